This design comes from an exercise in tuning for small area on the open sky130 flow, not from production work.
Where RTL was checked, it was by simulation tests only, not by an equivalence proof against the original.
The runs stand in the order in which they began. Some may have run side by side, so a run need not build on the results above it, and the first need not be the original design.
The series may have gaps, and a smaller design here may also do less where the tests do not look.
Function not checked in run 1: the RTL went through the layout flow alone.
No driver is modelled on the clock port, so clocking that relies on it looks cheaper here than on a real chip.
No activity file was given, so power comes from the tool's default toggle rates.

File: flow/run.sh
#!/bin/bash
# synth_recipe.tcl (not shown) runs the flow's synth.tcl, then flattens the netlist and writes it again
# the make line also repeats each setting of config.mk as NAME=value (left out here)
make -C /OpenROAD-flow-scripts/flow DESIGN_CONFIG=/design/flow/config.mk WORK_HOME=/design/flow/orfs CLKGATE_MAP_FILE= SYNTH_SCRIPT=/design/flow/synth_recipe.tcl finish
File: flow/config.mk
export PLATFORM = sky130hd
export DESIGN_NAME = ex_stage
export DESIGN_NICKNAME = ex_stage
export VERILOG_FILES = /design/flow/design.v
export SDC_FILE = /design/flow/constraint.sdc
export NUM_CORES = 4
export LEC_CHECK = 0
export CAP_MARGIN = 20
export CORE_MARGIN = 2
export CORE_UTILIZATION = 40
export SETUP_SLACK_MARGIN = 0.2
export SLEW_MARGIN = 20
export SYNTH_HIERARCHICAL = 1
File: flow/constraint.sdc
create_clock -name core_clock -period 8.0 [get_ports {iw_clk}]
set_input_delay 1.6000 -clock core_clock [delete_from_list [all_inputs] [get_ports {iw_clk}]]
set_output_delay 1.6000 -clock core_clock [all_outputs]
set_load 0.01 [all_outputs]
File: flow/design.v
package ex_isa_pkg;
    typedef enum logic [6-1:0] {
        OPC_MOV   = 6'h00,
        OPC_ADD   = 6'h01,
        OPC_SUB   = 6'h02,
        OPC_AND   = 6'h03,
        OPC_OR    = 6'h04,
        OPC_XOR   = 6'h05,
        OPC_SHL   = 6'h06,
        OPC_SHR   = 6'h07,
        OPC_CMP   = 6'h08,
        OPC_JCC   = 6'h09,
        OPC_MOVI  = 6'h10,
        OPC_ADDI  = 6'h11,
        OPC_SUBI  = 6'h12,
        OPC_ANDI  = 6'h13,
        OPC_ORI   = 6'h14,
        OPC_XORI  = 6'h15,
        OPC_CMPI  = 6'h16,
        OPC_ADDS  = 6'h20,
        OPC_SUBS  = 6'h21,
        OPC_MOVIS = 6'h30,
        OPC_ADDIS = 6'h31,
        OPC_SUBIS = 6'h32
    } opcode_e;
    typedef enum logic [4-1:0] {
        CC_RA = 4'd0,
        CC_EQ = 4'd1,
        CC_NE = 4'd2,
        CC_LT = 4'd3,
        CC_GT = 4'd4,
        CC_GE = 4'd5,
        CC_LE = 4'd6,
        CC_BT = 4'd7,
        CC_AT = 4'd8,
        CC_BE = 4'd9,
        CC_AE = 4'd10
    } cc_e;
    typedef struct packed {
        opcode_e                  opcode;
        logic [4-1:0] tgt;
        logic [4-1:0] src;
        cc_e                      cc;
        logic [24-6-2*4-4-1:0] pad;
    } r_form_t;
    typedef struct packed {
        opcode_e                  opcode;
        logic [4-1:0] tgt;
        logic [24-6-4-12-1:0] pad;
        logic [12-1:0]     imm;
    } i_form_t;
    typedef union packed {
        r_form_t r;
        i_form_t i;
    } instr_u;
endpackage
package ex_pipe_pkg;
    typedef struct packed {
        logic z;
        logic c;
        logic n;
        logic v;
    } flags_t;
    typedef struct packed {
        logic [24-1:0] src_val;
        logic [24-1:0] tgt_val;
        logic [24-1:0] imm_val;
    } operands_t;
    typedef struct packed {
        logic                     valid;
        logic                     we;
        logic [4-1:0] tgt;
        logic [24-1:0]    data;
    } result_t;
    typedef struct packed {
        logic                  taken;
        logic [24-1:0] pc;
    } branch_t;
endpackage
`timescale 1ns/1ps
module ex_regfile (
    input  logic [16*24-1:0] regs,
    input  logic [16-1:0]            tsel,
    input  logic [16-1:0]            ssel,
    input  logic                              t_xsel,
    input  logic [24-1:0]             t_x,
    input  logic                              s_xsel,
    input  logic [24-1:0]             s_x,
    output logic [24-1:0]             t_val,
    output logic [24-1:0]             s_val
);
    always_comb begin
        t_val = t_xsel ? t_x : '0;
        s_val = s_xsel ? s_x : '0;
        for (int i = 0; i < 16; i++) begin
            t_val = t_val | (regs[i*24 +: 24] & {24{tsel[i]}});
            s_val = s_val | (regs[i*24 +: 24] & {24{ssel[i]}});
        end
    end
endmodule
`timescale 1ns/1ps
module ex_alu (
    input  logic [24-1:0] a,         
    input  logic [24-1:0] b,         
    input  logic                  sub,
    input  logic                  sel_sum,
    input  logic                  sel_and,
    input  logic                  sel_or,
    input  logic                  sel_xor,
    input  logic                  sel_shl,
    input  logic                  sel_shr,
    output logic [24-1:0] res,
    output logic                  cout,
    output logic                  ovf,
    output logic                  big        
);
    localparam int W = 24;
    logic [W-1:0] bx, g, p, sum;
    logic [W-1:0] gg, pp;
    logic [W:0]   c;
    assign bx = b ^ {W{sub}};
    assign g  = a & bx;
    assign p  = a ^ bx;
    always_comb begin
        gg = g;
        pp = p;
        gg[0] = g[0] | (p[0] & sub);
        for (int d = 1; d < W; d = d * 2)
            for (int i = 2 * d - 1; i < W; i += 2 * d) begin
                gg[i] = gg[i] | (pp[i] & gg[i-d]);
                pp[i] = pp[i] & pp[i-d];
            end
        for (int d = 8; d >= 1; d = d / 2)
            for (int i = 3 * d - 1; i < W; i += 2 * d) begin
                gg[i] = gg[i] | (pp[i] & gg[i-d]);
                pp[i] = pp[i] & pp[i-d];
            end
    end
    assign c    = {gg, sub};
    assign sum  = p ^ c[W-1:0];
    assign cout = c[W];
    assign ovf  = c[W] ^ c[W-1];
    logic [W-1:0] x, y;
    assign big = (|b[W-1:5]) | (b[4] & b[3]);
    always_comb
        for (int i = 0; i < W; i++) x[i] = sel_shl ? a[W-1-i] : a[i];
    assign y = x >> b[4:0];
    always_comb begin
        for (int i = 0; i < W; i++) begin
            res[i] = (sel_sum & sum[i]) |
                     (sel_and & g[i]) |
                     (sel_or  & (g[i] | p[i])) |
                     (sel_xor & p[i]) |
                     (sel_shr & ~big & y[i]) |
                     (sel_shl & ~big & y[W-1-i]);
        end
    end
endmodule
`timescale 1ns/1ps
module ex_result_reg (
    input  logic [3:0] cc,
    input  logic [3:0] flags,
    output logic       hit
);
    logic fz, fc, fn, fv, lt;
    assign {fz, fc, fn, fv} = flags;
    assign lt = fn ^ fv;
    always_comb begin
        case (cc)
            4'd0:  hit = 1'b1;
            4'd1:  hit = fz;
            4'd2:  hit = ~fz;
            4'd3:  hit = lt;
            4'd4:  hit = ~fz & ~lt;
            4'd5:  hit = ~lt;
            4'd6:  hit = fz | lt;
            4'd7:  hit = fc;
            4'd8:  hit = ~fz & ~fc;
            4'd9:  hit = fc | fz;
            4'd10: hit = ~fc;
            default: hit = 1'b0;
        endcase
    end
endmodule
`timescale 1ns/1ps
module ex_stage (
    input  logic                  iw_clk,
    input  logic                  iw_rst,
    input  logic                  instr_valid,
    input  logic [24-1:0] instr,     
    input  logic [24-1:0] pc,
    output logic [24+5:0] result,    
    output logic [24:0]   branch,    
    output logic [3:0]            flags      
);
    localparam int W = 24;
    localparam int N = 16;
    logic [5:0]  opc;
    logic [3:0]  ta, sa, cc;
    logic [11:0] imm;
    assign opc = instr[23:18];
    assign ta  = instr[17:14];
    assign sa  = instr[13:10];
    assign cc  = instr[9:6];
    assign imm = instr[11:0];
    logic op_mov, op_movis, op_add, op_sub, op_cmp, op_adds, op_subs;
    logic op_and, op_or, op_xor, op_shl, op_shr, op_jcc;
    always_comb begin
        {op_mov, op_movis, op_add, op_sub, op_cmp, op_adds, op_subs} = '0;
        {op_and, op_or, op_xor, op_shl, op_shr, op_jcc} = '0;
        case (opc)
            6'h00, 6'h10: op_mov   = 1'b1;
            6'h30:        op_movis = 1'b1;
            6'h01, 6'h11: op_add   = 1'b1;
            6'h02, 6'h12: op_sub   = 1'b1;
            6'h08, 6'h16: op_cmp   = 1'b1;
            6'h20, 6'h31: op_adds  = 1'b1;
            6'h21, 6'h32: op_subs  = 1'b1;
            6'h03, 6'h13: op_and   = 1'b1;
            6'h04, 6'h14: op_or    = 1'b1;
            6'h05, 6'h15: op_xor   = 1'b1;
            6'h06:        op_shl   = 1'b1;
            6'h07:        op_shr   = 1'b1;
            6'h09:        op_jcc   = 1'b1;
            default: ;
        endcase
    end
    logic moveop, signed_op, sub, wr, upd_z, sext;
    assign moveop    = op_mov | op_movis;
    assign signed_op = op_adds | op_subs;
    assign sub       = op_sub | op_cmp | op_subs;
    assign wr        = moveop | op_add | op_sub | signed_op | op_and | op_or |
                       op_xor | op_shl | op_shr;
    assign upd_z     = wr | op_cmp;
    assign sext      = (opc == 6'h30) || (opc == 6'h31) || (opc == 6'h32);
    logic [N*W-1:0] regs;
    logic [N-1:0]   vld;
    logic [W-1:0]   res;
    logic           we;
    assign we = instr_valid & wr;
    always_ff @(posedge iw_clk) begin
        for (int i = 0; i < N; i++)
            if (we && ta == i) regs[i*W +: W] <= res;
    end
    always_ff @(posedge iw_clk or posedge iw_rst) begin
        if (iw_rst)
            vld <= '0;
        else
            for (int i = 0; i < N; i++)
                if (we && ta == i) vld[i] <= 1'b1;
    end
    logic [N-1:0] tsel, ssel;
    logic [W-1:0] a, b;
    always_comb
        for (int i = 0; i < N; i++) begin
            tsel[i] = vld[i] && (ta == i) && !op_jcc && !moveop;
            ssel[i] = vld[i] && (sa == i) && !opc[4];
        end
    ex_regfile rf_i (
        .regs   (regs),
        .tsel   (tsel),
        .ssel   (ssel),
        .t_xsel (op_jcc),
        .t_x    (pc),
        .s_xsel (opc[4]),
        .s_x    ({{(W-12){sext & imm[11]}}, imm}),
        .t_val  (a),
        .s_val  (b)
    );
    logic cout, ovf, big;
    ex_alu alu_i (
        .a       (a),
        .b       (b),
        .sub     (sub),
        .sel_sum (moveop | op_add | sub | signed_op | op_jcc),
        .sel_and (op_and),
        .sel_or  (op_or),
        .sel_xor (op_xor),
        .sel_shl (op_shl),
        .sel_shr (op_shr),
        .res     (res),
        .cout    (cout),
        .ovf     (ovf),
        .big     (big)
    );
    logic [3:0] fl, nfl, fl_out;
    logic       zsrc, zq, z;
    logic       hit;
    logic [W-1:0] r_data;
    assign z      = zsrc ? (r_data == '0) : zq;
    assign fl_out = {z, fl[2:0]};
    ex_result_reg cond_i (.cc(cc), .flags(fl_out), .hit(hit));
    always_comb begin
        nfl = fl;
        if (op_add)               nfl[2] = cout;
        if (op_sub | op_cmp)      nfl[2] = ~cout;
        if (signed_op | op_movis) nfl[1] = res[W-1];
        if (signed_op)            nfl[0] = ovf;
        if (op_movis)             nfl[0] = 1'b0;
        if (op_shl | op_shr)      nfl[0] = big;
    end
    logic         r_valid, r_we, r_taken;
    logic [3:0]   r_tgt;
    always_ff @(posedge iw_clk or posedge iw_rst) begin
        if (iw_rst) begin
            r_valid <= 1'b0;
            r_we    <= 1'b0;
            r_taken <= 1'b0;
            fl      <= '0;
            zsrc    <= 1'b0;
            zq      <= 1'b0;
        end else begin
            r_valid <= instr_valid;
            r_we    <= we;
            r_taken <= instr_valid & op_jcc & hit;
            zsrc    <= instr_valid & upd_z;
            zq      <= z;
            if (instr_valid)
                fl <= nfl;
        end
    end
    always_ff @(posedge iw_clk) begin
        r_tgt  <= ta;
        r_data <= res;
    end
    assign result = {r_valid, r_we, r_tgt, r_data};
    assign branch = {r_taken, r_data};
    assign flags  = fl_out;
endmodule
==> reports/qor.yml, run 1 <==
status: "finished clean"
cts_inserted_buffers: 48
setup_tns_ns: 0
power.total_w: 0.00610
yosys-top-cells-count: "384 x edfxtp_1, 191 x a22oi_1, 102 x nand2_1, 89 x and3_1"
max_stage_delay_ns: 0.48
arrival_ns: 7.87
critical_path.top_delay_family: "compound AO/OA/AOI/OAI gates"
cpMostUsedCell: "a21oi_1"
endpoint_kind: "register"
critPathSlowestCell: "clkdlybuf4s50_1"
worst_slew_pin_slew_ns: 1.14
antenna_found_initial: 2
clock.fmax_mhz: 133
p_seq_frac: 0.435
finalHoldViolations: 0
routed_wirelength_um: 94500
ys_warn_count: 10
synth_top_cell_by_area: "edfxtp_1"
finalNetCount: 2116
synth_top_area_share: 0.505
via_count: 19300
io_pins: 110
r2r_start: "vld[3]$_DFFE_PP0P_"
clock_latency_ns: 0.60
cts_root_buf: "clkbuf_16"
grt.total_usage: 0.313
syn_inst: 1817
critical_path_required_ns: 8.34
dpl.hpwl_um: 61900
synth.distinct_cells: 81
clkTransAtPathRegs_ns: 0.07
clock_path_buffers: 3
start_util: 0.405
viasPerCell: 6.88
synthMostInstantiatedCell: "edfxtp_1"
diodes: 0
ys.flop_type: "edfxtp_1"
grt.overflow.total: 0
drt-initial-drc-count: 3547
synth_edf_count: 384
routedWlPerCell_um: 33.7
power_density_nw_per_um2: 221
cp_cell_sequence: "clkdlybuf4s50_1 -> or4bb_1 -> o31ai_1 -> buf_4 -> a21oi_1 -> and3_1 -> buf_4 -> a22oi_1 -> nand2_1 -> a221oi_1 -> nand3_1 -> ha_1 -> a21o_1 -> a21oi_1 -> a21oi_1 -> or2_2 -> a21oi_1 -> o21ai_0 -> fa_1 -> xor2_1 -> a221oi_1 -> o221ai_1 -> or3_1 -> buf_12"
fp-row-count: 87
die-area_sq_um: 59000
drv_slew: 0
fin_crit_sh: 0.940
clock_sinks: 436
crit_fanout: 20
skew_ns: 0.0253
synth_area_leaders: "edfxtp_1 50%, a22oi_1 6.3%, a221oi_1 2.9%"
place_congestion: 1.04
fp.coreArea_sq_um: 56400
min_from: "vld[9]$_DFFE_PP0P_"
syn_area_per_cell_sq_um: 12.6
cts_resized: 0
grt_start_max_net_pins: 33
synth_area_sq_um: 22800
post-cts-setup-buffers: 0
ys_async_sr_fraction: 0.0550
maxSlewHeadroom: 0.237
ant_nets: 0
h-tree-depth: 2
port_buffers: 109
max-vdd-ir-drop_mv: 0.170
maxCapViolations: 0
drc: 0
timing.final.crit_period_ns: 7.52
final-setup-viol-count: 0
seq_area_frac_synth: 0.556
drive_gt1_frac: 0.181
crit_start: "instr[21]"
switching_share: 0.276
area_growth_pct: 21.1
cp_num_buf_inv: 4
crit_type: "in2reg"
p_comb_frac: 0.186
hold_buffers: 0
power_switching_w: 0.00168
die_w_um: 243
cts_tree: "done"
rsz0062_at_grt: "no"
grt_first_pass_wirelength_um: 133000
leakage_nw: 9.82
intPower_w: 0.00442
drtPass1Iterations: 10
start_kind: "input pin"
die_y_um: 243
clock_power_share: 0.379
hold_path.class: "reg2reg"
grt_pass1_vias: 18700
ys_seq_elements: 436
[per-module statistics from Yosys, one instance, submodules excluded]
module,area [sq um],times used
ex_stage,14000,1
ex_regfile,4440,1
ex_alu,4290,1
ex_result_reg,125,1
[worst paths after layout]
kind	endpoint	slack, ns	cells after the start
worst max register to register	regs[239]$_DFFE_PP_	2.41	19
worst min register to register	vld[9]$_DFFE_PP0P_	0.51	1
worst min-delay path	vld[9]$_DFFE_PP0P_	0.51	1
min in group asynchronous	zq$_DFF_PP0_	1.40	2
worst max-delay path	regs[239]$_DFFE_PP_	0.48	24
max in group asynchronous	vld[7]$_DFFE_PP0P_	6.19	2
[power groups by stage]
stage / clock, W / sequential (W) / combinational, W
finish: 0.00231 / 0.00265 / 0.00114
global route: 0.00241 / 0.00266 / 0.00120
CTS: 0.00233 / 0.00265 / 0.00111
detailed placement: 0 / 0.00270 / 0.00111
global placement: 0 / 0.00270 / 0.00110
floorplan: 0 / 0.00269 / 0.000579
[cell type report]
cell class                 instances  area [sq um]
fill                            5031         28700
timing repair buffer             286          2830
tap                              756           946
inverter                          77           289
clock inverter                    25           278
multi-input combinational       1156          9240
sequential                       436         12700
clock buffer                      65          1380
[registers in the layout, indices dropped and copies added, names as in the netlist]
signal / count
regs: 384
r_taken: 1
r_valid: 1
r_data: 24
r_tgt: 4
vld: 16
r_we: 1
zsrc: 1
zq: 1
flags: 3
[routing by layer]
metal  up-vias  track usage  wire (um)
li1       7799            -          -
met1      9485        0.398      34300
met5         -            0          0
met2      1602        0.483      41900
met4         0        0.164       5870
met3       387       0.0914      12400
[kinds of logic (layout without fill, tap and decap cells)]
logic type                 Yosys count  after routing  synth area share
AOI/OAI and AO/OA                  599            599             0.213
xor gates and xnor gates            30             30            0.0115
adders and majority gates           61             61            0.0372
buffers and inverters              225            453            0.0487
DFF                                436            436             0.556
muxes                               70             70            0.0455
and+or+nand+nor                    396            396            0.0887
[cell usage in the layout (no fill, tap or decap), types with 13 or more instances in the layout]
cell type / count
clkdlybuf4s50_1: 108
a221oi_1: 76
xor2_1: 28
o21bai_1: 15
ha_1: 48
nand3_1: 60
clkbuf_16: 49
buf_12: 30
a22oi_1: 191
nor2_1: 45
nand2_1: 102
a21o_1: 17
inv_1: 75
a222oi_1: 48
nand2b_1: 13
buf_4: 145
mux2i_1: 26
a22o_1: 48
a221oi_2: 26
o21ai_0: 34
nor2_4: 13
dfrtp_1: 24
dfxtp_1: 28
a21oi_1: 42
mux2_2: 13
and3_1: 88
edfxtp_1: 384
nand4_1: 14
mux4_2: 23
[worst reg2reg max path: stages (launching register included)]
cell	delay, ns
dfrtp_1	0.40
and3_1	0.43
buf_4	0.33
a221oi_1	0.25
and3_1	0.24
nand3_1	0.30
xor2_1	0.28
inv_1	0.06
ha_1	0.33
a21oi_1	0.30
a21oi_1	0.14
or2_2	0.31
a21oi_1	0.17
o21ai_0	0.17
fa_1	0.46
xor2_1	0.18
a221oi_1	0.26
o221ai_1	0.15
or3_1	0.39
buf_12	0.18
[stage by stage]
| stage | std cells | utilization | hold WS [ns] | worst slack, ns | instance area [sq um] |
|---|---|---|---|---|---|
| 2_1_floorplan | 1817 | - | 0.436 | 0.770 | 22800 |
| 3_3_place_gp | 2707 | 0.459 | 0.480 | 0.0592 | 25900 |
| 3_5_place_dp | 2710 | 0.461 | 0.477 | 0.0720 | 26000 |
| 4_1_cts | 2800 | 0.490 | 0.499 | 0.662 | 27600 |
| 5_1_grt | 2801 | 0.490 | 0.525 | 0.280 | 27700 |
| 6_report | 2801 | 0.490 | 0.513 | 0.479 | 27700 |
==> inputs of run 2 (changes only) <==
--- a/flow/design.v
+++ b/flow/design.v
@@ -90,12 +90,38 @@
     output logic [24-1:0]             s_val
 );
-    always_comb begin
-        t_val = t_xsel ? t_x : '0;
-        s_val = s_xsel ? s_x : '0;
-        for (int i = 0; i < 16; i++) begin
-            t_val = t_val | (regs[i*24 +: 24] & {24{tsel[i]}});
-            s_val = s_val | (regs[i*24 +: 24] & {24{ssel[i]}});
+    for (genvar j = 0; j < 24; j++) begin : g_bit
+        logic [16:0] td, sd;
+        for (genvar i = 0; i < 16; i++) begin : g_reg
+            assign td[i] = regs[i*24 + j];
         end
+        assign sd = {s_x[j], td[15:0]};
+        ex_rf_bit t_i (.d({t_x[j], td[15:0]}), .s({t_xsel, tsel}), .y(t_val[j]));
+        ex_rf_bit s_i (.d(sd), .s({s_xsel, ssel}), .y(s_val[j]));
+    end
+endmodule
+module ex_rf_bit (
+    input  logic [16:0] d,
+    input  logic [16:0] s,
+    output logic        y
+);
+    logic [4:0] n;
+    for (genvar k = 0; k < 5; k++) begin : g_aoi
+        ex_rf_aoi222 a_i (.a0(d[3*k]), .b0(s[3*k]), .a1(d[3*k+1]), .b1(s[3*k+1]),
+                          .a2(d[3*k+2]), .b2(s[3*k+2]), .y(n[k]));
     end
+    ex_rf_fin c_i (.n(n[4:0]), .a0(d[15]), .b0(s[15]), .a1(d[16]), .b1(s[16]), .y(y));
+endmodule
+module ex_rf_aoi222 (
+    input  logic a0, b0, a1, b1, a2, b2,
+    output logic y
+);
+    assign y = ~((a0 & b0) | (a1 & b1) | (a2 & b2));
+endmodule
+module ex_rf_fin (
+    input  logic [4:0] n,
+    input  logic       a0, b0, a1, b1,
+    output logic       y
+);
+    assign y = ~(&n & ~((a0 & b0) | (a1 & b1)));
 endmodule
 `timescale 1ns/1ps
@@ -143,17 +169,19 @@
     logic [W-1:0] x, y;
     assign big = (|b[W-1:5]) | (b[4] & b[3]);
-    always_comb
-        for (int i = 0; i < W; i++) x[i] = sel_shl ? a[W-1-i] : a[i];
-    assign y = x >> b[4:0];
     always_comb begin
-        for (int i = 0; i < W; i++) begin
-            res[i] = (sel_sum & sum[i]) |
-                     (sel_and & g[i]) |
-                     (sel_or  & (g[i] | p[i])) |
-                     (sel_xor & p[i]) |
-                     (sel_shr & ~big & y[i]) |
-                     (sel_shl & ~big & y[W-1-i]);
-        end
+        for (int i = 0; i < W; i++) x[i] = sel_shl ? a[W-1-i] : a[i];
+        y = x;
+        for (int k = 0; k < 5; k++)
+            if (b[k]) y = y >> (1 << k);
     end
+    logic sel_g, sel_p, en_shr, en_shl;
+    assign sel_g  = sel_and | sel_or;
+    assign sel_p  = sel_or | sel_xor;
+    assign en_shr = sel_shr & ~big;
+    assign en_shl = sel_shl & ~big;
+    always_comb
+        for (int i = 0; i < W; i++)
+            res[i] = (sel_sum & sum[i]) | (sel_g & g[i]) | (sel_p & p[i]) |
+                     (en_shr & y[i]) | (en_shl & y[W-1-i]);
 endmodule
 `timescale 1ns/1ps
--- a/flow/config.mk
+++ b/flow/config.mk
@@ -8,6 +8,8 @@
 export CAP_MARGIN = 20
 export CORE_MARGIN = 2
-export CORE_UTILIZATION = 40
-export SETUP_SLACK_MARGIN = 0.2
+export CORE_UTILIZATION = 45
+export CTS_BUF_LIST = sky130_fd_sc_hd__clkbuf_8
+export GPL_TIMING_DRIVEN = 0
+export SETUP_SLACK_MARGIN = 0
 export SLEW_MARGIN = 20
 export SYNTH_HIERARCHICAL = 1
==> reports/qor.yml, run 2 <==
status: "finished clean"
clock_power_share: 0.326  # -0.053
grt_pass1_vias: 17100  # -8.9%
start_kind: "input pin"
grt.overflow.total: 0  # unchanged
max_stage_delay_ns: 0.58  # +0.10 ns
r2r_end: "regs[359]$_DFFE_PP_"
routed_wirelength_um: 85300  # -9.7%
power.total_w: 0.00558  # -8.6%
fp-row-count: 79  # -9.2%
synth_area_leaders: "edfxtp_1 54%, a222oi_1 12%, dfrtp_1 2.8%"
dpl.hpwl_um: 53600  # -13%
final_common_cell: "edfxtp_1"
grt.total_usage: 0.330  # +0.0176
syn_inst: 1528  # -16%
clock_latency_ns: 0.66  # +0.06 ns
maxSlewHeadroom: 0.269  # +0.0325
fin_crit_sh: 0.976  # +0.0363
ys.flop_type: "edfxtp_1"
synth_top_cell_by_area: "edfxtp_1"
fp.coreArea_sq_um: 46600  # -17%
intPower_w: 0.00393  # -11%
die-area_sq_um: 48800  # -17%
min_from: "vld[3]$_DFFE_PP0P_"
largest_register_ffs: 384  # unchanged
rr_worst_depth: 21  # +2
drc: 0  # unchanged
hold_path.class: "reg2reg"
largestRegisters: "regs: 384 flops, r_data: 24 flops, vld: 16 flops"
setup_tns_ns: 0  # unchanged
cpMostUsedCell: "buf_4"
drtPass1Iterations: 11  # +1
maxCapViolations: 0  # unchanged
critPathSlowestCell: "clkdlybuf4s50_1"
via_count: 17900  # -7.1%
leakage_nw: 9.33  # -5.1%
synth_area_sq_um: 21200  # -7.2%
area_growth_pct: 20.5
synth_top_area_share: 0.544  # +0.0393
seq_area_frac_synth: 0.599  # +0.0432
hold_path_end: "vld[3]$_DFFE_PP0P_"
p_seq_frac: 0.480  # +0.045
timing.final.crit_period_ns: 7.81  # +0.291 ns
cts_inserted_buffers: 72  # +50%
ant_nets: 0  # unchanged
power_switching_w: 0.00165  # -2.1%
syn_area_per_cell_sq_um: 13.9  # +10%
arrival_ns: 8.20  # +0.33 ns
clkTransAtPathRegs_ns: 0.06  # about the same
clock_path_buffers: 3  # unchanged
yosys-top-cells-count: "384 x edfxtp_1, 250 x a222oi_1, 83 x nand2_1, 58 x nand3_1, 53 x or3_1"
top_register: "regs"
crit_type: "in2reg"
drt-initial-drc-count: 3351  # -5.5%
port_buffers: 108  # -0.92%
regToRegSetupSlack_ns: 1.76  # -0.65 ns
skew_ns: 0.0349  # +0.00956 ns
max-vdd-ir-drop_mv: 0.141  # -17%
endpoint_kind: "register"
switching_share: 0.295  # +0.0195
finalWorstSetupSlack_ns: 0.188  # -0.291 ns
routedWlPerCell_um: 35.0  # +3.6%
finalNetCount: 1868  # -12%
power_density_nw_per_um2: 218  # -0.99%
drive_gt1_frac: 0.180  # -0.00105
layout_common_cells: "384 x edfxtp_1, 250 x a222oi_1, 106 x clkdlybuf4s50_1, 83 x nand2_1, 76 x clkbuf_8"
worst_slew_pin_slew_ns: 1.10  # -0.0460 ns
start_util: 0.455  # +0.0501
cp_cell_sequence: "clkdlybuf4s50_1 -> or4bb_1 -> o31ai_4 -> buf_4 -> a21oi_2 -> and3_4 -> a222oi_1 -> nand3_1 -> or3_1 -> mux2_2 -> fa_1 -> a21o_1 -> nand4_1 -> a21oi_1 -> or2_2 -> a31oi_2 -> o21bai_1 -> fa_2 -> and3_1 -> a221oi_1 -> o31a_1 -> o311ai_4 -> buf_4"
grt_first_pass_wirelength_um: 118000  # -11%
p_comb_frac: 0.194  # +0.008
placed_area_sq_um: 23800  # -8.3%
r2r_start: "vld[12]$_DFFE_PP0P_"
crit_fanout: 12  # -40%
die_w_um: 221  # -9.0%
grt_start_max_net_pins: 27  # -18%
clock_sinks: 436  # unchanged
synthMostInstantiatedCell: "edfxtp_1"
clock.fmax_mhz: 128  # -3.7%
antenna_found_initial: 3  # +1
synth.distinct_cells: 79  # -2.5%
ys_seq_elements: 436  # unchanged
cts_tree: "done"
ys_async_sr_fraction: 0.0550  # unchanged
synth_edf_count: 384  # unchanged
h-tree-depth: 3  # +1
whs_path_depth: 1  # unchanged
drv_slew: 0  # unchanged
dp_slack_ns: -1.44  # -1.51 ns
finalHoldViolations: 0  # unchanged
die_y_um: 221  # -9.0%
final-setup-viol-count: 0  # unchanged
place_congestion: 0.968  # -7.1%
critical_path_required_ns: 8.39  # +0.05 ns
cts_root_buf: "clkbuf_8"
ys_warn_count: 9  # -1
io_pins: 110  # unchanged
fin_area_sq_um: 25500  # -7.7%
viasPerCell: 7.34  # +6.6%
## run 2: cell count changes after synthesis, sizes merged, moves of 46 or more
cell | previous run | this run
or3 | 4 | 53
a222oi | 48 | 250
a22oi | 196 | 7
a221oi | 102 | 6
and3 | 89 | 40
inv | 77 | 31
## run 2: how the worst max path moves through the flow
stage | start | end | slack, ns | cells past startpoint
2_1_floorplan | instr[22] | flags[1]$_DFFE_PP0P_ | 0.29 | 24
3_3_place_gp | instr[22] | regs[167]$_DFFE_PP_ | -5.35 | 11
3_5_place_dp | instr[22] | regs[191]$_DFFE_PP_ | -1.44 | 25
4_1_cts | instr[23] | regs[359]$_DFFE_PP_ | 0.005 | 23
5_1_grt | instr[21] | regs[119]$_DFFE_PP_ | -0.0007 | 23
6_report | instr[21] | regs[359]$_DFFE_PP_ | 0.19 | 23
## run 2: logic make-up (layout without fill, tap and decap cells)
| kind of cell | count (synthesis) | count (layout) | synth area share |
|---|---|---|---|
| AOI/OAI and AO/OA | 479 | 479 | 0.197 |
| xor gates and xnor gates | 27 | 27 | 0.0112 |
| adders and majority gates | 37 | 37 | 0.0260 |
| buffers and inverters | 108 | 391 | 0.0267 |
| DFF | 436 | 436 | 0.599 |
| muxes | 60 | 60 | 0.0455 |
| other | 0 | 4 | 0 |
| and+or+nand+nor | 381 | 399 | 0.0945 |
## run 2: per-layer routing
metal / up-vias / wire length (um) / GRT usage
li1: 7271 / - / -
met4: 0 / 4950 / 0.167
met3: 247 / 10800 / 0.0726
met1: 8949 / 31200 / 0.446
met5: - / 0 / 0
met2: 1436 / 38400 / 0.505
## run 2: worst max-delay path: cells and delay by family
| family | cells | cell delay [ns] |
|---|---|---|
| compound gates | 10 | 2.03 |
| mux | 1 | 0.32 |
| buf+inv | 3 | 1.08 |
| simple gates | 7 | 2.29 |
| fa+ha+maj | 2 | 0.85 |
## run 2: through the flow
step                hold WS (ns)  utilization  instances
finish                     0.518        0.548       2440
CTS                        0.499        0.544       2424
global route               0.534        0.548       2437
floorplan                  0.436            -       1528
detailed placement         0.472        0.512       2293
global placement           0.466        0.495       2243
## run 2: layout make-up
class	instances	area (sq um)
Fill cell	3800	21000
Sequential cell	436	12700
Multi-Input combinational cell	1002	8520
Timing Repair Buffer	162	1700
Clock buffer	76	1050
Tap cell	607	759
Buffer	74	445
Clock inverter	46	236
Inverter	33	124
Antenna cell	4	10.0
## run 2: power groups by stage
stage	clock [W]	combinational (W)	sequential, W
6_report	0.00182	0.00108	0.00268
2_1_floorplan	0	0.000539	0.00270
3_5_place_dp	0	0.00103	0.00270
5_1_grt	0.00193	0.00114	0.00268
4_1_cts	0.00183	0.00104	0.00267
3_3_place_gp	0	0.000981	0.00271
## run 2: Yosys stat by module (local to each module, per instance), a selection
module / flip-flops and latches / copies in the design / cell area (sq um)
ex_stage: 436 / 1 / 14000
ex_alu: 0 / 1 / 3530
ex_result_reg: 0 / 1 / 125
ex_rf_fin: 0 / 48 / 23.8
ex_rf_aoi222: 0 / 240 / 10.0
## run 2: repair_timing
item	CTS	global route
setup buffers	1	3
gates cloned	9	9
setup endpoints to repair	281	189
gates resized for setup	34	33
hold buffers	0	0
pin swaps	9	12
==> inputs of run 3 (changes only) <==
--- a/flow/design.v
+++ b/flow/design.v
@@ -142,6 +142,30 @@
 );
     localparam int W = 24;
-    logic [W-1:0] bx, g, p, sum;
-    logic [W-1:0] gg, pp;
+    logic [W-1:0] g, p, sum, y;
+    ex_add add_i (.a(a), .b(b), .sub(sub), .g(g), .p(p), .sum(sum), .cout(cout), .ovf(ovf));
+    ex_shift shift_i (.a(a), .amt(b[4:0]), .rev(sel_shl), .y(y));
+    logic sel_g, sel_p, en_shr, en_shl;
+    assign big    = (|b[W-1:5]) | (b[4] & b[3]);
+    assign sel_g  = sel_and | sel_or;
+    assign sel_p  = sel_or | sel_xor;
+    assign en_shr = sel_shr & ~big;
+    assign en_shl = sel_shl & ~big;
+    for (genvar i = 0; i < W; i++) begin : g_res
+        ex_ao5 res_i (.s0(sel_sum), .d0(sum[i]), .s1(sel_g), .d1(g[i]), .s2(sel_p), .d2(p[i]),
+                      .s3(en_shr), .d3(y[i]), .s4(en_shl), .d4(y[W-1-i]), .y(res[i]));
+    end
+endmodule
+module ex_add (
+    input  logic [24-1:0] a,
+    input  logic [24-1:0] b,
+    input  logic                  sub,
+    output logic [24-1:0] g,
+    output logic [24-1:0] p,
+    output logic [24-1:0] sum,
+    output logic                  cout,
+    output logic                  ovf
+);
+    localparam int W = 24;
+    logic [W-1:0] bx, gg, pp;
     logic [W:0]   c;
     assign bx = b ^ {W{sub}};
@@ -167,21 +191,52 @@
     assign cout = c[W];
     assign ovf  = c[W] ^ c[W-1];
-    logic [W-1:0] x, y;
-    assign big = (|b[W-1:5]) | (b[4] & b[3]);
-    always_comb begin
-        for (int i = 0; i < W; i++) x[i] = sel_shl ? a[W-1-i] : a[i];
-        y = x;
-        for (int k = 0; k < 5; k++)
-            if (b[k]) y = y >> (1 << k);
+endmodule
+module ex_shift (
+    input  logic [24-1:0] a,
+    input  logic [4:0]            amt,
+    input  logic                  rev,
+    output logic [24-1:0] y
+);
+    localparam int W = 24;
+    logic [W-1:0] l [6];    
+    for (genvar i = 0; i < W; i++) begin : g_rev
+        ex_mx2i m_i (.a(a[i]), .b(a[W-1-i]), .s(rev), .y(l[0][i]));
     end
-    logic sel_g, sel_p, en_shr, en_shl;
-    assign sel_g  = sel_and | sel_or;
-    assign sel_p  = sel_or | sel_xor;
-    assign en_shr = sel_shr & ~big;
-    assign en_shl = sel_shl & ~big;
-    always_comb
-        for (int i = 0; i < W; i++)
-            res[i] = (sel_sum & sum[i]) | (sel_g & g[i]) | (sel_p & p[i]) |
-                     (en_shr & y[i]) | (en_shl & y[W-1-i]);
+    for (genvar k = 0; k < 5; k++) begin : g_lvl
+        for (genvar i = 0; i < W; i++) begin : g_bit
+            if (i + (1 << k) < W) begin : g_mux
+                ex_mx2i m_i (.a(l[k][i]), .b(l[k][i + (1 << k)]), .s(amt[k]), .y(l[k+1][i]));
+            end else if (k % 2 == 0) begin : g_fill_n
+                ex_nor2 f_i (.a(l[k][i]), .b(amt[k]), .y(l[k+1][i]));
+            end else begin : g_fill_t
+                ex_nand2b f_i (.a(l[k][i]), .b_n(amt[k]), .y(l[k+1][i]));
+            end
+        end
+    end
+    assign y = l[5];
+endmodule
+module ex_mx2i (
+    input  logic a, b, s,
+    output logic y
+);
+    assign y = ~(s ? b : a);
+endmodule
+module ex_nor2 (
+    input  logic a, b,
+    output logic y
+);
+    assign y = ~(a | b);
+endmodule
+module ex_nand2b (
+    input  logic a, b_n,
+    output logic y
+);
+    assign y = ~(a & ~b_n);
+endmodule
+module ex_ao5 (
+    input  logic s0, d0, s1, d1, s2, d2, s3, d3, s4, d4,
+    output logic y
+);
+    assign y = (s0 & d0) | (s1 & d1) | (s2 & d2) | (s3 & d3) | (s4 & d4);
 endmodule
 `timescale 1ns/1ps
==> flow/flow/run.sh (new file) <==
#!/bin/bash
# Own layout flow: the standard flow (standard.sh, unchanged synthesis)
# with two changes to how the layout is made:
#  - port buffers are buf_1 instead of the default buffer cell,
#  - clock tree synthesis without dummy loads, with clkbuf_8 buffers and
#    sink clusters of up to 18 flip-flops.
# standard.sh's output goes to standard_flow.log here; ORFS keeps each
# step's own log under orfs/logs/.
set -euo pipefail
bash standard.sh \
  "BUFFER_PORTS_ARGS=-buffer_cell sky130_fd_sc_hd__buf_1" \
  "CTS_ARGS=-sink_clustering_enable -repair_clock_nets -buf_list sky130_fd_sc_hd__clkbuf_8 -sink_clustering_size 18 -sink_clustering_max_diameter 60 -dont_use_dummy_load" \
  finish > standard_flow.log 2>&1
==> flow/standard.sh (new file) <==
#!/bin/bash
# synth_recipe.tcl (not shown) runs the flow's synth.tcl, then flattens the netlist and writes it again
# the make line also repeats each setting of config.mk as NAME=value (left out here)
make -C /OpenROAD-flow-scripts/flow DESIGN_CONFIG=/design/flow/config.mk WORK_HOME=/design/flow/orfs CLKGATE_MAP_FILE= SYNTH_SCRIPT=/design/flow/synth_recipe.tcl "${@:-finish}"
--- a/flow/config.mk
+++ b/flow/config.mk
@@ -9,7 +9,6 @@
 export CORE_MARGIN = 2
 export CORE_UTILIZATION = 45
-export CTS_BUF_LIST = sky130_fd_sc_hd__clkbuf_8
 export GPL_TIMING_DRIVEN = 0
-export SETUP_SLACK_MARGIN = 0
+export SETUP_SLACK_MARGIN = 0.05
 export SLEW_MARGIN = 20
 export SYNTH_HIERARCHICAL = 1
removed: flow/run.sh
==> reports/qor.yml, run 3 <==
status: "finished clean"
routed_wirelength_um: 73700  # -14%
area_growth_pct: 11.4
place_congestion: 0.944  # -2.4%
r2r_start: "vld[11]$_DFFE_PP0P_"
fin_hold_ws_ns: 0.495  # -0.0222 ns
grt_start_max_net_pins: 27  # unchanged
die_w_um: 219  # -0.81%
port_buffers: 108  # unchanged
skew_ns: 0.118  # +0.0834 ns
leakage_nw: 8.33  # -11%
ys_seq_elements: 436  # unchanged
cts_resized: 1  # -97%
layout.cells.non_filler: 2266  # -7.1%
hold_buffers: 0  # unchanged
rsz0062_at_grt: "no"
syn_area_per_cell_sq_um: 14.1  # +1.5%
ys.flop_type: "edfxtp_1"
p_comb_frac: 0.186  # -0.008
yosys-top-cells-count: "384 x edfxtp_1, 264 x a222oi_1, 114 x mux2i_1, 92 x nand2_1, 55 x nor2_1"
drive_gt1_frac: 0.115  # -0.0650
finalNetCount: 1752  # -6.2%
maxCapViolations: 0  # unchanged
drc: 0  # unchanged
final-setup-viol-count: 0  # unchanged
switching_share: 0.289  # -0.00638
p_seq_frac: 0.573  # +0.093
timing.final.crit_period_ns: 7.67  # -0.144 ns
synth_top_cell_by_area: "edfxtp_1"
start_util: 0.457  # +0.00213
dpl.hpwl_um: 47900  # -11%
crit_fanout: 26  # +14
drv_slew: 0  # unchanged
via_count: 16300  # -8.7%
synthMostInstantiatedCell: "edfxtp_1"
ys_async_sr_fraction: 0.0550  # unchanged
max-vdd-ir-drop_mv: 0.138  # -2.8%
dp_slack_ns: -0.617  # +0.823 ns
grt.total_usage: 0.303  # -0.0272
start_kind: "input pin"
grt_pass1_vias: 15700  # -8.1%
rr_worst_depth: 17  # -19%
clock_power_share: 0.241  # -0.085
regToRegSetupSlack_ns: 1.90  # +0.14 ns
clkTransAtPathRegs_ns: 0.06  # about the same
h-tree-depth: 2  # -1
min_from: "vld[15]$_DFFE_PP0P_"
endpoint_kind: "register"
finalHoldViolations: 0  # unchanged
power_density_nw_per_um2: 197  # -9.8%
n_fill_cell: 3907  # +2.8%
synth_top_area_share: 0.553  # +0.00911
synth.distinct_cells: 70  # -11%
drt-initial-drc-count: 2878  # -14%
die-area_sq_um: 48100  # -1.6%
synth_edf_count: 384  # unchanged
cts_root_buf: "clkbuf_8"
clock_path_buffers: 3  # unchanged
cp_cell_sequence: "buf_2 -> buf_4 -> clkbuf_1 -> nor3b_1 -> and3_2 -> a222oi_1 -> nand3_1 -> or3_2 -> mux2i_1 -> fa_1 -> nand2b_1 -> a21oi_2 -> nand3b_2 -> a41oi_4 -> nor3_2 -> a211oi_2 -> fa_1 -> xnor2_1 -> a222oi_1 -> nand2_2 -> mux2_2"
intPower_w: 0.00325  # -17%
cts_inserted_buffers: 35  # -51%
finalWorstSetupSlack_ns: 0.332  # +0.144 ns
final_common_cell: "edfxtp_1"
layout_common_cells: "384 x edfxtp_1, 264 x a222oi_1, 114 x mux2i_1, 110 x buf_1, 91 x nand2_1"
dp_cells: 2227  # -2.9%
hold_path.class: "reg2reg"
largestRegisters: "regs: 384 flops, r_data: 24 flops, vld: 16 flops"
maxSlewHeadroom: 0.420  # +0.150
clock_latency_ns: 0.65  # about the same
fp.coreArea_sq_um: 45600  # -2.1%
critical_path_required_ns: 8.44  # +0.05 ns
io_pins: 110  # unchanged
cts_tree: "done"
crit_type: "in2reg"
critPathSlowestCell: "and3_2"
die_y_um: 219  # -0.81%
post-cts-setup-buffers: 0  # -1
syn_inst: 1480  # -3.1%
max_stage_delay_ns: 0.81  # +0.23 ns
drtPass1Iterations: 12  # +1
power_switching_w: 0.00132  # -20%
r2r_end: "flags[1]$_DFFE_PP0P_"
crit_start: "instr[22]"
seq_area_frac_synth: 0.609  # +0.0100
synth_area_sq_um: 20800  # -1.6%
worst_slew_pin_slew_ns: 0.868  # -0.227 ns
largest_register_ffs: 384  # unchanged
clock.fmax_mhz: 130  # +1.9%
ant_nets: 0  # unchanged
viasPerCell: 7.21  # -1.7%
routedWlPerCell_um: 32.5  # -7.0%
fin_crit_sh: 0.959  # -0.0179
grt_first_pass_wirelength_um: 105000  # -11%
grt.overflow.total: 0  # unchanged
antenna_found_initial: 2  # -1
top_register: "regs"
ys_warn_count: 11  # +2
endpoint: "flags[1]$_DFFE_PP0P_"
clock_sinks: 436  # unchanged
arrival_ns: 8.11  # -0.09 ns
fp-row-count: 78  # -1.3%
synth_area_leaders: "edfxtp_1 55%, a222oi_1 13%, mux2i_1 5.5%"
==> run 3: cell types whose count changed after synthesis, sizes merged, moves of 8 or more <==
| cell | delta |
|---|---|
| a21o | -9 |
| mux2 | -15 |
| a22oi | +18 |
| nand2 | +9 |
| a31oi | -8 |
| a222oi | +14 |
| mux4 | -24 |
| o21ai | -18 |
| a21oi | -20 |
| clkbuf | -23 |
| mux2i | +95 |
==> run 3: Yosys stat by module, one instance, submodules excluded, a selection <==
module,cells inside,area [sq um],copies in the design,flip-flops and latches
ex_nor2,1,3.75,21,0
ex_stage,648,14000,1,436
ex_alu,16,91.3,1,0
ex_rf_fin,4,23.8,48,0
ex_nand2b,1,6.26,10,0
ex_rf_aoi222,1,10.0,240,0
ex_result_reg,17,125,1,0
ex_mx2i,1,10.0,113,0
ex_add,151,1310,1,0
ex_ao5,3,21.3,24,0
==> run 3: layout make-up <==
type                            instances  area (sq um)  share of cell area
Antenna cell                            3          7.51            0.000323
Buffer                                 46           299              0.0129
Clock buffer                           35           482              0.0207
Inverter                               31           116             0.00501
Multi-Input combinational cell        967          7950               0.342
Sequential cell                       436         12700               0.546
Tap cell                              600           751              0.0323
Timing Repair Buffer                  148           930              0.0400
==> run 3: critical path, delay by kind of cell <==
kind            cells  cell delay, ns
compound gates      5            0.96
xor+xnor            1            0.17
fa+ha+maj           2            0.87
buf+inv             3            0.55
mux                 2            0.63
simple gates        8            3.27
==> run 3: through the flow <==
stage / utilization / cell area, sq um / TNS, ns / total power, W
floorplan: - / 20800 / 0 / 0.00318
global placement: 0.483 / 22000 / -1261.60 / 0.00347
detailed placement: 0.498 / 22700 / -24.68 / 0.00350
CTS: 0.509 / 23200 / 0 / 0.00456
global route: 0.509 / 23200 / 0 / 0.00472
finish: 0.510 / 23200 / 0 / 0.00458
==> run 3: logic make-up (layout without fill, tap and decap cells) <==
family / Yosys count / count (layout) / share of synthesized area
compound gates: 411 / 411 / 0.182
other cells: 0 / 3 / 0
simple gates: 365 / 365 / 0.0905
fa+ha+maj: 37 / 37 / 0.0264
flops: 436 / 436 / 0.609
mux: 116 / 116 / 0.0558
xor+xnor: 38 / 38 / 0.0160
buf+inv: 77 / 260 / 0.0199
==> run 3: power by group through the flow <==
stage                     Clock [W]  Combinational (W)  Sequential, W
after floorplan                   0           0.000513        0.00266
after global placement            0           0.000807        0.00267
after detailed placement          0           0.000828        0.00267
after CTS                   0.00111           0.000833        0.00262
after global routing        0.00118           0.000910        0.00263
final                       0.00110           0.000852        0.00262
==> run 3: worst min path at each step <==
stage / end / slack (ns) / cells after the start
finish: vld[15]$_DFFE_PP0P_ / 0.50 / 1
global route: vld[1]$_DFFE_PP0P_ / 0.50 / 1
CTS: vld[15]$_DFFE_PP0P_ / 0.49 / 1
detailed placement: vld[15]$_DFFE_PP0P_ / 0.47 / 1
global placement: vld[15]$_DFFE_PP0P_ / 0.47 / 1
floorplan: vld[4]$_DFFE_PP0P_ / 0.44 / 2
==> run 3: metal layers <==
metal  global-route usage  up-vias  part of all wire
li1                     -     6823                 -
met1                0.419     8270              0.39
met2                0.469     1105              0.45
met3               0.0675      146              0.12
met4                0.112        0             0.032
met5                    0        -                 0
==> inputs of run 4 (changes only) <==
==> flow/run.sh (new file) <==
#!/bin/bash
# synth_recipe.tcl (not shown) runs the flow's synth.tcl, then flattens the netlist and writes it again
# the make line also repeats each setting of config.mk as NAME=value (left out here)
make -C /OpenROAD-flow-scripts/flow DESIGN_CONFIG=/design/flow/config.mk WORK_HOME=/design/flow/orfs CLKGATE_MAP_FILE= SYNTH_SCRIPT=/design/flow/synth_recipe.tcl finish
--- a/flow/config.mk
+++ b/flow/config.mk
@@ -9,6 +9,7 @@
 export CORE_MARGIN = 2
 export CORE_UTILIZATION = 45
+export CTS_BUF_LIST = sky130_fd_sc_hd__clkbuf_8
 export GPL_TIMING_DRIVEN = 0
-export SETUP_SLACK_MARGIN = 0.05
+export SETUP_SLACK_MARGIN = 0
 export SLEW_MARGIN = 20
 export SYNTH_HIERARCHICAL = 1
removed: flow/flow/run.sh
removed: flow/standard.sh
==> reports/qor.yml, run 4 <==
status: "finished clean"
viasPerCell: 6.99  # -3.1%
synth_area_sq_um: 20800  # unchanged
postLayoutCoreUtil: 0.546  # +0.0367
place_congestion: 0.947  # +0.31%
skew_ns: 0.0407  # -0.0776 ns
ys_async_sr_fraction: 0.0550  # unchanged
ys_warn_count: 11  # unchanged
io_pins: 110  # unchanged
port_buffers: 108  # unchanged
grt.overflow.total: 0  # unchanged
met3_length_um: 9000  # +0.77%
drtPass1Iterations: 10  # -2
grt.total_usage: 0.305  # +0.00170
final-setup-viol-count: 0  # unchanged
dpl.hpwl_um: 47700  # -0.49%
largest_register_ffs: 384  # unchanged
ys_seq_elements: 436  # unchanged
hold_path.class: "reg2reg"
endpoint_kind: "register"
min_from: "vld[12]$_DFFE_PP0P_"
critical_path_required_ns: 8.55  # +0.11 ns
start_util: 0.457  # unchanged
setup_tns_ns: 0  # unchanged
maxCapViolations: 0  # unchanged
yosys-top-cells-count: "384 x edfxtp_1, 264 x a222oi_1, 114 x mux2i_1, 92 x nand2_1, 55 x nor2_1"
worst_slew_pin_slew_ns: 1.11  # +0.246 ns
fin_crit_sh: 0.973  # +0.0148
whs_path_depth: 1  # unchanged
drive_gt1_frac: 0.147  # +0.0322
maxSlewHeadroom: 0.257  # -0.162
synth_top_cell_by_area: "edfxtp_1"
antenna_found_initial: 3  # +1
finalNetCount: 1789  # +2.1%
dp_slack_ns: -0.783  # -0.165 ns
seq_area_frac_synth: 0.609  # unchanged
hold_buffers: 0  # unchanged
synth.distinct_cells: 70  # unchanged
clock_path_buffers: 3  # unchanged
top_layer_used: "met4"
synth_top_area_share: 0.553  # unchanged
fin_hold_ws_ns: 0.491  # -0.00398 ns
crit_fanout: 24  # -7.7%
n_fill_cell: 3730  # -4.5%
clock.fmax_mhz: 128  # -1.5%
grt_first_pass_wirelength_um: 105000  # +0.61%
die_w_um: 219  # unchanged
syn_area_per_cell_sq_um: 14.1  # unchanged
cts_inserted_buffers: 74  # +110%
layout.cells.non_filler: 2362  # +4.2%
rsz0062_at_grt: "no"
rr_worst_depth: 17  # unchanged
syn_inst: 1480  # unchanged
arrival_ns: 8.34  # +0.23 ns
ys.flop_type: "edfxtp_1"
grt_pass1_vias: 16200  # +2.8%
timing.final.crit_period_ns: 7.79  # +0.119 ns
die_y_um: 219  # unchanged
final_common_cell: "edfxtp_1"
grt_start_max_net_pins: 27  # unchanged
r2r_start: "vld[12]$_DFFE_PP0P_"
top_register: "regs"
via_count: 16500  # +1.0%
finalHoldViolations: 0  # unchanged
largestRegisters: "regs: 384 flops, r_data: 24 flops, vld: 16 flops"
clock_sinks: 436  # unchanged
routed_wirelength_um: 74000  # +0.48%
drc: 0  # unchanged
die-area_sq_um: 48100  # unchanged
post-cts-setup-buffers: 0  # unchanged
clock_latency_ns: 0.67  # +0.02 ns
synth_edf_count: 384  # unchanged
cts_tree: "done"
crit_start: "instr[23]"
crit_type: "in2reg"
leakage_nw: 9.19  # +10%
area_growth_pct: 19.4
finalWorstSetupSlack_ns: 0.213  # -0.119 ns
cts_root_buf: "clkbuf_8"
dp_cells: 2225  # -0.090%
ant_nets: 0  # unchanged
drt-initial-drc-count: 2936  # +2.0%
fp-row-count: 78  # unchanged
max-vdd-ir-drop_mv: 0.127  # -7.7%
drv_slew: 0  # unchanged
routedWlPerCell_um: 31.3  # -3.6%
layout_common_cells: "384 x edfxtp_1, 264 x a222oi_1, 114 x mux2i_1, 107 x clkdlybuf4s50_1, 91 x nand2_1"
wl_met1_um: 29300  # +0.89%
start_kind: "input pin"
fp.coreArea_sq_um: 45600  # unchanged
power_density_nw_per_um2: 223  # +13%
synth_area_leaders: "edfxtp_1 55%, a222oi_1 13%, mux2i_1 5.5%"
wl_met2_um: 33700  # +1.0%
clkTransAtPathRegs_ns: 0.06  # about the same
cts_resized: 3  # +2
h-tree-depth: 3  # +1
synthMostInstantiatedCell: "edfxtp_1"
run 4: cell count changes in the layout (fill, tap and decap cells not counted), sizes merged:
cell	before	now
inv	30	56
clkinv	1	21
buf	186	76
clkdlybuf4s50	0	107
clkbuf	43	92
clkinvlp	0	2
bufinv	0	4
diode	3	1
run 4: metal layers:
| metal | vias to the layer above | global-route usage |
|---|---|---|
| li1 | 6949 | - |
| met1 | 8282 | 0.410 |
| met2 | 1133 | 0.474 |
| met3 | 143 | 0.0823 |
| met4 | 0 | 0.112 |
| met5 | - | 0 |
run 4: layout make-up:
cell class / instances / area (sq um) / area share
Timing Repair Buffer: 146 / 1590 / 0.0638
Sequential cell: 436 / 12700 / 0.510
Tap cell: 600 / 751 / 0.0302
Antenna cell: 1 / 2.50 / 0.000101
Buffer: 46 / 299 / 0.0120
Multi-Input combinational cell: 967 / 7970 / 0.320
Inverter: 31 / 116 / 0.00467
Clock buffer: 83 / 1140 / 0.0459
Clock inverter: 52 / 339 / 0.0136
run 4: stage by stage:
step                area (sq um)  total power [W]
CTS                        24800          0.00555
detailed placement         23300          0.00356
finish                     24900          0.00555
floorplan                  20800          0.00318
global route               24900          0.00574
global placement           22700          0.00354
run 4: cells by family after synthesis:
| logic type | after synthesis | synth area share |
|---|---|---|
| xor gates and xnor gates | 38 | 0.0160 |
| AOI/OAI and AO/OA | 411 | 0.182 |
| DFF | 436 | 0.609 |
| buffers and inverters | 77 | 0.0199 |
| adders and majority gates | 37 | 0.0264 |
| muxes | 116 | 0.0558 |
| and+or+nand+nor | 365 | 0.0905 |
run 4: path summary, 6_finish.rpt:
path | endpoint | slack, ns
worst max-delay path | flags[1]$_DFFE_PP0P_ | 0.21
worst min-delay path | vld[12]$_DFFE_PP0P_ | 0.49
worst max register to register | flags[1]$_DFFE_PP0P_ | 1.88
worst min register to register | vld[12]$_DFFE_PP0P_ | 0.49
max in group asynchronous | vld[4]$_DFFE_PP0P_ | 6.45
min in group asynchronous | r_valid$_DFF_PP0_ | 1.13
run 4: worst max-delay path, stage by stage:
cell and delay (ns):
clkdlybuf4s50_1 0.47, clkbuf_1 0.24, nor2b_1 0.21, o31ai_1 0.51
a21oi_1 0.24, and3_2 0.52, a222oi_1 0.49, nand3_1 0.31
or3_1 0.52, ha_1 0.38, o211ai_2 0.10, a21oi_2 0.23
nand3b_2 0.22, a41oi_4 0.18, nor3_2 0.24, a211oi_2 0.07
fa_1 0.51, xnor2_1 0.18, a222oi_1 0.45, nand2_4 0.29
mux2_2 0.34
run 4: power breakdown:
| part | leakage (nW) | total (W) | switching, W | internal, W |
|---|---|---|---|---|
| clock network | 0.852 | 0.00202 | 0.000930 | 0.00109 |
| registers | 4.07 | 0.00262 | 0.0000390 | 0.00259 |
| logic | 4.27 | 0.000913 | 0.000571 | 0.000342 |
run 4: Yosys stat by module, one instance, submodules excluded, a selection:
| module | copies in the design | flip-flops and latches | area, sq um | cells inside |
|---|---|---|---|---|
| ex_rf_fin | 48 | 0 | 23.8 | 4 |
| ex_nand2b | 10 | 0 | 6.26 | 1 |
| ex_rf_aoi222 | 240 | 0 | 10.0 | 1 |
| ex_mx2i | 113 | 0 | 10.0 | 1 |
| ex_ao5 | 24 | 0 | 21.3 | 3 |
| ex_nor2 | 21 | 0 | 3.75 | 1 |
| ex_stage | 1 | 436 | 14000 | 648 |
| ex_result_reg | 1 | 0 | 125 | 17 |
| ex_alu | 1 | 0 | 91.3 | 16 |
| ex_add | 1 | 0 | 1310 | 151 |
==> inputs of run 5 (changes only) <==
==> flow/flow/run.sh (new file) <==
#!/bin/bash
# Own layout flow: the standard flow (standard.sh, unchanged synthesis)
# with two changes to how the layout is made:
#  - port buffers are buf_1 instead of the default buffer cell,
#  - clock tree synthesis without dummy loads, with clkbuf_8 buffers and
#    sink clusters of up to 18 flip-flops.
# standard.sh's output goes to standard_flow.log here; ORFS keeps each
# step's own log under orfs/logs/.
set -euo pipefail
bash standard.sh \
  "BUFFER_PORTS_ARGS=-buffer_cell sky130_fd_sc_hd__buf_1" \
  "CTS_ARGS=-sink_clustering_enable -repair_clock_nets -buf_list sky130_fd_sc_hd__clkbuf_8 -sink_clustering_size 18 -sink_clustering_max_diameter 60 -dont_use_dummy_load" \
  finish > standard_flow.log 2>&1
==> flow/standard.sh (new file) <==
#!/bin/bash
# synth_recipe.tcl (not shown) runs the flow's synth.tcl, then flattens the netlist and writes it again
# the make line also repeats each setting of config.mk as NAME=value (left out here)
make -C /OpenROAD-flow-scripts/flow DESIGN_CONFIG=/design/flow/config.mk WORK_HOME=/design/flow/orfs CLKGATE_MAP_FILE= SYNTH_SCRIPT=/design/flow/synth_recipe.tcl "${@:-finish}"
--- a/flow/config.mk
+++ b/flow/config.mk
@@ -9,7 +9,6 @@
 export CORE_MARGIN = 2
 export CORE_UTILIZATION = 45
-export CTS_BUF_LIST = sky130_fd_sc_hd__clkbuf_8
-export GPL_TIMING_DRIVEN = 0
-export SETUP_SLACK_MARGIN = 0
+export GPL_TIMING_DRIVEN = 1
+export SETUP_SLACK_MARGIN = 0.05
 export SLEW_MARGIN = 20
 export SYNTH_HIERARCHICAL = 1
removed: flow/run.sh
==> reports/qor.yml, run 5 <==
grt.total_usage: 0.302  # -0.00310
routedWlPerCell_um: 32.4  # +3.5%
fin_crit_sh: 0.892  # -0.0810
crit_fanout: 18  # -25%
use_met3: 0.0782  # -0.00416
largest_register_ffs: 384  # unchanged
ant_nets: 0  # unchanged
grtUsageMet1: 0.415  # +0.00532
synth_area_sq_um: 20800  # unchanged
grt.overflow.total: 0  # unchanged
post-cts-setup-buffers: 0  # unchanged
drc: 0  # unchanged
status: "finished clean"
switching_share: 0.287  # +0.00963
place_congestion: 1.00  # +5.8%
leakage_nw: 8.42  # -8.4%
crit_type: "in2reg"
intPower_w: 0.00325  # -19%
port_buffers: 109  # +0.93%
clock_latency_ns: 0.65  # -0.02 ns
yosys-top-cells-count: "384 x edfxtp_1, 264 x a222oi_1, 114 x mux2i_1, 92 x nand2_1, 55 x nor2_1"
power_switching_w: 0.00131  # -15%
maxSlewHeadroom: 0.182  # -0.0756
maxCapViolations: 0  # unchanged
grt_pass1_vias: 15800  # -2.2%
synth_top_cell_by_area: "edfxtp_1"
grt_first_pass_wirelength_um: 105000  # -0.82%
clock_sinks: 436  # unchanged
max_stage_delay_ns: 0.60  # +0.08 ns
rsz0062_at_grt: "no"
critPathSlowestCell: "and3_1"
power_density_nw_per_um2: 197  # -12%
fin_area_sq_um: 23100  # -7.4%
critical_path_required_ns: 8.14  # -0.41 ns
finalNetCount: 1768  # -1.2%
setup_tns_ns: 0  # unchanged
drtPass1Iterations: 11  # +1
top_register: "regs"
grt_use_met2: 0.458  # -0.0159
drive_gt1_frac: 0.105  # -0.0423
ys_async_sr_fraction: 0.0550  # unchanged
via_count: 16500  # -0.21%
die_y_um: 219  # unchanged
max-vdd-ir-drop_mv: 0.133  # +4.7%
syn_area_per_cell_sq_um: 14.1  # unchanged
syn_inst: 1480  # unchanged
drt-initial-drc-count: 3505  # +19%
synth_edf_count: 384  # unchanged
viasPerCell: 7.23  # +3.4%
cts_tree: "done"
cp_cell_sequence: "clkbuf_2 -> or4bb_1 -> o31ai_1 -> buf_4 -> a21oi_1 -> and3_1 -> a222oi_1 -> nand3_1 -> or3_1 -> ha_1 -> a21oi_1 -> nand3b_2 -> a31oi_1 -> o21ai_0 -> fa_1 -> xor2_1 -> a222oi_1 -> nand2_1"
postLayoutCoreUtil: 0.506  # -0.0402
synth_top_area_share: 0.553  # unchanged
drv_slew: 0  # unchanged
clock_path_buffers: 3  # unchanged
synth.distinct_cells: 70  # unchanged
start_kind: "input pin"
area_growth_pct: 10.6
placed_area_sq_um: 22600  # -3.3%
grt_start_max_net_pins: 40  # +48%
routed_wirelength_um: 73900  # -0.18%
cts_resized: 0  # -3
busiest_layer: "met2"
synth_area_leaders: "edfxtp_1 55%, a222oi_1 13%, mux2i_1 5.5%"
arrival_ns: 7.28  # -1.06 ns
final-setup-viol-count: 0  # unchanged
worst_slew_pin_slew_ns: 1.23  # +0.113 ns
h-tree-depth: 2  # -1
ys.flop_type: "edfxtp_1"
final_common_cell: "edfxtp_1"
hold_path.class: "reg2reg"
skew_ns: 0.0954  # +0.0547 ns
clkTransAtPathRegs_ns: 0.07  # about the same
clock_power_share: 0.239  # -0.124
dpl.hpwl_um: 50000  # +4.9%
start_util: 0.457  # unchanged
layout_common_cells: "384 x edfxtp_1, 264 x a222oi_1, 114 x mux2i_1, 108 x buf_1, 99 x buf_4"
clock.fmax_mhz: 140  # +9.1%
io_pins: 110  # unchanged
die_w_um: 219  # unchanged
endpoint_kind: "register"
ys_warn_count: 11  # unchanged
hold_buffers: 0  # unchanged
n_fill_cell: 3923  # +5.2%
seq_area_frac_synth: 0.609  # unchanged
fp-row-count: 78  # unchanged
cts_inserted_buffers: 35  # -53%
antenna_found_initial: 5  # +2
p_seq_frac: 0.575  # +0.102
ys_seq_elements: 436  # unchanged
finalHoldViolations: 0  # unchanged
diodes: 0  # -1
die-area_sq_um: 48100  # unchanged
synthMostInstantiatedCell: "edfxtp_1"
fp.coreArea_sq_um: 45600  # unchanged
timing.final.crit_period_ns: 7.14  # -0.648 ns
cts_root_buf: "clkbuf_8"
largestRegisters: "regs: 384 flops, r_data: 24 flops, vld: 16 flops"
p_comb_frac: 0.186  # +0.022
-- run 5: cell types whose count changed in the layout (fill, tap and decap cells not counted), sizes merged --
cell / delta
clkbuf: -56
clkinv: -21
clkinvlp: -2
diode: -1
clkdlybuf4s50: -107
inv: -25
bufinv: -4
buf: +133
-- run 5: layout make-up --
cell class / instances / area [sq um] / area share
Multi-Input combinational cell: 967 / 7820 / 0.339
Sequential cell: 436 / 12700 / 0.550
Inverter: 31 / 116 / 0.00505
Clock buffer: 35 / 482 / 0.0209
Tap cell: 600 / 751 / 0.0326
Timing Repair Buffer: 210 / 1200 / 0.0521
-- run 5: per-module statistics from Yosys (local to each module, per instance), a selection --
module | area, sq um | times used | cells inside
ex_result_reg | 125 | 1 | 17
ex_rf_fin | 23.8 | 48 | 4
ex_nor2 | 3.75 | 21 | 1
ex_add | 1310 | 1 | 151
ex_alu | 91.3 | 1 | 16
ex_ao5 | 21.3 | 24 | 3
ex_rf_aoi222 | 10.0 | 240 | 1
ex_stage | 14000 | 1 | 648
ex_nand2b | 6.26 | 10 | 1
-- run 5: metrics by stage --
step	total power (W)	hold slack (ns)	std cells	setup WS (ns)
detailed placement	0.00349	0.473	2244	0.482
global route	0.00471	0.525	2279	0.485
global placement	0.00349	0.469	2243	0.595
finish	0.00455	0.491	2279	0.861
floorplan	0.00318	0.436	1480	0.863
CTS	0.00455	0.495	2279	1.11
-- run 5: path summary, 6_finish.rpt --
check,cells after the start,from,end,slack (ns)
min in group asynchronous,2,iw_rst,vld[5]$_DFFE_PP0P_,1.01
max in group asynchronous,3,iw_rst,r_we$_DFF_PP0_,6.40
hold reg to reg,1,vld[14]$_DFFE_PP0P_,vld[14]$_DFFE_PP0P_,0.49
setup reg to reg,15,vld[8]$_DFFE_PP0P_,regs[87]$_DFFE_PP_,2.23
hold / removal,1,vld[14]$_DFFE_PP0P_,vld[14]$_DFFE_PP0P_,0.49
setup / recovery,18,instr[22],regs[87]$_DFFE_PP_,0.86
-- run 5: worst max-delay path, delay by kind of cell --
kind                     cells  cell delay (ns)
AO/OA/AOI/OAI                7             1.81
adder cells (fa/ha/maj)      2             0.78
buffers and inverters        2             0.31
XOR/XNOR                     1             0.17
AND/OR/NAND/NOR              6             2.57
-- run 5: kinds of logic after synthesis --
kind of cell / after synthesis / share of synthesized area
AOI/OAI and AO/OA: 411 / 0.182
xor gates and xnor gates: 38 / 0.0160
adders and majority gates: 37 / 0.0264
buffers and inverters: 77 / 0.0199
DFF: 436 / 0.609
muxes: 116 / 0.0558
and+or+nand+nor: 365 / 0.0905
-- run 5: power by group through the flow --
stage	sequential, W	clock [W]	combinational [W]
final	0.00262	0.00109	0.000849
after global routing	0.00262	0.00118	0.000904
after floorplan	0.00266	0	0.000513
after global placement	0.00267	0	0.000819
after detailed placement	0.00267	0	0.000827
after CTS	0.00262	0.00111	0.000830
-- run 5: layer usage --
metal	up-vias	share of wire
li1	6837	-
met1	8172	0.38
met2	1274	0.44
met3	190	0.14
met4	0	0.038
met5	-	0
==> inputs of run 6 (changes only) <==
==> flow/flow/run.sh (replaced) <==
#!/bin/bash
# Own layout flow: the standard flow (standard.sh, unchanged synthesis)
# with these changes to how the layout is made:
#  - port buffers are buf_1 instead of the default buffer cell,
#  - clock tree synthesis without dummy loads, with clkbuf_8 buffers and
#    sink clusters of up to 18 flip-flops,
#  - after clock tree synthesis (flow/post_cts.tcl): power recovery
#    (downsizing cells off the critical paths), then slew/capacitance and
#    setup repair and placement legalization again.
# standard.sh's output goes to standard_flow.log here; ORFS keeps each
# step's own log under orfs/logs/.
set -euo pipefail
bash standard.sh \
  "BUFFER_PORTS_ARGS=-buffer_cell sky130_fd_sc_hd__buf_1" \
  "CTS_ARGS=-sink_clustering_enable -repair_clock_nets -buf_list sky130_fd_sc_hd__clkbuf_8 -sink_clustering_size 18 -sink_clustering_max_diameter 60 -dont_use_dummy_load" \
  "POST_CTS_TCL=$(pwd)/flow/post_cts.tcl" \
  finish > standard_flow.log 2>&1
==> flow/flow/post_cts.tcl (new file) <==
# Downsize cells off the critical paths, then fix any slew or capacitance
# violation that creates, and legalize the placement again.
estimate_parasitics -placement
repair_timing -recover_power 100 -setup_margin $::env(SETUP_SLACK_MARGIN) -verbose
repair_design_helper
detailed_placement
estimate_parasitics -placement
repair_timing_helper -setup
detailed_placement
check_placement -verbose
--- a/flow/config.mk
+++ b/flow/config.mk
@@ -9,5 +9,5 @@
 export CORE_MARGIN = 2
 export CORE_UTILIZATION = 45
-export GPL_TIMING_DRIVEN = 1
+export GPL_TIMING_DRIVEN = 0
 export SETUP_SLACK_MARGIN = 0.05
 export SLEW_MARGIN = 20
==> reports/qor.yml, run 6 <==
status: "finished clean"
synth_area_sq_um: 20800  # unchanged
syn_area_per_cell_sq_um: 14.1  # unchanged
final_common_cell: "edfxtp_1"
grt_first_pass_wirelength_um: 105000  # +0.38%
critical_path_required_ns: 8.44  # +0.30 ns
clock_sinks: 436  # unchanged
ys_seq_elements: 436  # unchanged
cp_cell_sequence: "clkbuf_1 -> buf_4 -> clkbuf_1 -> nor3b_1 -> and3_2 -> a222oi_1 -> nand3_1 -> or3_4 -> xor2_1 -> inv_1 -> fa_1 -> nand2b_1 -> a21oi_2 -> nand3b_2 -> a41oi_4 -> nor3_2 -> a211oi_1 -> fa_1 -> xnor2_1 -> a222oi_1 -> nand2_4 -> mux2_2"
finalHoldViolations: 0  # unchanged
postLayoutCoreUtil: 0.502  # -0.00428
start_util: 0.457  # unchanged
ant_nets: 0  # unchanged
seq_area_frac_synth: 0.609  # unchanged
cp_num_buf_inv: 4  # +2
start_kind: "input pin"
power_density_nw_per_um2: 200  # +1.3%
ys_warn_count: 11  # unchanged
leakage_nw: 8.20  # -2.6%
drv_slew: 0  # unchanged
fp.coreArea_sq_um: 45600  # unchanged
clock.fmax_mhz: 130  # -7.3%
crit_type: "in2reg"
synth_edf_count: 384  # unchanged
rsz0062_at_grt: "no"
arrival_ns: 8.15  # +0.87 ns
routedWlPerCell_um: 32.5  # +0.25%
ys_async_sr_fraction: 0.0550  # unchanged
largestRegisters: "regs: 384 flops, r_data: 24 flops, vld: 16 flops"
syn_inst: 1480  # unchanged
drive_gt1_frac: 0.0956  # -0.00927
place_congestion: 0.944  # -5.8%
finalNetCount: 1753  # -0.85%
grt.total_usage: 0.303  # +0.00155
setup_tns_ns: 0  # unchanged
synth_area_leaders: "edfxtp_1 55%, a222oi_1 13%, mux2i_1 5.5%"
drt-initial-drc-count: 2834  # -19%
skew_ns: 0.126  # +0.0308 ns
antenna_found_initial: 2  # -3
layout_common_cells: "384 x edfxtp_1, 264 x a222oi_1, 114 x mux2i_1, 110 x buf_1, 91 x nand2_1"
maxSlewHeadroom: 0.274  # +0.0926
crit_fanout: 25  # +7
n_fill_cell: 3966  # +1.1%
fp-row-count: 78  # unchanged
critPathSlowestCell: "or3_4"
clkTransAtPathRegs_ns: 0.06  # about the same
via_count: 16300  # -1.2%
drc: 0  # unchanged
grt_pass1_vias: 15700  # -0.57%
synthMostInstantiatedCell: "edfxtp_1"
dpl.hpwl_um: 47900  # -4.2%
max-vdd-ir-drop_mv: 0.138  # +4.0%
dp_cells: 2227  # -0.76%
grt_start_max_net_pins: 27  # -33%
worst_slew_pin_slew_ns: 1.08  # -0.143 ns
die_y_um: 219  # unchanged
synth.distinct_cells: 70  # unchanged
fin_crit_sh: 0.963  # +0.0707
layout.cells.non_filler: 2267  # -0.53%
endpoint_kind: "register"
routed_wirelength_um: 73700  # -0.28%
largest_register_ffs: 384  # unchanged
timing.final.crit_period_ns: 7.70  # +0.565 ns
ys.flop_type: "edfxtp_1"
drtPass1Iterations: 13  # +2
max_stage_delay_ns: 0.60  # about the same
die-area_sq_um: 48100  # unchanged
final-setup-viol-count: 0  # unchanged
cts_tree: "done"
fin_hold_ws_ns: 0.492  # +0.00108 ns
die_w_um: 219  # unchanged
io_pins: 110  # unchanged
grt.overflow.total: 0  # unchanged
clock_latency_ns: 0.65  # about the same
maxCapViolations: 0  # unchanged
port_buffers: 108  # -0.92%
yosys-top-cells-count: "384 x edfxtp_1, 264 x a222oi_1, 114 x mux2i_1, 92 x nand2_1, 55 x nor2_1"
top_register: "regs"
synth_top_area_share: 0.553  # unchanged
area_growth_pct: 9.71
critical_path.top_delay_family: "simple AND/OR/NAND/NOR gates"
viasPerCell: 7.18  # -0.67%
hold_path.class: "reg2reg"
synth_top_cell_by_area: "edfxtp_1"
==> run 6: cell counts after synthesis <==
No cell type changed its count.
==> run 6: modules after synthesis, one instance, submodules excluded, a selection <==
module / flip-flops and latches / copies in the design / cells
ex_alu: 0 / 1 / 16
ex_stage: 436 / 1 / 648
ex_mx2i: 0 / 113 / 1
ex_result_reg: 0 / 1 / 17
ex_add: 0 / 1 / 151
ex_rf_fin: 0 / 48 / 4
ex_rf_aoi222: 0 / 240 / 1
ex_nand2b: 0 / 10 / 1
ex_nor2: 0 / 21 / 1
==> run 6: final cells by class <==
class                           instances  area (sq um)  area share
Inverter                               31           116     0.00509
Sequential cell                       436         12700       0.555
Tap cell                              600           751      0.0328
Timing Repair Buffer                  149           687      0.0300
Clock buffer                           35           482      0.0211
Multi-Input combinational cell        967          7830       0.343
Antenna cell                            3          7.51    0.000328
Buffer                                 46           299      0.0131
==> run 6: through the flow <==
stage	power (W)	area [sq um]	setup WS, ns
after floorplan	0.00318	20800	0.863
after global placement	0.00347	22000	-3.64
after detailed placement	0.00350	22700	-0.617
after global routing	0.00471	22900	0.0567
final	0.00457	22900	0.296
==> run 6: where the power goes <==
| group | internal (W) | total (W) | switching, W |
|---|---|---|---|
| logic | 0.000275 | 0.000843 | 0.000569 |
| registers | 0.00258 | 0.00262 | 0.0000379 |
| clock network | 0.000394 | 0.00111 | 0.000714 |
==> run 6: kinds of logic (layout without fill, tap and decap cells) <==
| kind of cell | Yosys count | count (layout) | share of synthesized area |
|---|---|---|---|
| xor gates and xnor gates | 38 | 38 | 0.0160 |
| AOI/OAI and AO/OA | 411 | 411 | 0.182 |
| muxes | 116 | 116 | 0.0558 |
| DFF | 436 | 436 | 0.609 |
| and+or+nand+nor | 365 | 365 | 0.0905 |
| other | 0 | 3 | 0 |
| buffers and inverters | 77 | 261 | 0.0199 |
| adders and majority gates | 37 | 37 | 0.0264 |
==> run 6: path summary, 6_finish.rpt <==
path / to / cells after the start / startpoint / slack, ns
max: flags[1]$_DFFE_PP0P_ / 22 / instr[22] / 0.30
min: vld[15]$_DFFE_PP0P_ / 1 / vld[15]$_DFFE_PP0P_ / 0.49
max reg2reg: flags[1]$_DFFE_PP0P_ / 18 / vld[6]$_DFFE_PP0P_ / 1.97
min reg2reg: vld[15]$_DFFE_PP0P_ / 1 / vld[15]$_DFFE_PP0P_ / 0.49
max in group asynchronous: zsrc$_DFF_PP0_ / 3 / iw_rst / 6.73
min in group asynchronous: flags[0]$_DFFE_PP0P_ / 2 / iw_rst / 0.91
==> run 6: per-layer routing <==
metal / vias to the layer above / GRT usage / share of wire
li1: 6821 / - / -
met1: 8180 / 0.417 / 0.39
met2: 1125 / 0.471 / 0.45
met3: 151 / 0.0700 / 0.13
met4: 0 / 0.110 / 0.032
met5: - / 0 / 0
==> inputs of run 7 (changes only) <==
--- a/flow/flow/run.sh
+++ b/flow/flow/run.sh
@@ -2,4 +2,6 @@
 # Own layout flow: the standard flow (standard.sh, unchanged synthesis)
 # with these changes to how the layout is made:
+#  - the buffers that synthesis (ABC) inserted are removed at floorplan,
+#    and placement's repair inserts the ones the layout needs,
 #  - port buffers are buf_1 instead of the default buffer cell,
 #  - clock tree synthesis without dummy loads, with clkbuf_8 buffers and
@@ -15,3 +17,4 @@
   "CTS_ARGS=-sink_clustering_enable -repair_clock_nets -buf_list sky130_fd_sc_hd__clkbuf_8 -sink_clustering_size 18 -sink_clustering_max_diameter 60 -dont_use_dummy_load" \
   "POST_CTS_TCL=$(pwd)/flow/post_cts.tcl" \
+  "REMOVE_ABC_BUFFERS=1" \
   finish > standard_flow.log 2>&1
==> reports/qor.yml, run 7 <==
r2r_end: "flags[1]$_DFFE_PP0P_"
fin_hold_ws_ns: 0.485  # -0.00701 ns
synth-compound-area-share: 0.182  # unchanged
top_register: "regs"
grt_use_met2: 0.464  # -0.00643
die_w_um: 219  # unchanged
critPathSlowestCell: "or3_1"
fp.coreArea_sq_um: 45600  # unchanged
critical_path_required_ns: 8.45  # about the same
cp.depth: 19  # -14%
cts_tree: "done"
cp_cell_sequence: "buf_2 -> nor3b_1 -> and3_2 -> a222oi_1 -> nand3_1 -> or3_1 -> xor2_1 -> ha_1 -> o211ai_1 -> a21oi_2 -> nand3b_2 -> a41oi_4 -> nor3_1 -> a211oi_1 -> fa_1 -> xnor2_1 -> a222oi_1 -> nand2_2 -> mux2_2"
synth_top_cell_by_area: "edfxtp_1"
place_congestion: 0.932  # -1.3%
ys_seq_elements: 436  # unchanged
synthMostInstantiatedCell: "edfxtp_1"
start_util: 0.457  # unchanged
max-vdd-ir-drop_mv: 0.119  # -14%
synth_xor_area_frac: 0.0160  # unchanged
crit_fanout: 26  # +4.0%
yosys-top-cells-count: "384 x edfxtp_1, 264 x a222oi_1, 114 x mux2i_1, 92 x nand2_1, 55 x nor2_1"
drt-initial-drc-count: 2813  # -0.74%
regToRegSetupSlack_ns: 1.64  # -0.33 ns
clkTransAtPathRegs_ns: 0.08  # +0.02 ns
worst_slew_pin_slew_ns: 1.10  # +0.0197 ns
synth_simple_gate_area_frac: 0.0905  # unchanged
grt_first_pass_wirelength_um: 101000  # -3.8%
maxCapViolations: 0  # unchanged
cpMostUsedCell: "a222oi_1"
use_met3: 0.0564  # -0.0136
syn_inst: 1480  # unchanged
dp_cells: 2182  # -2.0%
rsz0062_at_grt: "no"
status: "finished clean"
viasPerCell: 7.21  # +0.37%
rr_worst_depth: 18  # unchanged
finalHoldViolations: 0  # unchanged
yosys.area_share.adder: 0.0264  # unchanged
start_kind: "input pin"
skew_ns: 0.0755  # -0.0507 ns
r2r_start: "vld[9]$_DFFE_PP0P_"
clock.fmax_mhz: 129  # -0.61%
dp_slack_ns: -0.412  # +0.205 ns
busiest_layer: "met2"
power_density_nw_per_um2: 200  # +0.15%
dpl.hpwl_um: 46900  # -2.2%
grt_start_max_net_pins: 27  # unchanged
largestRegisters: "regs: 384 flops, r_data: 24 flops, vld: 16 flops"
die-area_sq_um: 48100  # unchanged
cp_num_buf_inv: 1  # -3
finalNetCount: 1708  # -2.6%
via_count: 16000  # -1.7%
layout_common_cells: "384 x edfxtp_1, 264 x a222oi_1, 114 x mux2i_1, 104 x buf_1, 91 x nand2_1"
grt.total_usage: 0.289  # -0.0141
die_y_um: 219  # unchanged
hold_path_end: "vld[12]$_DFFE_PP0P_"
arrival_ns: 8.21  # +0.06 ns
ys_async_sr_fraction: 0.0550  # unchanged
routedWlPerCell_um: 31.7  # -2.4%
drtPass1Iterations: 11  # -2
clock_latency_ns: 0.61  # -0.04 ns
synth.distinct_cells: 70  # unchanged
drv_slew: 0  # unchanged
drc: 0  # unchanged
grt.overflow.total: 0  # unchanged
finalWorstSetupSlack_ns: 0.248  # -0.0471 ns
max_stage_delay_ns: 0.86  # +0.26 ns
timing.final.crit_period_ns: 7.75  # +0.0471 ns
clock_sinks: 436  # unchanged
synth_area_sq_um: 20800  # unchanged
largest_register_ffs: 384  # unchanged
synth_area_leaders: "edfxtp_1 55%, a222oi_1 13%, mux2i_1 5.5%"
final_common_cell: "edfxtp_1"
muxShareOfSynthArea: 0.0558  # unchanged
routed_wirelength_um: 70400  # -4.4%
ys_warn_count: 11  # unchanged
layout.cells.non_filler: 2221  # -2.0%
leakage_nw: 8.00  # -2.5%
fp-row-count: 78  # unchanged
endpoint_kind: "register"
whs_path_depth: 1  # unchanged
postLayoutCoreUtil: 0.495  # -0.00692
synth_edf_count: 384  # unchanged
grtUsageMet1: 0.402  # -0.0155
ys.flop_type: "edfxtp_1"
seq_area_frac_synth: 0.609  # unchanged
synth_top_area_share: 0.553  # unchanged
crit_type: "in2reg"
final-setup-viol-count: 0  # unchanged
hold_path.class: "reg2reg"
area_growth_pct: 8.20
maxSlewHeadroom: 0.261  # -0.0132
antenna_found_initial: 4  # +2
min_from: "vld[12]$_DFFE_PP0P_"
drive_gt1_frac: 0.0766  # -0.0190
port_buffers: 109  # +0.93%
grt_pass1_vias: 15300  # -2.6%
syn_area_per_cell_sq_um: 14.1  # unchanged
ant_nets: 0  # unchanged
synth_comb_area_leader: "compound AO/OA/AOI/OAI gates"
fin_crit_sh: 0.969  # +0.00589
io_pins: 110  # unchanged
critical_path.top_delay_family: "simple AND/OR/NAND/NOR gates"
## run 7: final cells by class
type | count | area, sq um
antenna | 2 | 5.00
clock buffer | 35 | 482
fill | 3958 | 23000
inverter | 31 | 116
multi-input combinational | 967 | 7840
sequential | 436 | 12700
tap | 600 | 751
timing repair buffer | 150 | 669
## run 7: how the worst max path moves through the flow
stage	from	to	slack (ns)
after floorplan	instr[23]	flags[1]$_DFFE_PP0P_	0.28
after global placement	instr[22]	flags[1]$_DFFE_PP0P_	-3.97
after detailed placement	instr[22]	flags[1]$_DFFE_PP0P_	-0.41
after global routing	instr[18]	flags[1]$_DFFE_PP0P_	0.06
final	instr[22]	flags[1]$_DFFE_PP0P_	0.25
## run 7: stage by stage
step / TNS (ns) / area, sq um / power (W)
after floorplan: 0 / 20500 / 0.00314
after global placement: -1383.23 / 21700 / 0.00343
after detailed placement: -4.66 / 22400 / 0.00346
after global routing: 0 / 22500 / 0.00466
final: 0 / 22600 / 0.00451
## run 7: logic make-up after synthesis
logic type,after synthesis
xor+xnor,38
simple gates,365
mux,116
flops,436
fa+ha+maj,37
buf+inv,77
compound gates,411
## run 7: metal layers
metal  routed length (um)  up-vias
met3                 8140      112
met5                   13        -
li1                     -     6726
met4                 1740        2
met2                32600     1052
met1                28000     8114
## run 7: modules after synthesis, one instance, submodules excluded, excerpt
module / cells inside / times used / cell area [sq um]
ex_stage: 648 / 1 / 14000
ex_result_reg: 17 / 1 / 125
ex_rf_aoi222: 1 / 240 / 10.0
ex_rf_fin: 4 / 48 / 23.8
ex_alu: 16 / 1 / 91.3
ex_nand2b: 1 / 10 / 6.26
ex_add: 151 / 1 / 1310
ex_mx2i: 1 / 113 / 10.0
## run 7: worst register-to-register path, cell delays in order (launching register included)
cell	delay [ns]
dfrtp_1	0.41
and3_2	0.40
a222oi_1	0.51
nand3_1	0.28
or3_2	0.82
xor2_1	0.31
inv_1	0.08
fa_1	0.41
nand2b_1	0.19
a21oi_2	0.23
nand3b_2	0.22
a41oi_4	0.18
nor3_1	0.23
a211oi_1	0.09
fa_1	0.50
xnor2_1	0.17
a222oi_1	0.36
nand2_2	0.41
mux2_2	0.42
## run 7: power by group
part / switching [W] / leakage [nW] / internal, W
logic: 0.000555 / 3.68 / 0.000249
clock network: 0.000699 / 0.252 / 0.000394
registers: 0.0000346 / 4.07 / 0.00258
total: 0.00129 / 8.00 / 0.00323
==> inputs of run 8 (changes only) <==
--- a/flow/flow/run.sh
+++ b/flow/flow/run.sh
@@ -6,5 +6,5 @@
 #  - port buffers are buf_1 instead of the default buffer cell,
 #  - clock tree synthesis without dummy loads, with clkbuf_8 buffers and
-#    sink clusters of up to 18 flip-flops,
+#    sink clusters of up to 16 flip-flops,
 #  - after clock tree synthesis (flow/post_cts.tcl): power recovery
 #    (downsizing cells off the critical paths), then slew/capacitance and
@@ -15,5 +15,5 @@
 bash standard.sh \
   "BUFFER_PORTS_ARGS=-buffer_cell sky130_fd_sc_hd__buf_1" \
-  "CTS_ARGS=-sink_clustering_enable -repair_clock_nets -buf_list sky130_fd_sc_hd__clkbuf_8 -sink_clustering_size 18 -sink_clustering_max_diameter 60 -dont_use_dummy_load" \
+  "CTS_ARGS=-sink_clustering_enable -repair_clock_nets -buf_list sky130_fd_sc_hd__clkbuf_8 -sink_clustering_size 16 -sink_clustering_max_diameter 50 -dont_use_dummy_load" \
   "POST_CTS_TCL=$(pwd)/flow/post_cts.tcl" \
   "REMOVE_ABC_BUFFERS=1" \
--- a/flow/config.mk
+++ b/flow/config.mk
@@ -10,5 +10,5 @@
 export CORE_UTILIZATION = 45
 export GPL_TIMING_DRIVEN = 0
-export SETUP_SLACK_MARGIN = 0.05
+export SETUP_SLACK_MARGIN = 0.1
 export SLEW_MARGIN = 20
 export SYNTH_HIERARCHICAL = 1
==> reports/qor.yml, run 8 <==
die_y_um: 219  # unchanged
whs_path_depth: 1  # unchanged
dp_cells: 2182  # unchanged
r2r_start: "vld[9]$_DFFE_PP0P_"
fin_crit_sh: 0.968  # about the same
largest_register_ffs: 384  # unchanged
antenna_found_initial: 4  # unchanged
io_pins: 110  # unchanged
grt_first_pass_wirelength_um: 101000  # +0.10%
hold_path.class: "reg2reg"
power_switching_w: 0.00130  # +0.94%
rsz0062_at_grt: "no"
rr_worst_depth: 18  # unchanged
ant_nets: 0  # unchanged
synth_area_leaders: "edfxtp_1 55%, a222oi_1 13%, mux2i_1 5.5%"
final_common_cell: "edfxtp_1"
viasPerCell: 7.19  # -0.23%
clock_sinks: 436  # unchanged
largestRegisters: "regs: 384 flops, r_data: 24 flops, vld: 16 flops"
die-area_sq_um: 48100  # unchanged
grt_pass1_vias: 15300  # -0.11%
p_comb_frac: 0.176  # -0.002
grt.overflow.total: 0  # unchanged
cpMostUsedCell: "a222oi_1"
start_util: 0.457  # unchanged
maxSlewHeadroom: 0.256  # -0.00507
routed_wirelength_um: 70500  # +0.11%
clock.fmax_mhz: 129  # about the same
ys_async_sr_fraction: 0.0550  # unchanged
top_register: "regs"
regToRegSetupSlack_ns: 1.63  # about the same
r2r_end: "flags[1]$_DFFE_PP0P_"
switching_share: 0.284  # -0.00146
status: "finished clean"
fin_hold_ws_ns: 0.487  # +0.00205 ns
drt-initial-drc-count: 3066  # +9.0%
power_density_nw_per_um2: 202  # +1.1%
synth.distinct_cells: 70  # unchanged
cp_cell_sequence: "buf_1 -> nor3b_1 -> and3_2 -> a222oi_1 -> nand3_1 -> or3_1 -> xor2_1 -> ha_1 -> o211ai_1 -> a21oi_2 -> nand3b_2 -> a41oi_4 -> nor3_1 -> a211oi_1 -> fa_1 -> xnor2_1 -> a222oi_1 -> nand2_2 -> mux2_2"
drv_slew: 0  # unchanged
timing.final.crit_period_ns: 7.74  # -0.00720 ns
crit_fanout: 26  # unchanged
layout.cells.non_filler: 2228  # +0.32%
endpoint: "flags[1]$_DFFE_PP0P_"
drc: 0  # unchanged
synth_top_cell_by_area: "edfxtp_1"
via_count: 16000  # +0.087%
final-setup-viol-count: 0  # unchanged
crit_start: "instr[11]"
crit_type: "in2reg"
drtPass1Iterations: 11  # unchanged
area_growth_pct: 8.58
dpl.hpwl_um: 46900  # unchanged
fp-row-count: 78  # unchanged
die_w_um: 219  # unchanged
p_seq_frac: 0.571  # -0.009
ys_seq_elements: 436  # unchanged
min_from: "vld[12]$_DFFE_PP0P_"
synth_area_sq_um: 20800  # unchanged
drive_gt1_frac: 0.0800  # +0.00346
endpoint_kind: "register"
ys_warn_count: 11  # unchanged
clock_latency_ns: 0.64  # +0.03 ns
ys.flop_type: "edfxtp_1"
skew_ns: 0.0610  # -0.0145 ns
fp.coreArea_sq_um: 45600  # unchanged
port_buffers: 109  # unchanged
postLayoutCoreUtil: 0.497  # +0.00176
max_stage_delay_ns: 0.87  # about the same
synthMostInstantiatedCell: "edfxtp_1"
grt.total_usage: 0.291  # +0.00142
syn_area_per_cell_sq_um: 14.1  # unchanged
power.total_w: 0.00458  # +1.5%
cts_tree: "done"
clock_power_share: 0.253  # +0.011
grt_start_max_net_pins: 27  # unchanged
seq_area_frac_synth: 0.609  # unchanged
place_congestion: 0.932  # unchanged
critPathSlowestCell: "or3_1"
routedWlPerCell_um: 31.7  # -0.20%
synth_top_area_share: 0.553  # unchanged
arrival_ns: 8.24  # +0.03 ns
syn_inst: 1480  # unchanged
synth_edf_count: 384  # unchanged
intPower_w: 0.00328  # +1.7%
finalHoldViolations: 0  # unchanged
worst_slew_pin_slew_ns: 1.11  # +0.00758 ns
layout_common_cells: "384 x edfxtp_1, 264 x a222oi_1, 114 x mux2i_1, 104 x buf_1, 91 x nand2_1"
critical_path_required_ns: 8.50  # +0.05 ns
max-vdd-ir-drop_mv: 0.163  # +37%
maxCapViolations: 0  # unchanged
start_kind: "input pin"
n_fill_cell: 3948  # -0.25%
yosys-top-cells-count: "384 x edfxtp_1, 264 x a222oi_1, 114 x mux2i_1, 92 x nand2_1, 55 x nor2_1"
finalNetCount: 1713  # +0.29%
leakage_nw: 8.03  # +0.47%
clkTransAtPathRegs_ns: 0.08  # about the same
## run 8: power by group through the flow
stage	Clock [W]	Combinational, W	Sequential (W)
2_1_floorplan	0	0.000468	0.00267
3_3_place_gp	0	0.000769	0.00267
3_5_place_dp	0	0.000791	0.00267
5_1_grt	0.00125	0.000863	0.00262
6_report	0.00116	0.000806	0.00262
## run 8: kinds of logic (layout without fill, tap and decap cells)
kind of cell,count (synthesis),in the layout,share of synthesized area
AOI/OAI and AO/OA,411,411,0.182
xor gates and xnor gates,38,38,0.0160
adders and majority gates,37,37,0.0264
buffers and inverters,77,221,0.0199
DFF,436,436,0.609
muxes,116,116,0.0558
other,0,4,0
and+or+nand+nor,365,365,0.0905
## run 8: worst min path at each step
stage and endpoint:
6_report vld[12]$_DFFE_PP0P_, 5_1_grt vld[5]$_DFFE_PP0P_, 3_5_place_dp vld[3]$_DFFE_PP0P_, 3_3_place_gp vld[5]$_DFFE_PP0P_
2_1_floorplan vld[4]$_DFFE_PP0P_
## run 8: cell type report
class / count / area (sq um) / share of cell area
Sequential cell: 436 / 12700 / 0.561
Antenna cell: 4 / 10.0 / 0.000442
Multi-Input combinational cell: 967 / 7840 / 0.347
Tap cell: 600 / 751 / 0.0332
Timing Repair Buffer: 150 / 669 / 0.0296
Inverter: 31 / 116 / 0.00514
Clock buffer: 40 / 551 / 0.0243
## run 8: critical path: cells and delay by family
family / cells / cell delay, ns
AOI/OAI and AO/OA: 6 / 1.19
and+or+nand+nor: 7 / 3.44
adders and majority gates: 2 / 0.88
buffers and inverters: 1 / 0.26
muxes: 1 / 0.41
xor gates and xnor gates: 2 / 0.41
## run 8: metrics by stage
stage | area, sq um | setup WS [ns] | setup TNS, ns
detailed placement | 22400 | -0.412 | -4.66
global placement | 21700 | -3.97 | -1383.23
finish | 22600 | 0.256 | 0
floorplan | 20500 | 0.280 | 0
global route | 22600 | 0.104 | 0
## run 8: per-module statistics from Yosys (local to each module, per instance), a selection
module	times used	cells inside
ex_add	1	151
ex_alu	1	16
ex_nand2b	10	1
ex_nor2	21	1
ex_rf_fin	48	4
ex_stage	1	648
## run 8: layer usage
metal	up-vias	GRT usage	part of all wire
met2	1098	0.465	0.47
li1	6738	-	-
met4	2	0.0914	0.026
met5	-	0	0.00018
met1	8061	0.403	0.39
met3	121	0.0529	0.12

[separate check: timing with driven ports]
The flow's constraints put no driver on any port. The routed layouts listed below were extracted and timed again, unchanged, in two steps.
Step 1: set_driving_cell puts a clkbuf_16 on iw_clk and a buf_2 on each other input, an assumption about the parent block.
Step 2, shift: input delay + t, output delay - t, t = (earliest + latest rising clock arrival at the registers) / 2. This alone moves slack from input paths to output paths.
Three values: ideal ports, drivers, drivers and shift; two values: the first two.
run	shift t [ns]	setup slack, ns	clock arrival spread, ns	worst register clock-pin slew, ns	pins driven straight from the clock port
run 1	0.647	0.479 / 0.501 / -0.146	0.025 / 0.025	0.07 / 0.07	1
run 2	0.695	0.188 / 0.192 / -0.502	0.035 / 0.035	0.07 / 0.07	1
run 3	0.638	0.332 / 0.364 / -0.274	0.118 / 0.118	0.11 / 0.11	1
run 4	0.701	0.213 / 0.241 / -0.460	0.041 / 0.040	0.07 / 0.07	1
run 5	0.662	0.861 / 0.866 / 0.204	0.096 / 0.096	0.11 / 0.11	1
run 6	0.643	0.296 / 0.325 / -0.318	0.126 / 0.126	0.12 / 0.12	1
run 7	0.619	0.248 / 0.277 / -0.342	0.076 / 0.076	0.11 / 0.11	1
run 8	0.660	0.256 / 0.279 / -0.382	0.061 / 0.061	0.10 / 0.10	1
Met with ideal ports but missed after step 2: setup timing in 7 of these runs. The setup slack of run 2, which loses most, moves by +0.004 ns with the drivers and by -0.690 ns with both steps.
